Context: an optimization exercise on an open-source flow, tuned for small area, a short achievable clock period and few clock cycles. The choices shown serve that exercise and are no tape-out recipe. RTL that was checked went through simulation tests only; none was proved equivalent to the original. Runs are listed by start time; runs that overlapped did not see each other's results, and the first one shown may already differ from the original design. Not every run is shown, and edits may drop behaviour that the tests do not exercise. For runs 3 to 6, only the layout was checked, not whether the RTL still works. Power figures rest on the tool's default switching activity, not on a simulated workload.

File: flow/config.mk
export PLATFORM = sky130hd
export DESIGN_NAME = prog_instruction_mem
export DESIGN_NICKNAME = prog_instruction_mem
export VERILOG_FILES = /design/flow/design.v
export SDC_FILE = /design/flow/constraint.sdc
export NUM_CORES = 4
export LEC_CHECK = 0
export CAP_MARGIN = 20
export CORE_MARGIN = 2
export CORE_UTILIZATION = 40
export SLEW_MARGIN = 20
File: flow/constraint.sdc
create_clock -name core_clock -period 5.0 [get_ports {clk}]
set_input_delay 1.0000 -clock core_clock [delete_from_list [all_inputs] [get_ports {clk}]]
set_output_delay 1.0000 -clock core_clock [all_outputs]
set_load 0.01 [all_outputs]
File: flow/design.v
package imem_pkg;
    typedef enum logic [1:0] {
        INIT = 2'd0,
        RUN  = 2'd1,
        LOAD = 2'd2,
        FILL = 2'd3
    } imem_state_e;
    localparam logic [15:0] OP_NOP  = 16'h0000;
    localparam logic [15:0] OP_HALT = 16'hFFFF;
endpackage
module imem_array #(
    parameter int unsigned DATA_W = 16,
    parameter int unsigned DEPTH  = 256,
    parameter int unsigned PTR_W  = 8
) (
    input  logic              clk,
    input  logic              we_i,
    input  logic [PTR_W-1:0]  waddr_i,
    input  logic [DATA_W-1:0] wdata_i,
    input  logic              re_i,
    input  logic [PTR_W-1:0]  raddr_i,
    output logic [DATA_W-1:0] rdata_o
);
    logic [DATA_W-1:0] mem_q [DEPTH];
    logic [DATA_W-1:0] rdata_q;
    always_ff @(posedge clk) begin
        if (we_i) begin
            mem_q[waddr_i] <= wdata_i;
        end
    end
    always_ff @(posedge clk) begin
        if (re_i) begin
            rdata_q <= mem_q[raddr_i];
        end
    end
    assign rdata_o = rdata_q;
endmodule
module prog_instruction_mem #(
    parameter int unsigned       ADDR_W    = 16,
    parameter int unsigned       DATA_W    = 16,
    parameter int unsigned       DEPTH     = 256,
    parameter logic [DATA_W-1:0] FILL_WORD = DATA_W'(imem_pkg::OP_NOP)
) (
    input  logic                       clk,
    input  logic                       rst_n,
    input  logic                       fetch_req,
    input  logic [ADDR_W-1:0]          fetch_addr,
    output logic [DATA_W-1:0]          instr,
    output logic                       instr_valid,
    output logic                       addr_fault,
    input  logic                       load_start,
    input  logic                       ld_valid,
    input  logic [DATA_W-1:0]          ld_data,
    input  logic                       ld_last,
    output logic                       ld_ready,
    output logic                       busy,
    output logic                       load_ovf,
    output logic [$clog2(DEPTH+1)-1:0] prog_len
);
    localparam int unsigned      PTR_W = (DEPTH > 1) ? $clog2(DEPTH) : 1;
    localparam int unsigned      LEN_W = $clog2(DEPTH + 1);
    localparam logic [PTR_W-1:0] LAST  = PTR_W'(DEPTH - 1);
    imem_pkg::imem_state_e       state_q, state_d;
    logic [PTR_W-1:0]  wr_ptr_q, wr_ptr_d;
    logic              load_ovf_q, load_ovf_d;
    logic [LEN_W-1:0]  prog_len_q, prog_len_d;
    logic              instr_valid_q, addr_fault_q, fill_sel_q;
    logic              wr_en;
    logic [PTR_W-1:0]  wr_addr;
    logic [DATA_W-1:0] wr_data;
    logic [31:0]       fetch_idx;
    logic              fetch_misaligned, fetch_oor, fetch_fault, fetch_accept, rd_en;
    logic [PTR_W-1:0]  rd_addr;
    logic [DATA_W-1:0] rd_data;
    assign fetch_idx        = 32'(fetch_addr) >> 1;   
    assign fetch_misaligned = fetch_addr[0];
    assign fetch_oor        = (fetch_idx >= 32'(DEPTH));
    assign fetch_fault      = fetch_misaligned | fetch_oor;
    assign fetch_accept     = (state_q == imem_pkg::RUN) && fetch_req && !load_start;
    assign rd_en            = fetch_accept && !fetch_fault;
    assign rd_addr          = PTR_W'(fetch_idx);
    imem_array #(
        .DATA_W (DATA_W),
        .DEPTH  (DEPTH),
        .PTR_W  (PTR_W)
    ) u_array (
        .clk     (clk),
        .we_i    (wr_en),
        .waddr_i (wr_addr),
        .wdata_i (wr_data),
        .re_i    (rd_en),
        .raddr_i (rd_addr),
        .rdata_o (rd_data)
    );
    always_comb begin
        state_d    = state_q;
        wr_ptr_d   = wr_ptr_q;
        load_ovf_d = load_ovf_q;
        prog_len_d = prog_len_q;
        wr_en      = 1'b0;
        wr_addr    = wr_ptr_q;
        wr_data    = FILL_WORD;
        unique case (state_q)
            imem_pkg::INIT, imem_pkg::FILL: begin
                wr_en = 1'b1;
                if (wr_ptr_q == LAST) begin
                    state_d  = imem_pkg::RUN;
                    wr_ptr_d = '0;
                end else begin
                    wr_ptr_d = wr_ptr_q + 1'b1;
                end
            end
            imem_pkg::RUN: begin
                if (load_start) begin
                    state_d    = imem_pkg::LOAD;
                    wr_ptr_d   = '0;
                    load_ovf_d = 1'b0;
                    prog_len_d = '0;
                end
            end
            imem_pkg::LOAD: begin
                if (ld_valid) begin
                    wr_en      = 1'b1;
                    wr_data    = ld_data;
                    prog_len_d = prog_len_q + 1'b1;
                    if (ld_last) begin
                        if (wr_ptr_q != LAST) begin
                            state_d  = imem_pkg::FILL;
                            wr_ptr_d = wr_ptr_q + 1'b1;
                        end else begin
                            state_d  = imem_pkg::RUN;
                            wr_ptr_d = '0;
                        end
                    end else if (wr_ptr_q == LAST) begin
                        state_d    = imem_pkg::RUN;
                        wr_ptr_d   = '0;
                        load_ovf_d = 1'b1;
                    end else begin
                        wr_ptr_d = wr_ptr_q + 1'b1;
                    end
                end
            end
            default: begin
                state_d  = imem_pkg::INIT;
                wr_ptr_d = '0;
            end
        endcase
    end
    always_ff @(posedge clk or negedge rst_n) begin
        if (!rst_n) begin
            state_q    <= imem_pkg::INIT;
            wr_ptr_q   <= '0;
            load_ovf_q <= 1'b0;
            prog_len_q <= '0;
        end else begin
            state_q    <= state_d;
            wr_ptr_q   <= wr_ptr_d;
            load_ovf_q <= load_ovf_d;
            prog_len_q <= prog_len_d;
        end
    end
    always_ff @(posedge clk or negedge rst_n) begin
        if (!rst_n) begin
            instr_valid_q <= 1'b0;
            addr_fault_q  <= 1'b0;
            fill_sel_q    <= 1'b1;
        end else begin
            instr_valid_q <= fetch_accept;
            addr_fault_q  <= fetch_accept && fetch_fault;
            if (fetch_accept) begin
                fill_sel_q <= fetch_fault;
            end
        end
    end
    assign instr       = fill_sel_q ? FILL_WORD : rd_data;
    assign instr_valid = instr_valid_q;
    assign addr_fault  = addr_fault_q;
    assign ld_ready    = (state_q == imem_pkg::LOAD);
    assign busy        = (state_q != imem_pkg::RUN);
    assign load_ovf    = load_ovf_q;
    assign prog_len    = prog_len_q;
endmodule
File: flow/run.sh
#!/bin/bash
# synth_recipe.tcl (not shown) runs the flow's synth.tcl, then flattens the netlist and writes it again
# the make line also repeats each setting of config.mk as NAME=value (left out here)
make -C /OpenROAD-flow-scripts/flow DESIGN_CONFIG=/design/flow/config.mk WORK_HOME=/design/flow/orfs CLKGATE_MAP_FILE= SYNTH_SCRIPT=/design/flow/synth_recipe.tcl finish
==> flow_metrics.py, run 1 <==
metrics = {
    "clock_tree": {
        "numCtsBuffers": 402,
        "clock_path_buffers": 4,
        "clkSinkCount": 4135,
        "h-tree-depth": 5,
        "clk_transition_reported_paths_ps": 60,
        "cts_hold_buf": 0,
        "cts_root_buf": "clkbuf_16",
        "clkLatencyLatePin_ps": 990,
        "cts-resized-gates": 0,
        "cts_tree": "built",
        "cts_setup_buffers": 0,
    },
    "pwr": {
        "seqPwrFrac_pct": 52.3,
        "cellPowerDensity_nw_per_um2": 413,
        "fin_total_pwr_mw": 75.9,
        "p_leak_nw": 59.4,
        "p_int_mw": 58.1,
        "vdd_drop_max_mv": 0.307,
        "switchingPower_mw": 17.8,
        "combPwrFrac_pct": 8.5,
        "power.share.clock_pct": 39.2,
        "swShare_pct": 23.4,
    },
    "timing": {
        "maxSlewHeadroom_pct": 19.4,
        "setup_viol": 0,
        "min_period_ps": 4010,
        "period_share_pct": 80.2,
        "rsz0062_at_grt": "no",
        "fin_setup_tns_ps": 0,
        "worst_pin_slew_ps": 1210,
        "drv_slew": 0,
        "skew_ps": 65.1,
        "max_freq_mhz": 249,
        "setup_ws_ps": 992,
        "hold_viol_final": 0,
    },
    "route": {
        "maxUsedRoutingLayer": "met5",
        "route.detailed.drc": 0,
        "drt_iter0_markers": 10700,
        "dr_wl_met2_mm": 202,
        "wl_mm": 430,
        "route.antenna.remaining_nets": 0,
        "dr.pass1.iters": 6,
        "met3_length_mm": 35.8,
        "vias": 80900,
        "wl_per_cell_um": 31.3,
        "avgViaCountPerCell": 5.88,
        "met1Wirelength_mm": 179,
    },
    "logic_synthesis": {
        "yosysWarningCount": 2,
        "yosysTopAreaCell": "edfxtp_1",
        "async_reset_ff_share_pct": 0.556,
        "synth_cells": 7526,
        "syn_avg_cell_area_um2": 21.3,
        "synthTopCellsByArea": "edfxtp_1 (77%), mux4_2 (11%), mux2i_1 (3.8%), o221ai_1 (1.5%), nor2_1 (0.66%)",
        "synth_edf_count": 4112,
        "netlist_area_um2": 160000,
        "synth.distinct_cells": 56,
        "synth_ff_type": "edfxtp_1",
        "synth-seq-area-share_pct": 77.4,
        "synth-seq-cells": 4135,
        "synth_top_cell_area_share_pct": 77.0,
        "syn-num-nets": 7571,
    },
    "worst_setup_path": {
        "worstPathRequired_ps": 4000,
        "critical_path_arrival_ps": 3010,
        "crit_type": "register to primary output",
        "cp-end-kind": "primary output",
        "cp_max_fo": 17,
        "setup.worst_path.start_class": "register",
    },
    "floorplan": {
        "dieArea_um2": 406000,
        "die_height_um": 637,
        "rows": 232,
        "initial_utilization_pct": 40.2,
        "num_io_pins": 68,
        "core_area_um2": 399000,
        "dieWidth_um": 637,
    },
    "cells_and_area": {
        "layout-drive-gt1-share_pct": 24.9,
        "nets": 8186,
        "fin_cells": 13700,
        "syn_to_final_growth_pct": 14.6,
        "num-fill-cells": 32900,
    },
    "grt": {
        "grt_usage_pct": 20.7,
        "grt_max_degree": 149,
        "overflow": 0,
        "grt_pass1_vias": 79200,
        "grt_pass1_wl_mm": 605,
        "antenna_found_initial": 22,
    },
    "outcome": {
        "status": "no timing/DRC/antenna violations",
    },
    "placed_design": {
        "post-place-ws_ps": 260,
        "port_buffers": 67,
        "place_inst": 13000,
        "place_hpwl_mm": 261,
        "gp_congestion": 0.846,
    },
    "flow_run": {
        "maxCapViolCount": 0,
    },
    "worst_hold_path": {
        "holdCritPathClass": "primary input to async pin",
    },
}
-- power groups by stage --
| stage | sequential, mW | combinational (mW) | clock, mW |
|---|---|---|---|
| 3_3_place_gp | 40.4 | 6.23 | 0 |
| 6_report | 39.7 | 6.42 | 29.8 |
| 3_5_place_dp | 40.4 | 6.41 | 0 |
| 4_1_cts | 39.7 | 6.42 | 30.2 |
| 5_1_grt | 39.7 | 6.70 | 31.5 |
| 2_1_floorplan | 40.6 | 3.16 | 0 |
-- placed cells by master, fill, tap and decap left out, types with 11 or more instances in the layout --
cell	Yosys	final
o21ai_0	26	26
and3_1	27	11
nand2_1	58	58
a221oi_1	16	16
clkbuf_1	250	90
bufinv_16	0	34
and3_4	0	16
mux2i_1	609	609
o22ai_1	168	168
clkinv_2	0	63
nor4_1	27	27
nor2b_1	23	23
o31ai_1	16	16
a211oi_1	11	11
nor3_1	103	99
clkinv_8	0	13
clkbuf_16	0	406
dfrtp_1	22	22
a22oi_1	30	30
clkinv_1	2	92
mux4_2	788	788
clkdlybuf4s50_1	0	61
nor2_1	283	256
buf_4	46	519
nand3_1	39	29
o221ai_1	274	274
mux2_2	64	64
a21oi_1	210	210
xor2_1	11	11
o32ai_1	16	14
nor2_2	0	25
edfxtp_1	4112	4112
clkinvlp_4	0	21
a22o_1	32	32
buf_12	6	91
-- routing by layer --
layer,GRT usage [%],up-vias
li1,-,33200
met1,30.3,43200
met2,32.4,3888
met3,2.99,585
met4,6.01,8
met5,0,-
-- cell usage after synthesis (3+ instances only) --
cell type / count
a311oi_1: 10
ha_1: 7
and4b_1: 3
o311ai_0: 10
nor2b_1: 23
mux4_2: 788
nand3_1: 39
nor3_1: 103
nand4_1: 8
and2_1: 4
buf_12: 6
o22ai_1: 168
a21oi_1: 210
o21ai_0: 26
o32ai_1: 16
o221ai_2: 10
a221oi_1: 16
nand2_1: 58
o31ai_1: 16
a211oi_1: 11
buf_6: 66
buf_4: 46
nand2b_1: 8
and4_1: 3
dfrtp_1: 22
xor2_1: 11
a22o_1: 32
buf_2: 66
nor4bb_1: 3
edfxtp_1: 4112
nor4_1: 27
xnor2_1: 3
clkbuf_1: 250
inv_1: 9
and3_1: 27
o221ai_1: 274
mux2i_1: 609
nor2_1: 283
buf_8: 7
a22oi_1: 30
mux2_2: 64
buf_1: 23
-- state kept, by name (all words and copies together), names as in the netlist --
signal and flops:
fill_sel_q 1, prog_len_q 9, load_ovf_q 1, instr_valid_q 1
wr_ptr_q 8, addr_fault_q 1, u_array.mem_q 4096, state_q 2
u_array.rdata_q 16
-- critical path, cell delays in order, from the launching register on --
cell             delay [ps]
dfstp_2                 540
nor2b_1                 800
clkdlybuf4s50_1         680
-- metrics by stage --
step | instance area [µm²] | hold WS (ps) | utilization (%)
after floorplan | 160000 | 529 | -
after global placement | 171000 | 500 | 42.8
after detailed placement | 171000 | 506 | 42.8
after CTS | 184000 | 375 | 46.0
after global routing | 184000 | 422 | 46.0
final | 184000 | 431 | 46.0
-- worst paths after layout --
kind	endpoint	depth (start not counted)	from	slack, ps
worst max-delay path	instr[9]	2	fill_sel_q	990
worst min-delay path	addr_fault_q	2	rst_n	430
worst max register to register	u_array.mem_q[33][11]	8	state_q[0]	1020
worst min register to register	load_ovf_q	2	load_ovf_q	520
max in group asynchronous	wr_ptr_q[5]	2	rst_n	4240
min in group core_clock	load_ovf_q	2	load_ovf_q	520
-- final cells by class --
type | instances | area (µm²) | share of cell area, %
Timing Repair Buffer | 676 | 6400 | 3.48
Multi-Input combinational cell | 2915 | 33800 | 18.4
Inverter | 11 | 53.8 | 0.0293
Tap cell | 5265 | 6590 | 3.58
Sequential cell | 4135 | 124000 | 67.5
Clock buffer | 496 | 10500 | 5.71
Clock inverter | 244 | 2330 | 1.27
Antenna cell | 6 | 15.0 | 0.00817
-- logic make-up after synthesis --
group	after synthesis	share of synthesized area [%]
buffers and inverters	476	1.69
AO/OA/AOI/OAI	834	3.73
adder cells (fa/ha/maj)	7	0.0546
AND/OR/NAND/NOR	599	1.73
flip-flops	4135	77.4
multiplexers	1461	15.3
XOR/XNOR	14	0.0765
Testbench counts, summed over its fixed seeds: cycles 30,610.
==> run 2, diff against run 1 <==
==> flow/design.v (replaced) <==
package imem_pkg;
    localparam logic [15:0] OP_NOP  = 16'h0000;
    localparam logic [15:0] OP_HALT = 16'hFFFF;
endpackage
module imem_array #(
    parameter int unsigned DATA_W = 16,
    parameter int unsigned DEPTH  = 256,
    parameter int unsigned PTR_W  = 8
) (
    input  logic              clk,
    input  logic              we_i,
    input  logic [PTR_W-1:0]  waddr_i,
    input  logic [DATA_W-1:0] wdata_i,
    input  logic [PTR_W-1:0]  raddr_i,
    output logic [DATA_W-1:0] rdata_o
);
    logic [DATA_W-1:0] mem_q [DEPTH];
    always_ff @(posedge clk) begin
        if (we_i) begin
            mem_q[waddr_i] <= wdata_i;
        end
    end
    assign rdata_o = mem_q[raddr_i];
endmodule
module prog_instruction_mem #(
    parameter int unsigned       ADDR_W    = 16,
    parameter int unsigned       DATA_W    = 16,
    parameter int unsigned       DEPTH     = 256,
    parameter logic [DATA_W-1:0] FILL_WORD = DATA_W'(imem_pkg::OP_NOP)
) (
    input  logic                       clk,
    input  logic                       rst_n,
    input  logic                       fetch_req,
    input  logic [ADDR_W-1:0]          fetch_addr,
    output logic [DATA_W-1:0]          instr,
    output logic                       instr_valid,
    output logic                       addr_fault,
    input  logic                       load_start,
    input  logic                       ld_valid,
    input  logic [DATA_W-1:0]          ld_data,
    input  logic                       ld_last,
    output logic                       ld_ready,
    output logic                       busy,
    output logic                       load_ovf,
    output logic [$clog2(DEPTH+1)-1:0] prog_len
);
    localparam int unsigned PTR_W = (DEPTH > 1) ? $clog2(DEPTH) : 1;
    localparam int unsigned LEN_W = $clog2(DEPTH + 1);
    logic              loading_q;
    logic              load_ovf_q;
    logic [LEN_W-1:0]  len_q;           
    logic              instr_valid_q, addr_fault_q, fill_sel_q;
    logic [DATA_W-1:0] rdata_q;
    logic              wr_en, wr_end;
    logic [31:0]       fetch_idx;
    logic              fetch_fault, fetch_accept, fetch_fill;
    logic [DATA_W-1:0] rd_data;
    assign fetch_idx    = 32'(fetch_addr) >> 1;
    assign fetch_fault  = fetch_addr[0] | (fetch_idx >= 32'(DEPTH));
    assign fetch_accept = !loading_q && fetch_req && !load_start;
    assign fetch_fill   = fetch_fault | (fetch_idx >= 32'(len_q));
    assign wr_en  = loading_q && ld_valid;
    assign wr_end = ld_last || (len_q == LEN_W'(DEPTH - 1));
    imem_array #(
        .DATA_W (DATA_W),
        .DEPTH  (DEPTH),
        .PTR_W  (PTR_W)
    ) u_array (
        .clk     (clk),
        .we_i    (wr_en),
        .waddr_i (len_q[PTR_W-1:0]),
        .wdata_i (ld_data),
        .raddr_i (fetch_idx[PTR_W-1:0]),
        .rdata_o (rd_data)
    );
    always_ff @(posedge clk or negedge rst_n) begin
        if (!rst_n) begin
            loading_q  <= 1'b0;
            load_ovf_q <= 1'b0;
            len_q      <= '0;
        end else if (loading_q) begin
            if (ld_valid) begin
                len_q <= len_q + 1'b1;
                if (wr_end) begin
                    loading_q  <= 1'b0;
                    load_ovf_q <= !ld_last;
                end
            end
        end else if (load_start) begin
            loading_q  <= 1'b1;
            load_ovf_q <= 1'b0;
            len_q      <= '0;
        end
    end
    always_ff @(posedge clk or negedge rst_n) begin
        if (!rst_n) begin
            instr_valid_q <= 1'b0;
            addr_fault_q  <= 1'b0;
            fill_sel_q    <= 1'b1;
        end else begin
            instr_valid_q <= fetch_accept;
            addr_fault_q  <= fetch_accept && fetch_fault;
            fill_sel_q    <= fetch_fill;
        end
    end
    always_ff @(posedge clk) begin
        rdata_q <= rd_data;
    end
    assign instr       = fill_sel_q ? FILL_WORD : rdata_q;
    assign instr_valid = instr_valid_q;
    assign addr_fault  = addr_fault_q;
    assign ld_ready    = loading_q;
    assign busy        = loading_q;
    assign load_ovf    = load_ovf_q;
    assign prog_len    = len_q;
endmodule
==> flow_metrics.py, run 2 <==
metrics = {
    "outcome": {
        "status": "no timing/DRC/antenna violations",
    },
    "timing": {
        "worst_pin_slew_ps": 1110,
        "period_share_pct": 88.0,
        "min_period_ps": 4400,
        "drv_slew": 0,
        "max_freq_mhz": 227,
        "setup_viol": 0,
        "whs_ps": 482,
        "skew_ps": 66.2,
        "rsz0062_at_grt": "no",
        "fin_setup_tns_ps": 0,
        "hold_viol_final": 0,
        "maxSlewHeadroom_pct": 25.7,
    },
    "route": {
        "wl_per_cell_um": 31.4,
        "dr.pass1.iters": 5,
        "vias": 78300,
        "avgViaCountPerCell": 5.83,
        "route.antenna.remaining_nets": 0,
        "route.detailed.drc": 0,
        "drt_iter0_markers": 10800,
        "wl_mm": 422,
    },
    "worst_setup_path": {
        "worstPathRequired_ps": 5850,
        "path_cells": "clkdlybuf4s50_1 -> and2_4 -> buf_12 -> buf_4 -> a22o_1 -> nor4_1 -> buf_4 -> a21oi_1 -> nand4_1 -> a211oi_1",
        "crit_type": "primary input to register",
        "cp_max_fo": 43,
        "slowest_stage": "clkdlybuf4s50_1",
        "setup.worst_path.start_class": "primary input",
        "cpPeakStageDelay_ps": 970,
        "path_common_cell": "buf_4",
        "cp-end-kind": "register",
        "critical_path_arrival_ps": 5250,
    },
    "grt": {
        "grt_pass1_wl_mm": 592,
        "grt_pass1_vias": 77500,
        "antenna_found_initial": 19,
        "grt_max_degree": 142,
        "grt_usage_pct": 20.7,
        "overflow": 0,
    },
    "placed_design": {
        "port_buffers": 67,
        "place_inst": 12700,
        "dpl_cell_area_um2": 168000,
        "gp_congestion": 0.915,
        "place_hpwl_mm": 256,
    },
    "worst_hold_path": {
        "holdCritPathClass": "primary input to async pin",
    },
    "logic_synthesis": {
        "synth_edf_count": 4096,
        "yosysMostFrequentCell": "edfxtp_1",
        "synth.distinct_cells": 42,
        "yosysWarningCount": 2,
        "synth-seq-cells": 4126,
        "synth_ff_type": "edfxtp_1",
        "syn_avg_cell_area_um2": 21.8,
        "synth_top_cell_area_share_pct": 78.0,
        "synth_cells": 7230,
        "yosysTopAreaCell": "edfxtp_1",
        "async_reset_ff_share_pct": 0.339,
        "netlist_top_cells_count": "edfxtp_1 (4,096), mux4_2 (816), mux2i_1 (544)",
        "syn-num-nets": 7282,
        "synthTopCellsByArea": "edfxtp_1 (78%), mux4_2 (12%), mux2i_1 (3.5%), o22ai_1 (1.2%), nor2_1 (0.81%)",
        "netlist_area_um2": 158000,
        "synth-seq-area-share_pct": 78.5,
    },
    "pwr": {
        "switchingPower_mw": 15.4,
        "vdd_drop_max_mv": 0.345,
        "fin_total_pwr_mw": 71.5,
        "cellPowerDensity_nw_per_um2": 395,
        "p_int_mw": 56.1,
        "swShare_pct": 21.5,
        "p_leak_nw": 57.5,
        "power.share.clock_pct": 41.4,
        "combPwrFrac_pct": 5.2,
        "seqPwrFrac_pct": 53.4,
    },
    "cells_and_area": {
        "layout_common_cells": "edfxtp_1 (4,096), mux4_2 (816), mux2i_1 (544)",
        "top_register": "u_array.mem_q",
        "final_area_um2": 181000,
        "final_common_cell": "edfxtp_1",
        "fin_cells": 13400,
        "nets": 7943,
        "layout-drive-gt1-share_pct": 25.4,
        "largest_register_ffs": 4096,
        "num-fill-cells": 32400,
        "largestRegisters": "u_array.mem_q: 4096 flops, rdata_q: 16 flops, len_q: 9 flops",
        "syn_to_final_growth_pct": 14.9,
    },
    "floorplan": {
        "initial_utilization_pct": 40.2,
        "rows": 230,
        "num_io_pins": 68,
        "core_area_um2": 393000,
        "dieArea_um2": 399000,
        "die_height_um": 632,
        "dieWidth_um": 632,
    },
    "clock_tree": {
        "cts_setup_buffers": 0,
        "clkSinkCount": 4126,
        "clkLatencyLatePin_ps": 980,
        "h-tree-depth": 5,
        "cts_root_buf": "clkbuf_16",
        "cts_tree": "built",
        "clock_path_buffers": 4,
        "numCtsBuffers": 407,
        "cts-resized-gates": 0,
        "clk_transition_reported_paths_ps": 70,
        "cts_hold_buf": 0,
    },
    "flow_run": {
        "maxCapViolCount": 0,
    },
}
[run 2: power groups by stage]
stage	sequential (mW)	clock, mW	combinational, mW
after detailed placement	38.9	0	3.73
after CTS	38.2	30.1	3.73
after global placement	38.9	0	3.67
after global routing	38.2	31.4	3.86
final	38.2	29.6	3.70
after floorplan	38.9	0	1.80
[run 2: per-layer routing]
layer	vias to the layer above	routed length, µm	GRT usage (%)	share of wire (%)
li1	31900	-	-	-
met1	42200	172000	29.3	41
met2	3671	199000	32.8	47
met3	611	37000	3.86	8.8
met4	2	14100	6.53	3.3
met5	-	13	0	0.0031
[run 2: cell type report]
class	count	area [µm²]	area share, %
diodes	10	25.0	0.0138
clock buffers	499	10700	5.89
clock inverters	237	2110	1.16
inverters	11	41.3	0.0228
multi-input cells	2662	31800	17.5
flip-flops and latches	4126	124000	68.3
well taps	5220	6530	3.61
repair buffers	683	6350	3.50
[run 2: cell families (layout without fill, tap and decap cells)]
family                   after synthesis  after routing  share of synthesized area (%)
other                                  0             10                              0
AND/OR/NAND/NOR                      590            590                           1.69
multiplexers                        1360           1360                           15.1
adder cells (fa/ha/maj)               14             14                          0.111
XOR/XNOR                               1              1                        0.00556
buffers and inverters                442           1430                           1.57
AO/OA/AOI/OAI                        697            697                           3.06
flip-flops                          4126           4126                           78.5
[run 2: metrics by stage]
| step | setup slack [ps] | util (%) |
|---|---|---|
| 4_1_cts | 759 | 46.1 |
| 2_1_floorplan | 1620 | - |
| 3_5_place_dp | -254 | 42.9 |
| 3_3_place_gp | -297 | 42.9 |
| 5_1_grt | 531 | 46.1 |
| 6_report | 598 | 46.2 |
[run 2: final timing paths]
path,cells after the start,slack [ps],end,from
setup / recovery,10,600,rdata_q[2],fetch_addr[5]
hold / removal,1,480,len_q[3],rst_n
setup reg to reg,5,1460,u_array.mem_q[172][7],len_q[7]
hold reg to reg,2,530,len_q[8],len_q[8]
max in group asynchronous,1,4090,len_q[1],rst_n
min in group core_clock,1,510,u_array.mem_q[246][14],ld_data[14]
[run 2: critical path: cells and delay by family]
kind                   cells  cell delay (ps)
AOI/OAI and AO/OA          3             1250
buffers and inverters      4             1830
and+or+nand+nor            3             1090
Testbench counts for the RTL of run 2, summed over its fixed seeds: cycles 20,317.
==> run 3, diff against run 2 <==
--- a/flow/design.v
+++ b/flow/design.v
@@ -21,5 +21,15 @@
         end
     end
-    assign rdata_o = mem_q[raddr_i];
+    logic [DEPTH-1:0] rsel;
+    always_comb begin
+        rsel = '0;
+        rsel[raddr_i] = 1'b1;
+    end
+    always_comb begin
+        rdata_o = '0;
+        for (int i = 0; i < DEPTH; i++) begin
+            rdata_o = rdata_o | (mem_q[i] & {DATA_W{rsel[i]}});
+        end
+    end
 endmodule
 module prog_instruction_mem #(
@@ -48,7 +58,8 @@
     localparam int unsigned LEN_W = $clog2(DEPTH + 1);
     logic              loading_q;
+    logic [LEN_W-1:0]  prog_len_q;      
     logic              load_ovf_q;
     logic [LEN_W-1:0]  len_q;           
-    logic              instr_valid_q, addr_fault_q, fill_sel_q;
+    logic              instr_valid_q, addr_fault_q;
     logic [DATA_W-1:0] rdata_q;
     logic              wr_en, wr_end;
@@ -79,4 +90,5 @@
             load_ovf_q <= 1'b0;
             len_q      <= '0;
+            prog_len_q <= '0;
         end else if (loading_q) begin
             if (ld_valid) begin
@@ -85,4 +97,5 @@
                     loading_q  <= 1'b0;
                     load_ovf_q <= !ld_last;
+                    prog_len_q <= len_q + 1'b1;
                 end
             end
@@ -97,15 +110,13 @@
             instr_valid_q <= 1'b0;
             addr_fault_q  <= 1'b0;
-            fill_sel_q    <= 1'b1;
         end else begin
             instr_valid_q <= fetch_accept;
             addr_fault_q  <= fetch_accept && fetch_fault;
-            fill_sel_q    <= fetch_fill;
         end
     end
     always_ff @(posedge clk) begin
-        rdata_q <= rd_data;
+        rdata_q <= fetch_fill ? FILL_WORD : rd_data;
     end
-    assign instr       = fill_sel_q ? FILL_WORD : rdata_q;
+    assign instr       = rdata_q;
     assign instr_valid = instr_valid_q;
     assign addr_fault  = addr_fault_q;
@@ -113,4 +124,4 @@
     assign busy        = loading_q;
     assign load_ovf    = load_ovf_q;
-    assign prog_len    = len_q;
+    assign prog_len    = prog_len_q;
 endmodule
--- a/flow/config.mk
+++ b/flow/config.mk
@@ -8,4 +8,5 @@
 export CAP_MARGIN = 20
 export CORE_MARGIN = 2
-export CORE_UTILIZATION = 40
+export CORE_UTILIZATION = 60
+export SETUP_SLACK_MARGIN = 2.3
 export SLEW_MARGIN = 20
==> flow_metrics.py, run 3 <==
metrics = {
    "logic_synthesis": {
        "yosysMostFrequentCell": "edfxtp_1",
        "yosysWarningCount": 2,
        "synth.distinct_cells": 85,
        "syn_avg_cell_area_um2": 16.9,
        "synth-seq-area-share_pct": 79.6,
        "yosysTopAreaCell": "edfxtp_1",
        "async_reset_ff_share_pct": 0.532,
        "synth_edf_count": 4096,
        "netlist_top_cells_count": "edfxtp_1 (4,096), a22oi_1 (936), nor2_1 (516)",
        "syn-num-nets": 9277,
        "synth-seq-cells": 4134,
        "synthTopCellsByArea": "edfxtp_1 (79%), a22oi_1 (4.5%), a22o_1 (1.5%), nor2_1 (1.2%), clkbuf_1 (0.99%)",
        "synth_cells": 9221,
        "synth_ff_type": "edfxtp_1",
        "netlist_area_um2": 156000,
        "synth_top_cell_area_share_pct": 79.0,
    },
    "floorplan": {
        "num_io_pins": 68,
        "rows": 187,
        "initial_utilization_pct": 60.2,
        "dieWidth_um": 513,
        "die_height_um": 513,
    },
    "placed_design": {
        "dpl_cell_area_um2": 190000,
        "port_buffers": 67,
        "gp_congestion": 1.37,
        "place_hpwl_mm": 801,
    },
    "outcome": {
        "toolErrorMsg": "[ERROR GRT-0116] Global routing finished with congestion. Check the congestion regions in the DRC Viewer.",
        "lastStage": "global routing (5_1_grt)",
        "status": "stopped before the end",
    },
    "grt": {
        "grt_pass1_wl_mm": 1640,
        "overflow": 5104,
        "grt_usage_pct": 94.6,
        "grt_pass1_vias": 154000,
        "grt_max_degree": 107,
    },
    "clock_tree": {
        "clkSinkCount": 4134,
        "numCtsBuffers": 405,
        "cts_hold_buf": 0,
        "clock_path_buffers": 4,
        "h-tree-depth": 5,
        "cts_root_buf": "clkbuf_16",
    },
}
-- run 3: cell types whose count changed after synthesis, sizes merged, moves of 219 or more --
cell / change
a22oi: +825
nand4: +220
and3: +219
nand3: +274
mux2i: -531
mux4: -816
nand2: +293
-- run 3: stage by stage --
stage          worst slack (ps)  util (%)  power (mW)  instances
2_1_floorplan               878         -        40.1       9221
3_3_place_gp              -2970      73.4        44.0      15000
3_5_place_dp              -2320      73.5        44.1      15100
4_1_cts                     781      79.8        73.6      16000
-- run 3: worst max path at each step --
stage                        from          end  cells after the start
floorplan           fetch_addr[1]  rdata_q[11]                     14
global placement    fetch_addr[1]   rdata_q[3]                     18
detailed placement  fetch_addr[1]   rdata_q[3]                     18
CTS                 fetch_addr[1]   rdata_q[3]                     17
-- run 3: logic make-up after synthesis --
| group | Yosys count | share of synthesized area, % |
|---|---|---|
| and+or+nand+nor | 2112 | 6.94 |
| buffers and inverters | 583 | 1.45 |
| adders and majority gates | 18 | 0.145 |
| xor gates and xnor gates | 6 | 0.0338 |
| muxes | 25 | 0.170 |
| AOI/OAI and AO/OA | 2343 | 11.7 |
| DFF | 4134 | 79.6 |
-- run 3: timing repair --
item | CTS
gates resized for setup | 429
setup endpoints to repair | 3913
cloned | 7
pin swaps | 107
setup buffers | 168
-- run 3: layer usage --
metal,track usage (%),overflow
met5,81.6,124
met4,91.9,1458
met3,90.6,619
met2,99.8,2194
met1,95.1,709
-- run 3: power by group through the flow --
stage               registers, mW  logic, mW  clock network (mW)
global placement             39.0       5.01                   0
detailed placement           39.0       5.07                   0
floorplan                    39.0       1.10                   0
CTS                          38.3       5.34                30.0
==> run 4, diff against run 3 <==
--- a/flow/config.mk
+++ b/flow/config.mk
@@ -8,5 +8,5 @@
 export CAP_MARGIN = 20
 export CORE_MARGIN = 2
-export CORE_UTILIZATION = 60
-export SETUP_SLACK_MARGIN = 2.3
+export CORE_UTILIZATION = 45
+export SETUP_SLACK_MARGIN = 1.5
 export SLEW_MARGIN = 20
==> flow_metrics.py, run 4 <==
metrics = {
    "floorplan": {
        "rows": 215,
        "die_height_um": 592,
        "num_io_pins": 68,
        "initial_utilization_pct": 45.3,
        "dieWidth_um": 592,
    },
    "clock_tree": {
        "numCtsBuffers": 418,
        "cts_root_buf": "clkbuf_16",
        "clkSinkCount": 4134,
        "h-tree-depth": 5,
        "clock_path_buffers": 4,
        "cts_hold_buf": 0,
    },
    "logic_synthesis": {
        "synth-seq-area-share_pct": 79.6,
        "synth-seq-cells": 4134,
        "netlist_top_cells_count": "edfxtp_1 (4,096), a22oi_1 (936), nor2_1 (516)",
        "yosysMostFrequentCell": "edfxtp_1",
        "async_reset_ff_share_pct": 0.532,
        "syn-num-nets": 9277,
        "yosysTopAreaCell": "edfxtp_1",
        "synth.distinct_cells": 85,
        "synthTopCellsByArea": "edfxtp_1 (79%), a22oi_1 (4.5%), a22o_1 (1.5%), nor2_1 (1.2%), clkbuf_1 (0.99%)",
        "synth_ff_type": "edfxtp_1",
        "yosysWarningCount": 2,
        "syn_avg_cell_area_um2": 16.9,
        "synth_top_cell_area_share_pct": 79.0,
        "netlist_area_um2": 156000,
        "synth_edf_count": 4096,
        "synth_cells": 9221,
    },
    "grt": {
        "grt_pass1_vias": 144000,
        "grt_usage_pct": 75.1,
        "grt_pass1_wl_mm": 1670,
        "overflow": 128,
        "grt_max_degree": 120,
    },
    "placed_design": {
        "port_buffers": 67,
        "gp_congestion": 1.33,
        "place_hpwl_mm": 881,
        "dpl_cell_area_um2": 193000,
    },
    "outcome": {
        "lastStage": "global routing (5_1_grt)",
        "toolErrorMsg": "[ERROR GRT-0116] Global routing finished with congestion. Check the congestion regions in the DRC Viewer.",
        "status": "stopped before the end",
    },
}
==> run 4: per-layer routing <==
metal / track usage [%] / overflow
met3: 70.1 / 4
met5: 49.0 / 0
met1: 75.4 / 1
met4: 69.4 / 49
met2: 83.9 / 74
==> run 4: cell families after synthesis <==
logic type | share of synthesized area [%]
flops | 79.6
compound gates | 11.7
simple gates | 6.94
buf+inv | 1.45
mux | 0.170
fa+ha+maj | 0.145
xor+xnor | 0.0338
==> run 4: timing repair <==
item | CTS
setup endpoints to repair | 257
gates cloned | 7
setup buffers | 149
resized for setup | 587
pin swaps | 154
==> run 4: worst min path at each step <==
stage	start	end	slack (ps)
after CTS	ld_data[5]	u_array.mem_q[114][5]	410
after detailed placement	len_q[8]	len_q[8]	480
after global placement	prog_len_q[0]	prog_len_q[0]	490
after floorplan	len_q[8]	len_q[8]	450
==> run 4: through the flow <==
stage | worst slack, ps | setup TNS (ps) | instances | util (%) | hold WS, ps
floorplan | 878 | 0 | 9221 | - | 450
global placement | -3270 | -31440 | 16300 | 56.0 | 492
detailed placement | -2020 | -24710 | 16300 | 56.0 | 482
CTS | 586 | 0 | 17200 | 61.3 | 410
==> run 4: power by group through the flow <==
stage / clock, mW / sequential [mW] / combinational, mW
floorplan: 0 / 39.0 / 1.05
global placement: 0 / 39.0 / 5.30
CTS: 32.2 / 38.3 / 5.63
detailed placement: 0 / 39.0 / 5.31
==> run 5, diff against run 4 <==
--- a/flow/design.v
+++ b/flow/design.v
@@ -21,15 +21,5 @@
         end
     end
-    logic [DEPTH-1:0] rsel;
-    always_comb begin
-        rsel = '0;
-        rsel[raddr_i] = 1'b1;
-    end
-    always_comb begin
-        rdata_o = '0;
-        for (int i = 0; i < DEPTH; i++) begin
-            rdata_o = rdata_o | (mem_q[i] & {DATA_W{rsel[i]}});
-        end
-    end
+    assign rdata_o = mem_q[raddr_i];
 endmodule
 module prog_instruction_mem #(
@@ -71,5 +61,5 @@
     assign fetch_accept = !loading_q && fetch_req && !load_start;
     assign fetch_fill   = fetch_fault | (fetch_idx >= 32'(len_q));
-    assign wr_en  = loading_q && ld_valid;
+    assign wr_en  = loading_q;
     assign wr_end = ld_last || (len_q == LEN_W'(DEPTH - 1));
     imem_array #(
--- a/flow/config.mk
+++ b/flow/config.mk
@@ -8,5 +8,7 @@
 export CAP_MARGIN = 20
 export CORE_MARGIN = 2
-export CORE_UTILIZATION = 45
+export CORE_UTILIZATION = 50
+export CTS_BUF_LIST = sky130_fd_sc_hd__clkbuf_4 sky130_fd_sc_hd__clkbuf_8
+export CTS_CLUSTER_SIZE = 30
 export SETUP_SLACK_MARGIN = 1.5
 export SLEW_MARGIN = 20
==> flow_metrics.py, run 5 <==
metrics = {
    "outcome": {
        "status": "no timing/DRC/antenna violations",
    },
    "clock_tree": {
        "h-tree-depth": 6,
        "cts_setup_buffers": 0,
        "clkLatencyLatePin_ps": 1240,
        "cts_tree": "built",
        "clock_path_buffers": 4,
        "cts_hold_buf": 0,
        "clkSinkCount": 4134,
        "cts_root_buf": "clkbuf_8",
        "numCtsBuffers": 666,
        "clk_transition_reported_paths_ps": 60,
    },
    "pwr": {
        "seqPwrFrac_pct": 54.1,
        "swShare_pct": 23.2,
        "p_leak_nw": 59.8,
        "p_int_mw": 54.4,
        "power.share.clock_pct": 39.8,
        "fin_total_pwr_mw": 70.8,
        "combPwrFrac_pct": 6.1,
        "cellPowerDensity_nw_per_um2": 388,
        "switchingPower_mw": 16.4,
        "vdd_drop_max_mv": 0.270,
    },
    "logic_synthesis": {
        "synth_edf_count": 4096,
        "synth_ff_type": "edfxtp_1",
        "yosysMostFrequentCell": "edfxtp_1",
        "synth.distinct_cells": 69,
        "synthTopCellsByArea": "edfxtp_1 (76%), mux4_2 (8.5%), mux2i_1 (5.3%), o221ai_1 (1.9%), nor2_1 (0.73%)",
        "synth_cells": 8030,
        "synth-seq-cells": 4134,
        "synth-seq-area-share_pct": 76.9,
        "yosysTopAreaCell": "edfxtp_1",
        "synth_top_cell_area_share_pct": 76.4,
        "netlist_area_um2": 161000,
        "netlist_top_cells_count": "edfxtp_1 (4,096), mux2i_1 (856), mux4_2 (608)",
        "syn_avg_cell_area_um2": 20.1,
        "syn-num-nets": 8082,
        "synth_compound_area_share_pct": 4.54,
        "synth_simple_gate_area_share_pct": 2.31,
        "synth_xor_xnor_area_share_pct": 0.0326,
        "synthAdderAreaFrac_pct": 0.109,
        "async_reset_ff_share_pct": 0.532,
        "yosysWarningCount": 2,
        "synth_mux_area_share_pct": 13.9,
        "synth_comb_area_leader": "multiplexers",
    },
    "cells_and_area": {
        "syn_to_final_growth_pct": 13.5,
        "largest_register_ffs": 4096,
        "num-fill-cells": 23900,
        "layout-drive-gt1-share_pct": 25.5,
        "finish.utilization_pct": 57.0,
        "nets": 8981,
        "layout_common_cells": "edfxtp_1 (4,096), mux2i_1 (856), clkbuf_8 (682)",
        "largestRegisters": "u_array.mem_q: 4096 flops, rdata_q: 16 flops",
        "top_register": "u_array.mem_q",
        "final_common_cell": "edfxtp_1",
    },
    "floorplan": {
        "rows": 208,
        "dieArea_um2": 327000,
        "dieWidth_um": 572,
        "initial_utilization_pct": 50.2,
        "num_io_pins": 68,
        "core_area_um2": 321000,
        "die_height_um": 572,
    },
    "timing": {
        "drv_slew": 0,
        "hold_viol_final": 0,
        "maxSlewHeadroom_pct": 19.0,
        "rsz0062_at_grt": "no",
        "max_freq_mhz": 281,
        "period_share_pct": 71.2,
        "min_period_ps": 3560,
        "setup_viol": 0,
        "worst_pin_slew_ps": 1210,
        "skew_ps": 80.1,
    },
    "flow_run": {
        "maxCapViolCount": 0,
    },
    "grt": {
        "grt_pass1_wl_mm": 653,
        "grt_max_degree": 142,
        "grt_pass1_vias": 85100,
        "overflow": 0,
        "grt_usage_pct": 28.5,
        "antenna_found_initial": 28,
    },
    "route": {
        "wl_mm": 470,
        "dr.pass1.iters": 9,
        "route.detailed.drc": 0,
        "drt_iter0_markers": 11900,
        "vias": 86600,
        "wl_per_cell_um": 34.2,
        "route.antenna.remaining_nets": 0,
        "avgViaCountPerCell": 6.30,
    },
    "worst_setup_path": {
        "crit_type": "primary input to register",
        "cp_max_fo": 24,
        "worstPathRequired_ps": 6130,
        "critical_path_arrival_ps": 4690,
        "cp-end-kind": "register",
        "setup.worst_path.start_class": "primary input",
    },
    "worst_hold_path": {
        "holdCritPathClass": "primary input to async pin",
    },
    "placed_design": {
        "port_buffers": 67,
        "place_hpwl_mm": 293,
        "gp_congestion": 0.947,
    },
}
-- run 5: cell families (layout without fill, tap and decap cells) --
family	after synthesis	in the layout
flip-flops	4134	4134
adder cells (fa/ha/maj)	14	14
multiplexers	1476	1476
AND/OR/NAND/NOR	837	837
buffers and inverters	520	1927
AO/OA/AOI/OAI	1043	1043
other	0	13
XOR/XNOR	6	6
-- run 5: area by class of cell --
cell class / instances / area [µm²] / area share [%]
diodes: 13 / 32.5 / 0.0178
clock buffers: 933 / 11300 / 6.16
clock inverters: 243 / 1470 / 0.801
inverters: 16 / 68.8 / 0.0376
multi-input cells: 3376 / 33900 / 18.6
flip-flops and latches: 4134 / 124000 / 67.8
well taps: 4305 / 5390 / 2.95
repair buffers: 735 / 6800 / 3.72
-- run 5: path summary, 6_finish.rpt --
path | start | end | slack (ps) | cells past startpoint
worst max-delay path | fetch_addr[7] | rdata_q[13] | 1440 | 9
max in group asynchronous | rst_n | len_q[2] | 4520 | 2
min in group core_clock | ld_data[1] | u_array.mem_q[119][1] | 170 | 1
worst min register to register | prog_len_q[5] | prog_len_q[5] | 490 | 2
worst min-delay path | rst_n | prog_len_q[4] | 170 | 2
worst max register to register | len_q[0] | u_array.mem_q[104][7] | 1490 | 7
-- run 5: worst max-delay path: stages --
cell             delay, ps
clkdlybuf4s50_1        720
and3b_1                440
buf_4                  320
nand2_1                320
a21oi_1                200
a311oi_1               620
nand3_1                230
or4_1                  690
o41ai_1                120
-- run 5: routing by layer --
layer  vias up  wire length [µm]  part of all wire, %  global-route usage [%]
met1     45500            185000                   39                    40.2
li1      35400                 -                    -                       -
met4         8             21200                  4.5                    11.9
met2      4861            218000                   46                    43.6
met5         -                72                0.015                       0
met3       789             46400                  9.9                    5.69
-- run 5: power by group through the flow --
stage	clock network, mW	registers [mW]	logic, mW
after floorplan	0	39.0	2.06
after global placement	0	39.0	4.25
after detailed placement	0	39.0	4.30
after CTS	28.6	38.3	4.30
after global routing	30.0	38.3	4.46
final	28.2	38.3	4.34
-- run 5: timing repair --
action / 4_1_cts / 5_1_grt
resized for setup: 12 / 7
cloned: 0 / 0
setup endpoints to repair: 31 / 13
-- run 5: metrics by stage --
step	worst slack (ps)	setup TNS (ps)	hold WS [ps]	std cells	instance area (µm²)
CTS	1500	0	59.0	13700	183000
finish	1440	0	165	13800	183000
floorplan	1570	0	450	8030	161000
global route	1500	0	109	13800	183000
detailed placement	40.5	0	480	12600	170000
global placement	-115	-115	468	12600	170000
==> run 6, diff against run 5 <==
--- a/flow/config.mk
+++ b/flow/config.mk
@@ -9,6 +9,6 @@
 export CORE_MARGIN = 2
 export CORE_UTILIZATION = 50
-export CTS_BUF_LIST = sky130_fd_sc_hd__clkbuf_4 sky130_fd_sc_hd__clkbuf_8
+export CTS_CLUSTER_DIAMETER = 200
 export CTS_CLUSTER_SIZE = 30
-export SETUP_SLACK_MARGIN = 1.5
+export SETUP_SLACK_MARGIN = 2.4
 export SLEW_MARGIN = 20
==> flow_metrics.py, run 6 <==
metrics = {
    "logic_synthesis": {
        "synth_cells": 8030,
        "netlist_area_um2": 161000,
        "synthAdderAreaFrac_pct": 0.109,
        "synth_ff_type": "edfxtp_1",
        "yosysMostFrequentCell": "edfxtp_1",
        "synth_xor_xnor_area_share_pct": 0.0326,
        "synth_mux_area_share_pct": 13.9,
        "syn-num-nets": 8082,
        "synth-seq-cells": 4134,
        "synth_simple_gate_area_share_pct": 2.31,
        "yosysWarningCount": 2,
        "synth_compound_area_share_pct": 4.54,
        "synth_comb_area_leader": "multiplexers",
        "yosysTopAreaCell": "edfxtp_1",
        "synthTopCellsByArea": "edfxtp_1 (76%), mux4_2 (8.5%), mux2i_1 (5.3%), o221ai_1 (1.9%), nor2_1 (0.73%)",
        "netlist_top_cells_count": "edfxtp_1 (4,096), mux2i_1 (856), mux4_2 (608)",
        "synth_top_cell_area_share_pct": 76.4,
        "async_reset_ff_share_pct": 0.532,
        "synth.distinct_cells": 69,
        "syn_avg_cell_area_um2": 20.1,
        "synth-seq-area-share_pct": 76.9,
        "synth_edf_count": 4096,
    },
    "cells_and_area": {
        "top_register": "u_array.mem_q",
        "layout_common_cells": "edfxtp_1 (4,096), mux2i_1 (853), mux4_2 (608)",
        "largest_register_ffs": 4096,
        "final_common_cell": "edfxtp_1",
        "layout-drive-gt1-share_pct": 24.7,
        "syn_to_final_growth_pct": 12.0,
        "nets": 8562,
        "largestRegisters": "u_array.mem_q: 4096 flops, rdata_q: 16 flops",
    },
    "placed_design": {
        "gp_congestion": 0.941,
        "post-place-ws_ps": 195,
        "port_buffers": 67,
        "place_hpwl_mm": 282,
    },
    "floorplan": {
        "die_height_um": 572,
        "rows": 208,
        "dieArea_um2": 327000,
        "num_io_pins": 68,
        "initial_utilization_pct": 50.2,
        "core_area_um2": 321000,
        "dieWidth_um": 572,
    },
    "worst_setup_path": {
        "r2r_setup_slack_ps": 2230,
        "ff2ff_path_depth": 11,
        "rr_endpoint": "rdata_q[1]",
        "crit_type": "primary input to register",
        "cp-end-kind": "register",
        "timing.rr.start": "len_q[3]",
        "cp_max_fo": 7,
        "setup.worst_path.start_class": "primary input",
        "startpoint": "fetch_addr[2]",
        "critical_path_arrival_ps": 3680,
        "worstPathRequired_ps": 5800,
    },
    "clock_tree": {
        "clock_path_buffers": 4,
        "clk_transition_reported_paths_ps": 120,
        "cts_tree": "built",
        "clkLatencyLatePin_ps": 930,
        "clkSinkCount": 4134,
        "h-tree-depth": 4,
        "cts_hold_buf": 0,
        "cts_root_buf": "clkbuf_16",
        "numCtsBuffers": 159,
    },
    "timing": {
        "fin_setup_tns_ps": 0,
        "max_freq_mhz": 347,
        "drv_slew": 0,
        "min_period_ps": 2880,
        "worst_pin_slew_ps": 1260,
        "hold_viol_final": 0,
        "rsz0062_at_grt": "yes",
        "skew_ps": 67.3,
        "maxSlewHeadroom_pct": 16.1,
        "setup_viol": 0,
        "period_share_pct": 57.6,
        "setup_ws_ps": 2120,
    },
    "outcome": {
        "status": "no timing/DRC/antenna violations",
    },
    "route": {
        "wl_mm": 471,
        "route.detailed.drc": 0,
        "drt_iter0_markers": 12800,
        "route.antenna.remaining_nets": 0,
        "wl_per_cell_um": 36.7,
        "dr.pass1.iters": 8,
        "vias": 84400,
        "avgViaCountPerCell": 6.56,
    },
    "grt": {
        "overflow": 0,
        "grt_usage_pct": 28.4,
        "grt_pass1_wl_mm": 649,
        "antenna_found_initial": 18,
        "grt_max_degree": 138,
        "grt_pass1_vias": 81300,
    },
    "pwr": {
        "p_leak_nw": 57.1,
        "vdd_drop_max_mv": 0.274,
        "cellPowerDensity_nw_per_um2": 329,
    },
    "worst_hold_path": {
        "holdCritPathClass": "primary input to async pin",
    },
    "flow_run": {
        "maxCapViolCount": 0,
    },
}
==> run 6: changes by cell type in the layout (fill, tap and decap cells not counted), moves of 96 or more <==
cell	change
o221ai_2	+96
clkinv_1	-144
clkbuf_8	-681
clkbuf_16	+174
clkbuf_4	-251
o221ai_1	-149
==> run 6: cell type report <==
class,count,area (µm²)
Clock inverter,7,61.3
Antenna cell,2,5.00
Clock buffer,199,4170
Timing Repair inverter,2,17.5
Tap cell,4305,5390
Timing Repair Buffer,818,9360
Inverter,16,96.3
Multi-Input combinational cell,3379,37400
Fill cell,23800,140000
Sequential cell,4134,124000
==> run 6: stage by stage <==
step	hold slack, ps	total power, mW	std cells	util [%]	instance area (µm²)
5_1_grt	65.8	60.8	12900	56.2	180000
2_1_floorplan	450	41.1	8030	-	161000
6_report	66.7	59.4	12900	56.2	180000
3_5_place_dp	478	43.2	12500	52.7	169000
3_3_place_gp	467	43.1	12500	52.7	169000
4_1_cts	14.7	59.3	12800	55.7	179000
==> run 6: worst max-delay path, stage by stage <==
cell      delay [ps]
buf_16           130
or2_4            290
buf_12           160
buf_16           170
buf_16           170
buf_12           170
o22ai_2          140
a211oi_2         120
nor4_4           420
nand3_1          140
or4_4            610
o41ai_1           90
==> run 6: power by group <==
part           switching, mW  internal, mW
clock network           10.2          5.99
logic                   3.30          1.68
registers             0.0437          38.2
total                   13.5          45.9
==> run 6: per-layer routing <==
metal / track usage [%] / vias to the layer above / part of all wire, %
li1: - / 34200 / -
met1: 40.6 / 45300 / 40
met2: 44.5 / 4237 / 47
met3: 3.94 / 664 / 8.4
met4: 11.2 / 6 / 4.7
met5: 0 / - / 0.0093
==> run 6: kinds of logic after synthesis <==
kind of cell               after synthesis
AOI/OAI and AO/OA                     1043
adders and majority gates               14
muxes                                 1476
xor gates and xnor gates                 6
and+or+nand+nor                        837
DFF                                   4134
buffers and inverters                  520
==> run 6: worst max-delay path by stage <==
stage,end,depth (start not counted)
finish,rdata_q[8],12
global route,rdata_q[12],12
CTS,rdata_q[12],11
detailed placement,rdata_q[6],10
global placement,rdata_q[14],11
floorplan,rdata_q[4],16
==> run 6: what timing repair did <==
item | CTS | global route
gates cloned | 40 | 14
endpoints found under the hold margin | 0 | 0
setup buffers | 116 | 25
setup endpoints to repair | 3792 | 1216
pin swaps | 82 | 72
gates resized for setup | 817 | 205
==> run 7, diff against run 6 <==
--- a/flow/design.v
+++ b/flow/design.v
@@ -3,12 +3,21 @@
     localparam logic [15:0] OP_HALT = 16'hFFFF;
 endpackage
+module imem_mux4 (
+    input  logic [3:0] d_i,
+    input  logic [1:0] sel_i,
+    output logic       y_o
+);
+    assign y_o = d_i[sel_i];
+endmodule
 module imem_array #(
     parameter int unsigned DATA_W = 16,
     parameter int unsigned DEPTH  = 256,
-    parameter int unsigned PTR_W  = 8
+    parameter int unsigned PTR_W  = 8,
+    parameter int unsigned LO_N   = 16,
+    parameter int unsigned HI_N   = DEPTH / LO_N
 ) (
     input  logic              clk,
-    input  logic              we_i,
-    input  logic [PTR_W-1:0]  waddr_i,
+    input  logic [LO_N-1:0]   we_lo_i,
+    input  logic [HI_N-1:0]   we_hi_i,
     input  logic [DATA_W-1:0] wdata_i,
     input  logic [PTR_W-1:0]  raddr_i,
@@ -17,9 +26,28 @@
     logic [DATA_W-1:0] mem_q [DEPTH];
     always_ff @(posedge clk) begin
-        if (we_i) begin
-            mem_q[waddr_i] <= wdata_i;
+        for (int w = 0; w < DEPTH; w++) begin
+            if (we_hi_i[w / LO_N] && we_lo_i[w % LO_N]) begin
+                mem_q[w] <= wdata_i;
+            end
         end
     end
-    assign rdata_o = mem_q[raddr_i];
+    localparam int unsigned NLVL = PTR_W / 2;
+    for (genvar b = 0; b < DATA_W; b++) begin : g_rbit
+        logic [DEPTH-1:0] lvl [NLVL+1];
+        for (genvar w = 0; w < DEPTH; w++) begin : g_leaf
+            assign lvl[0][w] = mem_q[w][b];
+        end
+        for (genvar l = 0; l < NLVL; l++) begin : g_lvl
+            for (genvar m = 0; m < (DEPTH >> (2 * (l + 1))); m++) begin : g_mux
+                imem_mux4 u_mux (
+                    .d_i   (lvl[l][4*m +: 4]),
+                    .sel_i (raddr_i[2*l +: 2]),
+                    .y_o   (lvl[l+1][m])
+                );
+            end
+            assign lvl[l+1][DEPTH-1:(DEPTH >> (2 * (l + 1)))] = '0;
+        end
+        assign rdata_o[b] = lvl[NLVL][0];
+    end
 endmodule
 module prog_instruction_mem #(
@@ -53,5 +81,6 @@
     logic              instr_valid_q, addr_fault_q;
     logic [DATA_W-1:0] rdata_q;
-    logic              wr_en, wr_end;
+    logic              wr_end;
+    logic [15:0]       wp_lo_q, wp_hi_q;   
     logic [31:0]       fetch_idx;
     logic              fetch_fault, fetch_accept, fetch_fill;
@@ -61,5 +90,4 @@
     assign fetch_accept = !loading_q && fetch_req && !load_start;
     assign fetch_fill   = fetch_fault | (fetch_idx >= 32'(len_q));
-    assign wr_en  = loading_q;
     assign wr_end = ld_last || (len_q == LEN_W'(DEPTH - 1));
     imem_array #(
@@ -69,6 +97,6 @@
     ) u_array (
         .clk     (clk),
-        .we_i    (wr_en),
-        .waddr_i (len_q[PTR_W-1:0]),
+        .we_lo_i (wp_lo_q),
+        .we_hi_i (wp_hi_q),
         .wdata_i (ld_data),
         .raddr_i (fetch_idx[PTR_W-1:0]),
@@ -98,4 +126,22 @@
     always_ff @(posedge clk or negedge rst_n) begin
         if (!rst_n) begin
+            wp_lo_q <= 16'd1;
+            wp_hi_q <= '0;
+        end else if (loading_q) begin
+            if (ld_valid) begin
+                wp_lo_q <= {wp_lo_q[14:0], wp_lo_q[15]};
+                if (wr_end) begin
+                    wp_hi_q <= '0;
+                end else if (wp_lo_q[15]) begin
+                    wp_hi_q <= {wp_hi_q[14:0], 1'b0};
+                end
+            end
+        end else if (load_start) begin
+            wp_lo_q <= 16'd1;
+            wp_hi_q <= 16'd1;
+        end
+    end
+    always_ff @(posedge clk or negedge rst_n) begin
+        if (!rst_n) begin
             instr_valid_q <= 1'b0;
             addr_fault_q  <= 1'b0;
--- a/flow/config.mk
+++ b/flow/config.mk
@@ -10,5 +10,5 @@
 export CORE_UTILIZATION = 50
 export CTS_CLUSTER_DIAMETER = 200
-export CTS_CLUSTER_SIZE = 30
+export CTS_CLUSTER_SIZE = 25
 export SETUP_SLACK_MARGIN = 2.4
 export SLEW_MARGIN = 20
==> flow_metrics.py, run 7 <==
metrics = {
    "outcome": {
        "status": "no timing/DRC/antenna violations",
    },
    "worst_setup_path": {
        "cp-end-kind": "register",
        "worstPathRequired_ps": 5820,
        "cp_max_fo": 8,
        "crit_type": "primary input to register",
        "rr_endpoint": "rdata_q[15]",
        "timing.rr.start": "len_q[0]",
        "critical_path_arrival_ps": 3760,
        "r2r_setup_slack_ps": 2130,
        "ff2ff_path_depth": 10,
        "setup.worst_path.start_class": "primary input",
    },
    "logic_synthesis": {
        "synth_simple_gate_area_share_pct": 2.17,
        "synth-seq-cells": 4166,
        "synth_comb_area_leader": "multiplexers",
        "synth_xor_xnor_area_share_pct": 0.0327,
        "syn_avg_cell_area_um2": 21.3,
        "netlist_top_cells_count": "edfxtp_1 (4,096), mux4_2 (765), mux2i_1 (671)",
        "synthTopCellsByArea": "edfxtp_1 (77%), mux4_2 (11%), mux2i_1 (4.2%), and2_1 (1.0%), o22ai_1 (0.96%)",
        "synthAdderAreaFrac_pct": 0.0857,
        "synth_ff_type": "edfxtp_1",
        "synth_edf_count": 4096,
        "yosysTopAreaCell": "edfxtp_1",
        "async_reset_ff_share_pct": 1.30,
        "synth_compound_area_share_pct": 3.13,
        "yosysMostFrequentCell": "edfxtp_1",
        "syn-num-nets": 7570,
        "synth_top_cell_area_share_pct": 76.6,
        "synth_cells": 7521,
        "netlist_area_um2": 161000,
        "synth_mux_area_share_pct": 15.3,
        "yosysWarningCount": 36,
        "synth-seq-area-share_pct": 77.7,
        "synth.distinct_cells": 54,
    },
    "floorplan": {
        "initial_utilization_pct": 50.1,
        "rows": 208,
        "core_area_um2": 320000,
        "die_height_um": 571,
        "num_io_pins": 68,
        "dieArea_um2": 326000,
        "dieWidth_um": 571,
    },
    "worst_hold_path": {
        "holdCritPathClass": "primary input to async pin",
    },
    "pwr": {
        "p_int_mw": 47.0,
        "combPwrFrac_pct": 7.0,
        "swShare_pct": 22.2,
        "p_leak_nw": 55.3,
        "switchingPower_mw": 13.4,
        "cellPowerDensity_nw_per_um2": 343,
        "power.share.clock_pct": 29.0,
        "seqPwrFrac_pct": 64.0,
        "vdd_drop_max_mv": 0.343,
    },
    "timing": {
        "skew_ps": 59.2,
        "hold_viol_final": 0,
        "setup_ws_ps": 2070,
        "max_freq_mhz": 341,
        "rsz0062_at_grt": "yes",
        "maxSlewHeadroom_pct": 21.6,
        "whs_ps": 194,
        "drv_slew": 0,
        "min_period_ps": 2930,
        "period_share_pct": 58.7,
        "fin_setup_tns_ps": 0,
        "setup_viol": 0,
        "worst_pin_slew_ps": 1180,
    },
    "route": {
        "drt_iter0_markers": 10100,
        "avgViaCountPerCell": 6.42,
        "wl_mm": 432,
        "vias": 77800,
        "wl_per_cell_um": 35.7,
        "route.detailed.drc": 0,
        "route.antenna.remaining_nets": 0,
        "dr.pass1.iters": 6,
    },
    "cells_and_area": {
        "fin_cells": 12100,
        "finish.utilization_pct": 55.0,
        "num-fill-cells": 24000,
        "layout_common_cells": "edfxtp_1 (4,096), mux4_2 (767), mux2i_1 (647)",
        "largest_register_ffs": 4096,
        "top_register": "u_array.mem_q",
        "syn_to_final_growth_pct": 9.66,
        "layout-drive-gt1-share_pct": 21.7,
        "nets": 7774,
        "final_common_cell": "edfxtp_1",
    },
    "placed_design": {
        "place_hpwl_mm": 247,
        "post-place-ws_ps": 9.69,
        "gp_congestion": 0.851,
        "port_buffers": 67,
        "place_inst": 11700,
    },
    "grt": {
        "overflow": 0,
        "grt_pass1_vias": 75500,
        "grt_usage_pct": 26.2,
        "antenna_found_initial": 28,
        "grt_pass1_wl_mm": 597,
        "grt_max_degree": 153,
    },
    "clock_tree": {
        "cts_tree": "built",
        "numCtsBuffers": 188,
        "clkLatencyLatePin_ps": 940,
        "clk_transition_reported_paths_ps": 100,
        "cts_root_buf": "clkbuf_16",
        "clkSinkCount": 4166,
        "clock_path_buffers": 4,
        "h-tree-depth": 4,
    },
    "flow_run": {
        "maxCapViolCount": 0,
    },
}
==> run 7: changes by cell type in the layout (fill, tap and decap cells not counted), moves of 51 or more <==
cell / delta
a21oi_1: -112
mux4_2: +159
o22ai_1: +101
nor2_1: -238
o221ai_1: -207
o221ai_4: -53
a22oi_1: +51
a211oi_1: +101
and2_1: +226
buf_4: -312
mux2i_1: -206
o221ai_2: -101
==> run 7: kinds of logic (layout without fill, tap and decap cells) <==
group,count (synthesis),count (layout)
DFF,4166,4166
other,0,16
and+or+nand+nor,638,639
buffers and inverters,453,722
muxes,1465,1465
adders and majority gates,11,11
AOI/OAI and AO/OA,782,782
xor gates and xnor gates,6,6
==> run 7: routing by layer <==
metal	global-route usage, %	part of all wire (%)	up-vias
li1	-	-	31600
met1	37.2	40	42300
met2	42.3	48	3322
met3	3.72	7.7	548
met4	8.27	3.6	6
met5	0	0.011	-
==> run 7: power by group through the flow <==
stage / sequential (mW) / clock (mW) / combinational (mW)
floorplan: 39.3 / 0 / 1.88
global placement: 39.4 / 0 / 3.79
detailed placement: 39.4 / 0 / 3.84
CTS: 38.6 / 17.7 / 4.16
global route: 38.6 / 18.9 / 4.41
finish: 38.6 / 17.5 / 4.25
==> run 7: worst max-delay path: stages <==
cell      delay [ps]
buf_16           180
buf_16           170
inv_16            30
ha_4             220
nand2b_4         130
a21o_1           180
a211oi_4         270
buf_4            170
o21ai_4           60
buf_12           160
buf_12           150
nand4b_1         650
nand4_1          290
==> run 7: layout make-up <==
type	count	area [µm²]	area share (%)
diodes	16	40.0	0.0227
clock buffers	248	4970	2.82
clock inverters	8	110	0.0625
inverters	14	71.3	0.0405
multi-input cells	2903	34800	19.7
flip-flops and latches	4166	125000	70.9
well taps	4305	5390	3.06
repair buffers	452	5970	3.39
==> run 7: worst max-delay path by stage <==
stage                   from          end  slack, ps  depth (start not counted)
2_1_floorplan  fetch_addr[1]  rdata_q[13]       1960                         13
3_3_place_gp   fetch_addr[4]  rdata_q[11]          6                          8
3_5_place_dp   fetch_addr[4]  rdata_q[11]         10                         10
4_1_cts        fetch_addr[2]   rdata_q[6]       2180                          9
5_1_grt        fetch_addr[1]   rdata_q[9]       2070                         12
6_report       fetch_addr[1]  rdata_q[15]       2070                         13
==> run 7: timing repair <==
action	4_1_cts	5_1_grt
hold buffers	0	0
setup endpoints to repair	279	81
resized for setup	517	111
setup buffers	58	35
pin swaps	48	45
gates cloned	27	11
hold endpoints to repair	0	0
==> run 7: metrics by stage <==
| stage | power (mW) | instance area, µm² |
|---|---|---|
| after floorplan | 41.2 | 161000 |
| after global placement | 43.2 | 167000 |
| after detailed placement | 43.3 | 167000 |
| after CTS | 60.5 | 175000 |
| after global routing | 61.9 | 176000 |
| final | 60.4 | 176000 |
Testbench counts for the RTL of run 7, summed over its fixed seeds: cycles 20,317.
==> run 8, diff against run 7 <==
--- a/flow/config.mk
+++ b/flow/config.mk
@@ -8,7 +8,8 @@
 export CAP_MARGIN = 20
 export CORE_MARGIN = 2
-export CORE_UTILIZATION = 50
+export CORE_UTILIZATION = 70
 export CTS_CLUSTER_DIAMETER = 200
 export CTS_CLUSTER_SIZE = 25
-export SETUP_SLACK_MARGIN = 2.4
+export PLACE_DENSITY = 0.82
+export SETUP_SLACK_MARGIN = 2.6
 export SLEW_MARGIN = 20
==> flow_metrics.py, run 8 <==
metrics = {
    "timing": {
        "drv_slew": 0,
        "whs_ps": 146,
        "fin_setup_tns_ps": 0,
        "skew_ps": 50.1,
        "setup_ws_ps": 2040,
        "rsz0062_at_grt": "yes",
        "setup_viol": 0,
        "worst_pin_slew_ps": 1230,
        "period_share_pct": 59.2,
        "max_freq_mhz": 338,
        "min_period_ps": 2960,
        "maxSlewHeadroom_pct": 18.1,
        "hold_viol_final": 0,
    },
    "worst_setup_path": {
        "critical_path_arrival_ps": 3780,
        "worstPathRequired_ps": 5820,
        "setup.worst_path.start_class": "primary input",
        "crit_type": "primary input to register",
        "timing.rr.start": "len_q[8]",
        "r2r_setup_slack_ps": 2080,
        "cp_max_fo": 25,
        "cp-end-kind": "register",
        "startpoint": "fetch_addr[5]",
    },
    "logic_synthesis": {
        "synth.distinct_cells": 54,
        "synth_ff_type": "edfxtp_1",
        "yosysMostFrequentCell": "edfxtp_1",
        "synth_cells": 7521,
        "netlist_top_cells_count": "edfxtp_1 (4,096), mux4_2 (765), mux2i_1 (671)",
        "yosysWarningCount": 36,
        "netlist_area_um2": 161000,
        "synthTopCellsByArea": "edfxtp_1 (77%), mux4_2 (11%), mux2i_1 (4.2%), and2_1 (1.0%), o22ai_1 (0.96%)",
        "synth-seq-area-share_pct": 77.7,
        "synth-seq-cells": 4166,
        "synth_edf_count": 4096,
        "syn-num-nets": 7570,
        "async_reset_ff_share_pct": 1.30,
        "syn_avg_cell_area_um2": 21.3,
        "yosysTopAreaCell": "edfxtp_1",
        "synth_top_cell_area_share_pct": 76.6,
    },
    "grt": {
        "grt_usage_pct": 37.2,
        "antenna_found_initial": 39,
        "overflow": 0,
        "grt_pass1_wl_mm": 600,
        "grt_pass1_vias": 79800,
        "grt_max_degree": 154,
    },
    "pwr": {
        "p_leak_nw": 55.3,
        "vdd_drop_max_mv": 0.353,
        "cellPowerDensity_nw_per_um2": 345,
    },
    "cells_and_area": {
        "largest_register_ffs": 4096,
        "layout_common_cells": "edfxtp_1 (4,096), mux4_2 (765), mux2i_1 (655)",
        "fin_cells": 10800,
        "syn_to_final_growth_pct": 8.53,
        "num-fill-cells": 11200,
        "final_common_cell": "edfxtp_1",
        "top_register": "u_array.mem_q",
        "layout-drive-gt1-share_pct": 21.9,
        "nets": 7764,
        "final_area_um2": 174000,
    },
    "floorplan": {
        "dieArea_um2": 233000,
        "dieWidth_um": 483,
        "initial_utilization_pct": 70.5,
        "die_height_um": 483,
        "rows": 175,
        "core_area_um2": 228000,
        "num_io_pins": 68,
    },
    "route": {
        "route.detailed.drc": 0,
        "wl_per_cell_um": 40.2,
        "vias": 83200,
        "avgViaCountPerCell": 7.69,
        "dr.pass1.iters": 8,
        "drt_iter0_markers": 15200,
        "wl_mm": 435,
        "route.antenna.remaining_nets": 0,
    },
    "flow_run": {
        "maxCapViolCount": 0,
    },
    "clock_tree": {
        "clkSinkCount": 4166,
        "clock_path_buffers": 3,
        "cts_root_buf": "clkbuf_16",
        "clkLatencyLatePin_ps": 910,
        "h-tree-depth": 4,
        "clk_transition_reported_paths_ps": 100,
        "cts_tree": "built",
        "numCtsBuffers": 184,
    },
    "placed_design": {
        "place_hpwl_mm": 237,
        "post-place-ws_ps": -189,
        "port_buffers": 67,
        "dpl_cell_area_um2": 165000,
        "place_inst": 10400,
        "gp_congestion": 0.927,
    },
    "worst_hold_path": {
        "holdCritPathClass": "primary input to async pin",
    },
    "outcome": {
        "status": "no timing/DRC/antenna violations",
    },
}
[run 8: logic make-up after synthesis]
group,share of synthesized area (%)
flops,77.7
fa+ha+maj,0.0857
xor+xnor,0.0327
compound gates,3.13
buf+inv,1.68
simple gates,2.17
mux,15.3
[run 8: cell type report]
| type | count | area [µm²] | share of cell area [%] |
|---|---|---|---|
| multi-input cells | 2906 | 34500 | 19.8 |
| repair buffers | 443 | 6040 | 3.47 |
| clock inverters | 8 | 113 | 0.0646 |
| clock buffers | 237 | 4910 | 2.82 |
| well taps | 3009 | 3760 | 2.16 |
| flip-flops and latches | 4166 | 125000 | 71.6 |
| diodes | 34 | 85.1 | 0.0488 |
| inverters | 14 | 77.6 | 0.0445 |
[run 8: routing by layer]
metal / GRT usage, % / share of wire [%] / vias up
li1: - / - / 31600
met1: 51.2 / 33 / 42700
met2: 56.7 / 47 / 7599
met3: 8.90 / 14 / 1257
met4: 19.3 / 6.4 / 26
met5: 0 / 0.041 / -
[run 8: worst max-delay path, cell delays in order]
cell and delay, ps:
buf_16 240, nor2b_4 240, buf_12 150, buf_4 220, buf_4 320, a211oi_4 150
o21a_1 160, a21oi_2 150, nand4b_1 680, nand4_1 400
[run 8: path summary, 6_finish.rpt]
kind,to,depth (start not counted)
worst max-delay path,rdata_q[1],10
worst min-delay path,addr_fault_q,1
worst max register to register,rdata_q[1],9
worst min register to register,len_q[8],2
max in group asynchronous,prog_len_q[0],1
min in group core_clock,len_q[8],2
[run 8: through the flow]
step	utilization (%)	total power, mW
after floorplan	-	41.2
after global placement	72.5	42.9
after detailed placement	72.5	43.1
after CTS	76.1	59.6
after global routing	76.5	61.0
final	76.5	60.0
[run 8: power by group]
part,switching [mW],leakage (nW),internal (mW),total [mW]
clock,10.2,2.44,6.95,17.2
combinational,2.65,15.2,1.47,4.11
sequential,0.307,37.7,38.5,38.8
[run 8: what timing repair did]
action / 4_1_cts / 5_1_grt
endpoints found under the setup margin: 831 / 244
gates cloned: 36 / 6
setup buffers: 61 / 42
hold buffers: 0 / 0
pin swaps: 56 / 37
resized for setup: 537 / 95
==> run 9, diff against run 8 <==
--- a/flow/config.mk
+++ b/flow/config.mk
@@ -8,8 +8,9 @@
 export CAP_MARGIN = 20
 export CORE_MARGIN = 2
-export CORE_UTILIZATION = 70
+export CORE_UTILIZATION = 65
 export CTS_CLUSTER_DIAMETER = 200
 export CTS_CLUSTER_SIZE = 25
-export PLACE_DENSITY = 0.82
-export SETUP_SLACK_MARGIN = 2.6
+export PLACE_DENSITY = 0.78
+export SETUP_SLACK_MARGIN = 2.4
 export SLEW_MARGIN = 20
+export TNS_END_PERCENT = 30
==> flow_metrics.py, run 9 <==
metrics = {
    "outcome": {
        "status": "no timing/DRC/antenna violations",
    },
    "cells_and_area": {
        "top_register": "u_array.mem_q",
        "regArea_um2": 125000,
        "layout-drive-gt1-share_pct": 21.1,
        "nets": 7747,
        "largest_register_ffs": 4096,
        "layout_common_cells": "edfxtp_1 (4,096), mux4_2 (766), mux2i_1 (639)",
        "final_common_cell": "edfxtp_1",
        "syn_to_final_growth_pct": 8.31,
        "fin_cells": 11100,
        "num-fill-cells": 13700,
        "multi_input_area_um2": 34500,
    },
    "worst_setup_path": {
        "crit_family": "buffers and inverters",
        "path_depth": 10,
        "cp_max_fo": 23,
        "worstPathRequired_ps": 5860,
        "cp-end-kind": "register",
        "crit_type": "primary input to register",
        "ff2ff_path_depth": 10,
        "path_buf_inv": 5,
        "path_common_cell": "buf_4",
        "setup.worst_path.start_class": "primary input",
        "path_cells": "buf_6 -> nor2b_4 -> buf_4 -> buf_4 -> buf_4 -> a211oi_1 -> buf_4 -> o21ai_0 -> nand4b_1 -> nand4_1",
        "critical_path_arrival_ps": 3880,
        "slowest_stage": "nand4b_1",
        "cpPeakStageDelay_ps": 730,
    },
    "logic_synthesis": {
        "syn-num-nets": 7570,
        "synth_ff_type": "edfxtp_1",
        "yosysTopAreaCell": "edfxtp_1",
        "synth_cells": 7521,
        "netlist_area_um2": 161000,
        "synth_edf_count": 4096,
        "async_reset_ff_share_pct": 1.30,
        "synth.distinct_cells": 54,
        "netlist_top_cells_count": "edfxtp_1 (4,096), mux4_2 (765), mux2i_1 (671)",
        "synth-seq-area-share_pct": 77.7,
        "syn_avg_cell_area_um2": 21.3,
        "synth-seq-cells": 4166,
        "yosysMostFrequentCell": "edfxtp_1",
        "synth_top_cell_area_share_pct": 76.6,
        "yosysWarningCount": 36,
        "synthTopCellsByArea": "edfxtp_1 (77%), mux4_2 (11%), mux2i_1 (4.2%), and2_1 (1.0%), o22ai_1 (0.96%)",
    },
    "clock_tree": {
        "clkLatencyLatePin_ps": 940,
        "numCtsBuffers": 184,
        "clk_transition_reported_paths_ps": 100,
        "clkSinkCount": 4166,
        "cts_root_buf": "clkbuf_16",
        "clock_path_buffers": 3,
        "cts_tree": "built",
        "h-tree-depth": 4,
    },
    "floorplan": {
        "num_io_pins": 68,
        "initial_utilization_pct": 65.3,
        "dieArea_um2": 251000,
        "dieWidth_um": 501,
        "rows": 182,
        "die_height_um": 501,
        "core_area_um2": 246000,
    },
    "route": {
        "avgViaCountPerCell": 7.27,
        "route.antenna.remaining_nets": 0,
        "vias": 80500,
        "dr.pass1.iters": 9,
        "route.detailed.drc": 0,
        "drt_iter0_markers": 14300,
        "wl_per_cell_um": 37.2,
        "wl_mm": 412,
    },
    "grt": {
        "grt_pass1_vias": 77600,
        "grt_pass1_wl_mm": 576,
        "overflow": 0,
        "grt_max_degree": 138,
        "grt_usage_pct": 32.7,
        "antenna_found_initial": 34,
    },
    "pwr": {
        "power.share.clock_pct": 28.8,
        "combPwrFrac_pct": 6.7,
        "swShare_pct": 22.0,
        "cellPowerDensity_nw_per_um2": 346,
        "vdd_drop_max_mv": 0.395,
        "seqPwrFrac_pct": 64.5,
        "p_int_mw": 46.8,
        "p_leak_nw": 54.9,
        "switchingPower_mw": 13.2,
    },
    "placed_design": {
        "gp_congestion": 0.899,
        "place_inst": 10600,
        "place_hpwl_mm": 234,
        "port_buffers": 67,
    },
    "timing": {
        "fin_setup_tns_ps": 0,
        "worst_pin_slew_ps": 1300,
        "max_freq_mhz": 331,
        "rsz0062_at_grt": "yes",
        "drv_slew": 0,
        "skew_ps": 75.2,
        "min_period_ps": 3030,
        "hold_viol_final": 0,
        "maxSlewHeadroom_pct": 13.0,
        "period_share_pct": 60.5,
        "setup_viol": 0,
    },
    "flow_run": {
        "maxCapViolCount": 0,
    },
    "worst_hold_path": {
        "holdCritPathClass": "primary input to async pin",
    },
}
run 9: power by group through the flow:
stage | Sequential (mW) | Combinational (mW) | Clock (mW)
6_report | 38.8 | 4.01 | 17.3
5_1_grt | 38.7 | 4.11 | 18.4
4_1_cts | 38.7 | 3.86 | 17.3
3_5_place_dp | 39.5 | 3.57 | 0
3_3_place_gp | 39.5 | 3.49 | 0
2_1_floorplan | 39.3 | 1.88 | 0
run 9: cell families after synthesis:
group,share of synthesized area [%]
AOI/OAI and AO/OA,3.13
xor gates and xnor gates,0.0327
adders and majority gates,0.0857
buffers and inverters,1.68
DFF,77.7
muxes,15.3
and+or+nand+nor,2.17
run 9: path summary, 6_finish.rpt:
check / start / end / slack [ps]
worst max register to register: len_q[7] / rdata_q[4] / 2030
max in group asynchronous: rst_n / wp_lo_q[3] / 4100
worst min register to register: len_q[4] / len_q[4] / 530
worst max-delay path: fetch_addr[3] / rdata_q[7] / 1970
min in group core_clock: ld_data[5] / u_array.mem_q[116][5] / 450
worst min-delay path: rst_n / load_ovf_q / 150
run 9: cell type report:
cell class / instances / area share [%]
multi-input cells: 2905 / 19.8
clock buffers: 261 / 2.83
flip-flops and latches: 4166 / 71.7
well taps: 3220 / 2.32
inverters: 14 / 0.0353
diodes: 63 / 0.0907
repair buffers: 427 / 3.01
clock inverters: 15 / 0.177
run 9: stage by stage:
stage	utilization [%]	setup WS, ps	cell area (µm²)	power, mW	hold slack (ps)
floorplan	-	1960	161000	41.2	450
global placement	67.3	259	165000	43.0	464
detailed placement	67.3	142	165000	43.1	491
CTS	70.4	2210	173000	59.9	164
global route	70.7	2080	174000	61.3	171
finish	70.8	1970	174000	60.1	153
run 9: routing by layer:
metal / vias to the layer above / wire length (µm) / GRT usage, %
met5: - / 186 / 0
met4: 28 / 17000 / 12.5
met3: 815 / 51500 / 7.16
met2: 6165 / 199000 / 51.4
met1: 41900 / 144000 / 45.9
li1: 31600 / - / -
run 9: what timing repair did:
item	CTS	global route
hold buffers	0	0
setup buffers	62	37
endpoints found under the setup margin	324	405
gates cloned	26	1
pin swaps	60	37
resized for setup	451	82
==> run 10, diff against run 9 <==
--- a/flow/config.mk
+++ b/flow/config.mk
@@ -14,3 +14,2 @@
 export SETUP_SLACK_MARGIN = 2.4
 export SLEW_MARGIN = 20
-export TNS_END_PERCENT = 30
==> flow_metrics.py, run 10 <==
metrics = {
    "grt": {
        "grt_pass1_vias": 76700,
        "antenna_found_initial": 28,
        "grt_pass1_wl_mm": 565,
        "grt_max_degree": 149,
        "grt_usage_pct": 32.0,
        "overflow": 0,
    },
    "cells_and_area": {
        "top_register": "u_array.mem_q",
        "final_area_um2": 173000,
        "fin_cells": 11000,
        "final_common_cell": "edfxtp_1",
        "num-fill-cells": 13800,
        "largest_register_ffs": 4096,
        "syn_to_final_growth_pct": 7.61,
        "finish.utilization_pct": 70.3,
        "multi_input_area_um2": 34200,
        "layout_common_cells": "edfxtp_1 (4,096), mux4_2 (766), mux2i_1 (656)",
        "nets": 7682,
        "regArea_um2": 125000,
        "layout-drive-gt1-share_pct": 20.0,
    },
    "logic_synthesis": {
        "synthTopCellsByArea": "edfxtp_1 (77%), mux4_2 (11%), mux2i_1 (4.2%), and2_1 (1.0%), o22ai_1 (0.96%)",
        "synth_edf_count": 4096,
        "synth_top_cell_area_share_pct": 76.6,
        "syn_avg_cell_area_um2": 21.3,
        "netlist_area_um2": 161000,
        "async_reset_ff_share_pct": 1.30,
        "yosysMostFrequentCell": "edfxtp_1",
        "synth.distinct_cells": 54,
        "netlist_top_cells_count": "edfxtp_1 (4,096), mux4_2 (765), mux2i_1 (671)",
        "synth-seq-area-share_pct": 77.7,
        "synth_ff_type": "edfxtp_1",
        "yosysTopAreaCell": "edfxtp_1",
        "synth-seq-cells": 4166,
        "syn-num-nets": 7570,
        "synth_cells": 7521,
        "yosysWarningCount": 36,
    },
    "timing": {
        "setup_viol": 0,
        "min_period_ps": 2970,
        "hold_viol_final": 0,
        "maxSlewHeadroom_pct": 23.8,
        "rsz0062_at_grt": "yes",
        "period_share_pct": 59.3,
        "drv_slew": 0,
        "skew_ps": 59.9,
        "max_freq_mhz": 337,
        "fin_setup_tns_ps": 0,
        "worst_pin_slew_ps": 1140,
    },
    "pwr": {
        "cellPowerDensity_nw_per_um2": 346,
        "vdd_drop_max_mv": 0.392,
        "p_leak_nw": 54.5,
        "fin_total_pwr_mw": 59.8,
    },
    "placed_design": {
        "place_hpwl_mm": 236,
        "place_inst": 10600,
        "port_buffers": 67,
        "dpl_cell_area_um2": 165000,
        "gp_congestion": 0.894,
    },
    "clock_tree": {
        "cts_hold_buf": 0,
        "cts_tree": "built",
        "clkLatencyLatePin_ps": 910,
        "h-tree-depth": 4,
        "numCtsBuffers": 184,
        "clkSinkCount": 4166,
        "cts_root_buf": "clkbuf_16",
        "clock_path_buffers": 3,
        "clk_transition_reported_paths_ps": 100,
    },
    "route": {
        "route.detailed.drc": 0,
        "drt_iter0_markers": 12500,
        "vias": 79300,
        "avgViaCountPerCell": 7.23,
        "wl_mm": 401,
        "dr.pass1.iters": 6,
        "wl_per_cell_um": 36.6,
        "route.antenna.remaining_nets": 0,
    },
    "floorplan": {
        "dieArea_um2": 251000,
        "core_area_um2": 246000,
        "die_height_um": 501,
        "rows": 182,
        "dieWidth_um": 501,
        "num_io_pins": 68,
        "initial_utilization_pct": 65.3,
    },
    "worst_setup_path": {
        "critical_path_arrival_ps": 3720,
        "cp_max_fo": 9,
        "cp-end-kind": "register",
        "setup.worst_path.start_class": "primary input",
        "crit_type": "primary input to register",
        "worstPathRequired_ps": 5750,
    },
    "outcome": {
        "status": "no timing/DRC/antenna violations",
    },
    "worst_hold_path": {
        "holdCritPathClass": "primary input to async pin",
    },
    "flow_run": {
        "maxCapViolCount": 0,
    },
}
-- run 10: cell counts after synthesis --
No cell type changed its count.
-- run 10: path summary, 6_finish.rpt --
check                              startpoint            end  slack, ps  cells past startpoint
worst max-delay path            fetch_addr[1]     rdata_q[5]       2030                     10
min in group core_clock              len_q[4]       len_q[4]        530                      2
worst max register to register       len_q[5]    rdata_q[14]       2110                     11
worst min-delay path                    rst_n  instr_valid_q        210                      1
worst min register to register       len_q[4]       len_q[4]        530                      2
max in group asynchronous               rst_n  prog_len_q[0]       4070                      1
-- run 10: area by class of cell --
class / count / share of cell area (%)
tap: 3220 / 2.33
timing repair buffer: 365 / 2.59
clock buffer: 248 / 2.87
antenna: 44 / 0.0637
clock inverter: 11 / 0.114
sequential: 4166 / 72.2
multi-input combinational: 2902 / 19.8
inverter: 14 / 0.0398
-- run 10: per-layer routing --
metal	up-vias	track usage, %	wire [µm]
met2	5629	49.2	191000
li1	31400	-	-
met1	41500	45.0	143000
met3	841	7.21	48000
met5	-	0	113
met4	18	13.9	18900
-- run 10: report_power, final --
group	switching, mW	internal, mW
combinational	2.59	1.33
sequential	0.234	38.5
clock	10.1	7.00
-- run 10: worst max-delay path, cell delays in order --
cell and delay (ps):
bufbuf_16 320, bufbuf_16 310, mux4_2 490, mux2i_1 340, o21ai_0 230, nor3_2 280, nor3_1 130, a31oi_4 320
buf_4 170, o311ai_1 90
-- run 10: kinds of logic after synthesis --
family,Yosys count,share of synthesized area (%)
xor+xnor,6,0.0327
simple gates,638,2.17
buf+inv,453,1.68
compound gates,782,3.13
mux,1465,15.3
fa+ha+maj,11,0.0857
flops,4166,77.7
-- run 10: per-stage QoR --
step / hold WS [ps] / worst slack (ps)
after detailed placement: 486 / 48.3
after CTS: 182 / 2190
after floorplan: 450 / 1960
final: 210 / 2030
after global placement: 466 / 153
after global routing: 214 / 2070
-- run 10: repair_timing --
item / in CTS / in global routing
resized for setup: 404 / 56
endpoints found under the hold margin: 0 / 0
pin swaps: 45 / 26
setup endpoints to repair: 447 / 253
gates cloned: 18 / 2
setup buffers: 34 / 21
==> run 11, diff against run 10 <==
--- a/flow/config.mk
+++ b/flow/config.mk
@@ -12,4 +12,4 @@
 export CTS_CLUSTER_SIZE = 25
 export PLACE_DENSITY = 0.78
-export SETUP_SLACK_MARGIN = 2.4
+export SETUP_SLACK_MARGIN = 2.1
 export SLEW_MARGIN = 20
==> flow_metrics.py, run 11 <==
metrics = {
    "logic_synthesis": {
        "netlist_area_um2": 161000,
        "synth_ff_type": "edfxtp_1",
        "synthTopCellsByArea": "edfxtp_1 (77%), mux4_2 (11%), mux2i_1 (4.2%), and2_1 (1.0%), o22ai_1 (0.96%)",
        "yosysMostFrequentCell": "edfxtp_1",
        "synth-seq-cells": 4166,
        "synth_top_cell_area_share_pct": 76.6,
        "yosysWarningCount": 36,
        "syn_avg_cell_area_um2": 21.3,
        "synth.distinct_cells": 54,
        "netlist_top_cells_count": "edfxtp_1 (4,096), mux4_2 (765), mux2i_1 (671)",
        "syn-num-nets": 7570,
        "yosysTopAreaCell": "edfxtp_1",
        "synth_cells": 7521,
        "synth-seq-area-share_pct": 77.7,
        "async_reset_ff_share_pct": 1.30,
        "synth_edf_count": 4096,
    },
    "cells_and_area": {
        "num-fill-cells": 14100,
        "multi_input_area_um2": 33900,
        "final_common_cell": "edfxtp_1",
        "syn_to_final_growth_pct": 7.22,
        "regArea_um2": 125000,
        "fin_cells": 11000,
        "largest_register_ffs": 4096,
        "top_register": "u_array.mem_q",
        "nets": 7683,
        "layout_common_cells": "edfxtp_1 (4,096), mux4_2 (765), mux2i_1 (664)",
        "layout-drive-gt1-share_pct": 18.7,
        "final_area_um2": 172000,
    },
    "route": {
        "wl_per_cell_um": 36.3,
        "drt_iter0_markers": 13900,
        "wl_mm": 399,
        "dr.pass1.iters": 7,
        "route.detailed.drc": 0,
        "route.antenna.remaining_nets": 0,
        "avgViaCountPerCell": 7.21,
        "vias": 79300,
    },
    "worst_setup_path": {
        "path_common_cell": "buf_16",
        "cp_max_fo": 49,
        "setup.worst_path.start_class": "primary input",
        "path_buf_inv": 3,
        "ff2ff_path_depth": 10,
        "crit_family": "buffers and inverters",
        "timing.rr.start": "len_q[5]",
        "r2r_setup_slack_ps": 2050,
        "rr_endpoint": "rdata_q[6]",
        "cp-end-kind": "register",
        "crit_type": "primary input to register",
        "critical_path_arrival_ps": 3840,
        "slowest_stage": "nand4_1",
        "path_depth": 9,
        "path_cells": "buf_16 -> buf_16 -> buf_6 -> mux2i_1 -> o21ai_1 -> nor3_2 -> a21oi_1 -> nand4_1 -> o311ai_2",
        "cpPeakStageDelay_ps": 640,
        "worstPathRequired_ps": 5810,
    },
    "placed_design": {
        "dpl_cell_area_um2": 165000,
        "place_hpwl_mm": 234,
        "place_inst": 10600,
        "gp_congestion": 0.935,
        "port_buffers": 67,
    },
    "floorplan": {
        "dieArea_um2": 251000,
        "rows": 182,
        "dieWidth_um": 501,
        "core_area_um2": 246000,
        "die_height_um": 501,
        "num_io_pins": 68,
        "initial_utilization_pct": 65.3,
    },
    "timing": {
        "rsz0062_at_grt": "yes",
        "maxSlewHeadroom_pct": 16.3,
        "min_period_ps": 3030,
        "drv_slew": 0,
        "worst_pin_slew_ps": 1260,
        "setup_viol": 0,
        "fin_setup_tns_ps": 0,
        "hold_viol_final": 0,
        "max_freq_mhz": 330,
        "skew_ps": 41.6,
        "period_share_pct": 60.7,
        "whs_ps": 204,
    },
    "pwr": {
        "p_leak_nw": 54.4,
        "vdd_drop_max_mv": 0.404,
        "cellPowerDensity_nw_per_um2": 346,
    },
    "grt": {
        "overflow": 0,
        "grt_max_degree": 178,
        "grt_usage_pct": 31.7,
        "antenna_found_initial": 42,
        "grt_pass1_wl_mm": 561,
        "grt_pass1_vias": 75500,
    },
    "clock_tree": {
        "cts_hold_buf": 0,
        "clkSinkCount": 4166,
        "cts_tree": "built",
        "numCtsBuffers": 184,
        "clk_transition_reported_paths_ps": 100,
        "clkLatencyLatePin_ps": 910,
        "cts_root_buf": "clkbuf_16",
        "clock_path_buffers": 3,
        "h-tree-depth": 4,
    },
    "outcome": {
        "status": "no timing/DRC/antenna violations",
    },
    "flow_run": {
        "maxCapViolCount": 0,
    },
    "worst_hold_path": {
        "holdCritPathClass": "primary input to async pin",
    },
}
run 11: what timing repair did:
item / 4_1_cts / 5_1_grt
gates resized for setup: 129 / 97
setup buffers: 24 / 23
setup endpoints to repair: 42 / 19
pin swaps: 6 / 20
gates cloned: 12 / 3
run 11: through the flow:
stage          setup slack, ps  util, %  power, mW
6_report                  1970     70.1       59.6
5_1_grt                   2030     70.0       60.9
4_1_cts                   1980     69.7       59.5
3_5_place_dp              -248     67.3       43.1
3_3_place_gp              -440     67.3       43.0
2_1_floorplan             1960        -       41.2
run 11: final cells by class:
class | count | share of cell area (%)
flip-flops and latches | 4166 | 72.5
multi-input cells | 2904 | 19.7
clock buffers | 252 | 2.87
repair buffers | 364 | 2.47
well taps | 3220 | 2.34
diodes | 63 | 0.0916
clock inverters | 9 | 0.0647
inverters | 14 | 0.0356
run 11: worst max-delay path by stage:
stage	end	slack, ps	start
after floorplan	rdata_q[13]	1960	fetch_addr[1]
after global placement	rdata_q[3]	-440	fetch_addr[7]
after detailed placement	rdata_q[3]	-250	fetch_addr[4]
after CTS	rdata_q[6]	1980	fetch_addr[1]
after global routing	rdata_q[8]	2030	fetch_addr[5]
final	rdata_q[8]	1970	fetch_addr[5]
run 11: kinds of logic (layout without fill, tap and decap cells):
logic type	after synthesis	after routing	share of synthesized area, %
simple gates	638	640	2.17
other cells	0	63	0
flops	4166	4166	77.7
compound gates	782	782	3.13
fa+ha+maj	11	11	0.0857
mux	1465	1465	15.3
xor+xnor	6	6	0.0327
buf+inv	453	639	1.68
run 11: layer usage:
| metal | track usage (%) | wire, µm | up-vias |
|---|---|---|---|
| li1 | - | - | 31400 |
| met1 | 45.7 | 144000 | 41700 |
| met2 | 48.2 | 189000 | 5391 |
| met3 | 7.89 | 50300 | 746 |
| met4 | 11.7 | 15600 | 20 |
| met5 | 0 | 127 | - |
run 11: report_power, final:
part           internal, mW  total [mW]  switching, mW
clock                  6.96        17.1           10.1
sequential             38.5        38.7          0.219
combinational          1.31        3.87           2.56
==> run 12, diff against run 11 <==
--- a/flow/config.mk
+++ b/flow/config.mk
@@ -12,4 +12,4 @@
 export CTS_CLUSTER_SIZE = 25
 export PLACE_DENSITY = 0.78
-export SETUP_SLACK_MARGIN = 2.1
+export SETUP_SLACK_MARGIN = 2.2
 export SLEW_MARGIN = 20
==> flow_metrics.py, run 12 <==
metrics = {
    "clock_tree": {
        "h-tree-depth": 4,
        "cts_hold_buf": 0,
        "clkLatencyLatePin_ps": 910,
        "clock_path_buffers": 3,
        "cts_tree": "built",
        "numCtsBuffers": 184,
        "clk_transition_reported_paths_ps": 100,
        "cts_root_buf": "clkbuf_16",
        "clkSinkCount": 4166,
    },
    "logic_synthesis": {
        "async_reset_ff_share_pct": 1.30,
        "synth_ff_type": "edfxtp_1",
        "synth_simple_gate_area_share_pct": 2.17,
        "synth_mux_area_share_pct": 15.3,
        "yosysMostFrequentCell": "edfxtp_1",
        "synth_top_cell_area_share_pct": 76.6,
        "synth_comb_area_leader": "multiplexers",
        "netlist_area_um2": 161000,
        "synth_edf_count": 4096,
        "yosysWarningCount": 36,
        "synth_xor_xnor_area_share_pct": 0.0327,
        "synthAdderAreaFrac_pct": 0.0857,
        "syn_avg_cell_area_um2": 21.3,
        "synth.distinct_cells": 54,
        "synth-seq-cells": 4166,
        "yosysTopAreaCell": "edfxtp_1",
        "syn-num-nets": 7570,
        "synthTopCellsByArea": "edfxtp_1 (77%), mux4_2 (11%), mux2i_1 (4.2%), and2_1 (1.0%), o22ai_1 (0.96%)",
        "synth_compound_area_share_pct": 3.13,
        "synth_cells": 7521,
        "synth-seq-area-share_pct": 77.7,
        "netlist_top_cells_count": "edfxtp_1 (4,096), mux4_2 (765), mux2i_1 (671)",
    },
    "cells_and_area": {
        "layout_common_cells": "edfxtp_1 (4,096), mux4_2 (765), mux2i_1 (659)",
        "top_register": "u_array.mem_q",
        "nets": 7659,
        "final_area_um2": 172000,
        "largest_register_ffs": 4096,
        "num-fill-cells": 13900,
        "layout-drive-gt1-share_pct": 18.8,
        "syn_to_final_growth_pct": 7.40,
        "final_common_cell": "edfxtp_1",
    },
    "route": {
        "route.detailed.drc": 0,
        "avgViaCountPerCell": 7.25,
        "route.antenna.remaining_nets": 0,
        "vias": 79400,
        "wl_mm": 400,
        "drt_iter0_markers": 12400,
        "dr.pass1.iters": 8,
        "wl_per_cell_um": 36.6,
    },
    "timing": {
        "min_period_ps": 2940,
        "skew_ps": 54.6,
        "period_share_pct": 58.8,
        "worst_pin_slew_ps": 1290,
        "drv_slew": 0,
        "setup_viol": 0,
        "fin_setup_tns_ps": 0,
        "max_freq_mhz": 340,
        "hold_viol_final": 0,
        "rsz0062_at_grt": "yes",
        "maxSlewHeadroom_pct": 14.2,
    },
    "floorplan": {
        "dieWidth_um": 501,
        "rows": 182,
        "num_io_pins": 68,
        "core_area_um2": 246000,
        "die_height_um": 501,
        "dieArea_um2": 251000,
        "initial_utilization_pct": 65.3,
    },
    "worst_setup_path": {
        "crit_type": "primary input to register",
        "setup.worst_path.start_class": "primary input",
        "path_cells": "buf_16 -> buf_16 -> mux4_2 -> mux2i_1 -> o21ai_0 -> nor3_1 -> nor3_1 -> nand3_1 -> nand4_1",
        "worstPathRequired_ps": 5770,
        "cpPeakStageDelay_ps": 570,
        "critical_path_arrival_ps": 3710,
        "slowest_stage": "mux4_2",
        "cp-end-kind": "register",
        "cp_max_fo": 18,
    },
    "pwr": {
        "power.share.clock_pct": 28.7,
        "seqPwrFrac_pct": 64.8,
        "p_int_mw": 46.8,
        "combPwrFrac_pct": 6.5,
        "p_leak_nw": 54.4,
        "cellPowerDensity_nw_per_um2": 347,
        "swShare_pct": 21.7,
        "switchingPower_mw": 13.0,
        "vdd_drop_max_mv": 0.403,
    },
    "grt": {
        "grt_pass1_wl_mm": 562,
        "grt_usage_pct": 31.8,
        "antenna_found_initial": 36,
        "grt_max_degree": 149,
        "overflow": 0,
        "grt_pass1_vias": 76400,
    },
    "outcome": {
        "status": "no timing/DRC/antenna violations",
    },
    "placed_design": {
        "gp_congestion": 0.894,
        "place_hpwl_mm": 236,
        "dpl_cell_area_um2": 165000,
        "port_buffers": 67,
    },
    "worst_hold_path": {
        "holdCritPathClass": "primary input to async pin",
    },
    "flow_run": {
        "maxCapViolCount": 0,
    },
}
-- run 12: changes by cell type in the layout (fill, tap and decap cells not counted), sizes merged, moves of 2 or more --
cell           delta
bufbuf            -2
inv               -5
dlygate4sd2       +8
clkdlybuf4s50     -5
dlymetal6s2s      -4
clkdlybuf4s15     -3
diode            -15
buf              -24
clkbuf            +3
clkinv            +7
-- run 12: worst paths after layout --
kind / depth (start not counted) / endpoint / slack, ps / from
min in group core_clock: 2 / len_q[4] / 500 / len_q[4]
max in group asynchronous: 1 / wp_lo_q[12] / 4060 / rst_n
worst max register to register: 2 / u_array.mem_q[229][8] / 2100 / wp_lo_q[5]
worst min-delay path: 1 / addr_fault_q / 160 / rst_n
worst min register to register: 2 / len_q[4] / 500 / len_q[4]
worst max-delay path: 9 / rdata_q[10] / 2060 / fetch_addr[1]
-- run 12: power groups by stage --
| stage | logic [mW] | registers (mW) | clock network, mW |
|---|---|---|---|
| 2_1_floorplan | 1.88 | 39.3 | 0 |
| 3_3_place_gp | 3.55 | 39.5 | 0 |
| 3_5_place_dp | 3.62 | 39.5 | 0 |
| 4_1_cts | 3.76 | 38.7 | 17.2 |
| 5_1_grt | 4.01 | 38.7 | 18.2 |
| 6_report | 3.88 | 38.7 | 17.2 |
-- run 12: cell families (layout without fill, tap and decap cells) --
kind of cell             count (synthesis)  in the layout
adder cells (fa/ha/maj)                 11             11
XOR/XNOR                                 6              6
AND/OR/NAND/NOR                        638            638
flip-flops                            4166           4166
other                                    0             48
multiplexers                          1465           1465
buffers and inverters                  453            615
AO/OA/AOI/OAI                          782            782
-- run 12: timing repair --
item | in CTS | in global routing
gates cloned | 11 | 6
setup endpoints to repair | 69 | 28
pin swaps | 25 | 22
setup buffers | 19 | 16
resized for setup | 220 | 79
-- run 12: layout make-up --
cell class	count	area, µm²	share of cell area [%]
diodes	48	120	0.0697
clock buffers	248	4950	2.87
flip-flops and latches	4166	125000	72.3
well taps	3220	4030	2.34
inverters	14	66.3	0.0385
repair buffers	342	4300	2.49
clock inverters	11	198	0.115
multi-input cells	2902	34100	19.7
-- run 12: critical path, delay by kind of cell --
family	cells	cell delay (ps)
AND/OR/NAND/NOR	4	1140
multiplexers	2	810
buffers and inverters	2	390
AO/OA/AOI/OAI	1	320
-- run 12: per-layer routing --
layer | track usage (%) | wire length [µm]
met1 | 44.9 | 143000
met4 | 13.7 | 19000
met3 | 6.93 | 47600
met2 | 48.9 | 190000
met5 | 0 | 149
-- run 12: per-stage QoR --
| step | total power, mW | instances | setup WS, ps | hold slack [ps] | util (%) |
|---|---|---|---|---|---|
| 2_1_floorplan | 41.2 | 7521 | 1960 | 450 | - |
| 3_3_place_gp | 43.0 | 10600 | 153 | 466 | 67.3 |
| 3_5_place_dp | 43.1 | 10600 | 48.3 | 486 | 67.3 |
| 4_1_cts | 59.6 | 10900 | 2060 | 182 | 69.9 |
| 5_1_grt | 60.9 | 10900 | 2100 | 187 | 70.1 |
| 6_report | 59.8 | 11000 | 2060 | 158 | 70.2 |

-- port drivers added, routing unchanged --
The results above use ideal ports. As a check the final layouts listed here were re-extracted and re-timed, cells and wires unchanged.
Step 1: set_driving_cell puts a clkbuf_16 on clk and a buf_2 on each other input, an assumption about the parent block.
Step 2 adds t to the input delays and takes it off the output delays; t is the mean of the earliest and latest rising clock arrival at the registers after step 1. Input paths then give back, and output paths get back, about the clock's delay inside the block.
Slacks: ideal ports / drivers / drivers and shift; pairs: ideal ports / drivers.
| run | t, ns | setup slack, ns | hold slack, ns | clock arrival spread, ns |
|---|---|---|---|---|
| run 1 | 1.054 | 0.992 / 0.891 / 0.171 | 0.431 / 0.360 / 0.524 | 0.067 / 0.066 |
| run 2 | 1.036 | 0.598 / 0.671 / -0.365 | 0.482 / 0.407 / 0.525 | 0.085 / 0.085 |
| run 5 | 1.296 | 1.440 / 1.489 / 0.211 | 0.165 / 0.093 / 0.488 | 0.081 / 0.080 |
| run 6 | 1.026 | 2.122 / 1.917 / 0.891 | 0.067 / -0.032 / 0.496 | 0.076 / 0.077 |
| run 7 | 1.022 | 2.066 / 1.716 / 0.695 | 0.194 / 0.105 / 0.491 | 0.076 / 0.075 |
| run 8 | 0.986 | 2.041 / 1.799 / 0.813 | 0.146 / 0.074 / 0.541 | 0.056 / 0.057 |
| run 9 | 0.998 | 1.974 / 1.753 / 0.756 | 0.153 / 0.088 / 0.532 | 0.085 / 0.085 |
| run 10 | 0.979 | 2.033 / 1.774 / 0.795 | 0.210 / 0.145 / 0.530 | 0.066 / 0.066 |
| run 11 | 0.981 | 1.965 / 1.774 / 0.793 | 0.204 / 0.232 / 0.495 | 0.046 / 0.046 |
| run 12 | 0.985 | 2.058 / 1.854 / 0.868 | 0.158 / 0.092 / 0.504 | 0.064 / 0.063 |
Met with ideal ports but missed after step 2: setup timing in run 2. The setup slack of run 7, which loses most, moves by -0.350 ns with the drivers and by -1.371 ns with both steps.
